Background: an optimization exercise with open tools, aiming at small area. Do not read the settings as production practice.
The RTL was checked by simulation tests, not by an equivalence proof against the original design.
Order is by start time. A run may have started before the one above it ended, and the first run may already hold edits.
Not every run is shown, and edits may drop behaviour that the tests do not exercise.
No activity file was given, so power comes from the tool's default toggle rates.

==> design/flow/design.v <==
package rv_isa_pkg;
    localparam int XLEN       = 32;
    localparam int INSTR_W    = 32;
    localparam int REG_ADDR_W = 5;
    localparam int NUM_REGS   = 32;
    localparam int OPCODE_W = 7;
    localparam int FUNCT3_W = 3;
    localparam int FUNCT7_W = 7;
    localparam int RD_LSB     = 7;
    localparam int FUNCT3_LSB = 12;
    localparam int RS1_LSB    = 15;
    localparam int RS2_LSB    = 20;
    localparam int FUNCT7_LSB = 25;
    localparam logic [OPCODE_W-1:0] OP_LUI = 7'b0110111;
    localparam logic [OPCODE_W-1:0] OP_IMM = 7'b0010011;
    localparam logic [OPCODE_W-1:0] OP_REG = 7'b0110011;
    localparam logic [FUNCT3_W-1:0] F3_ADD_SUB = 3'b000;
    localparam logic [FUNCT3_W-1:0] F3_SLL     = 3'b001;
    localparam logic [FUNCT3_W-1:0] F3_SLT     = 3'b010;
    localparam logic [FUNCT3_W-1:0] F3_SLTU    = 3'b011;
    localparam logic [FUNCT3_W-1:0] F3_XOR     = 3'b100;
    localparam logic [FUNCT3_W-1:0] F3_SRL_SRA = 3'b101;
    localparam logic [FUNCT3_W-1:0] F3_OR      = 3'b110;
    localparam logic [FUNCT3_W-1:0] F3_AND     = 3'b111;
    localparam logic [FUNCT7_W-1:0] F7_BASE = 7'b0000000;
    localparam logic [FUNCT7_W-1:0] F7_ALT  = 7'b0100000;
endpackage
package core_ctrl_pkg;
    typedef enum logic [3:0] {
        ALU_ADD  = 4'd0,
        ALU_SUB  = 4'd1,
        ALU_OR   = 4'd2,
        ALU_AND  = 4'd3,
        ALU_XOR  = 4'd4,
        ALU_SLL  = 4'd5,
        ALU_SRL  = 4'd6,
        ALU_SRA  = 4'd7,
        ALU_SLT  = 4'd8,
        ALU_SLTU = 4'd9
    } alu_op_e;
    localparam int SHAMT_W = 5;
endpackage
`timescale 1ns/10ps
import rv_isa_pkg::*;
module register_file (
    input  logic                                clk,
    input  logic                                rst_n_i,
    input  logic [rv_isa_pkg::REG_ADDR_W-1:0]   rs1_addr_i,
    input  logic [rv_isa_pkg::REG_ADDR_W-1:0]   rs2_addr_i,
    input  logic                                wr_en_i,
    input  logic [rv_isa_pkg::REG_ADDR_W-1:0]   wr_addr_i,
    input  logic [rv_isa_pkg::XLEN-1:0]         wr_data_i,
    output logic [rv_isa_pkg::XLEN-1:0]         rs1_data_o,
    output logic [rv_isa_pkg::XLEN-1:0]         rs2_data_o
);
    logic [XLEN-1:0] regs [NUM_REGS];
    function automatic logic [XLEN-1:0] read_port(input logic [REG_ADDR_W-1:0] addr);
        if (addr == '0) begin
            read_port = '0;
        end else if (wr_en_i && (wr_addr_i == addr)) begin
            read_port = wr_data_i;
        end else begin
            read_port = regs[addr];
        end
    endfunction
    always_ff @(posedge clk or negedge rst_n_i) begin
        if (!rst_n_i) begin
            for (int i = 0; i < NUM_REGS; i++) begin
                regs[i] <= '0;
            end
        end else if (wr_en_i && (wr_addr_i != '0)) begin
            regs[wr_addr_i] <= wr_data_i;
        end
    end
    always_comb begin
        rs1_data_o = read_port(rs1_addr_i);
        rs2_data_o = read_port(rs2_addr_i);
    end
endmodule
`timescale 1ns/10ps
import rv_isa_pkg::*;
import core_ctrl_pkg::*;
module decode_stage (
    input  logic                                clk,
    input  logic                                rst_n_i,
    input  logic                                instr_valid_i,
    input  logic [rv_isa_pkg::INSTR_W-1:0]      instr_i,
    input  logic [rv_isa_pkg::XLEN-1:0]         rf_rs1_data_i,
    input  logic [rv_isa_pkg::XLEN-1:0]         rf_rs2_data_i,
    output logic [rv_isa_pkg::REG_ADDR_W-1:0]   rf_rs1_addr_o,
    output logic [rv_isa_pkg::REG_ADDR_W-1:0]   rf_rs2_addr_o,
    output logic                                ex_valid_o,
    output core_ctrl_pkg::alu_op_e              ex_alu_op_o,
    output logic                                ex_use_imm_o,
    output logic [rv_isa_pkg::XLEN-1:0]         ex_imm_o,
    output logic [rv_isa_pkg::XLEN-1:0]         ex_rs1_data_o,
    output logic [rv_isa_pkg::XLEN-1:0]         ex_rs2_data_o,
    output logic [rv_isa_pkg::REG_ADDR_W-1:0]   ex_rs1_addr_o,
    output logic [rv_isa_pkg::REG_ADDR_W-1:0]   ex_rs2_addr_o,
    output logic [rv_isa_pkg::REG_ADDR_W-1:0]   ex_rd_addr_o
);
    logic [OPCODE_W-1:0]   opcode;
    logic [FUNCT3_W-1:0]   funct3;
    logic [FUNCT7_W-1:0]   funct7;
    logic [REG_ADDR_W-1:0] rd_addr;
    logic [REG_ADDR_W-1:0] rs1_addr;
    logic [REG_ADDR_W-1:0] rs2_addr;
    logic [XLEN-1:0]       imm_i;
    logic [XLEN-1:0]       imm_sh;
    logic [XLEN-1:0]       imm_u;
    logic                  is_shift;
    logic                  dec_valid;
    core_ctrl_pkg::alu_op_e               dec_alu_op;
    logic                  dec_use_imm;
    logic [XLEN-1:0]       dec_imm;
    function automatic core_ctrl_pkg::alu_op_e base_op(input logic [FUNCT3_W-1:0] f3);
        case (f3)
            F3_ADD_SUB: base_op = ALU_ADD;
            F3_SLL:     base_op = ALU_SLL;
            F3_SLT:     base_op = ALU_SLT;
            F3_SLTU:    base_op = ALU_SLTU;
            F3_XOR:     base_op = ALU_XOR;
            F3_SRL_SRA: base_op = ALU_SRL;
            F3_OR:      base_op = ALU_OR;
            F3_AND:     base_op = ALU_AND;
            default:    base_op = ALU_ADD;
        endcase
    endfunction
    assign opcode  = instr_i[OPCODE_W-1:0];
    assign funct3  = instr_i[FUNCT3_LSB +: FUNCT3_W];
    assign funct7  = instr_i[FUNCT7_LSB +: FUNCT7_W];
    assign rd_addr = instr_i[RD_LSB +: REG_ADDR_W];
    assign rs2_addr = instr_i[RS2_LSB +: REG_ADDR_W];
    assign rs1_addr = (opcode == OP_LUI) ? '0 : instr_i[RS1_LSB +: REG_ADDR_W];
    assign imm_i  = {{(XLEN-12){instr_i[INSTR_W-1]}}, instr_i[INSTR_W-1:RS2_LSB]};
    assign imm_sh = {{(XLEN-SHAMT_W){1'b0}}, instr_i[RS2_LSB +: SHAMT_W]};
    assign imm_u  = {instr_i[INSTR_W-1:FUNCT3_LSB], 12'b0};
    assign is_shift = (funct3 == F3_SLL) || (funct3 == F3_SRL_SRA);
    assign rf_rs1_addr_o = rs1_addr;
    assign rf_rs2_addr_o = rs2_addr;
    always_comb begin
        dec_valid   = 1'b0;
        dec_alu_op  = base_op(funct3);
        dec_use_imm = 1'b0;
        dec_imm     = imm_i;
        case (opcode)
            OP_LUI: begin
                dec_valid   = 1'b1;
                dec_alu_op  = ALU_ADD;
                dec_use_imm = 1'b1;
                dec_imm     = imm_u;
            end
            OP_IMM: begin
                dec_use_imm = 1'b1;
                if (!is_shift) begin
                    dec_valid = 1'b1;
                end else begin
                    dec_imm = imm_sh;
                    if (funct7 == F7_BASE) begin
                        dec_valid = 1'b1;
                    end else if (funct7 == F7_ALT && funct3 == F3_SRL_SRA) begin
                        dec_valid  = 1'b1;
                        dec_alu_op = ALU_SRA;
                    end
                end
            end
            OP_REG: begin
                if (funct7 == F7_BASE) begin
                    dec_valid = 1'b1;
                end else if (funct7 == F7_ALT) begin
                    if (funct3 == F3_ADD_SUB) begin
                        dec_valid  = 1'b1;
                        dec_alu_op = ALU_SUB;
                    end else if (funct3 == F3_SRL_SRA) begin
                        dec_valid  = 1'b1;
                        dec_alu_op = ALU_SRA;
                    end
                end
            end
            default: begin
            end
        endcase
    end
    always_ff @(posedge clk or negedge rst_n_i) begin
        if (!rst_n_i) begin
            ex_valid_o <= 1'b0;
        end else begin
            ex_valid_o <= instr_valid_i && dec_valid;
        end
    end
    always_ff @(posedge clk) begin
        if (instr_valid_i) begin
            ex_alu_op_o   <= dec_alu_op;
            ex_use_imm_o  <= dec_use_imm;
            ex_imm_o      <= dec_imm;
            ex_rs1_data_o <= rf_rs1_data_i;
            ex_rs2_data_o <= rf_rs2_data_i;
            ex_rs1_addr_o <= rs1_addr;
            ex_rs2_addr_o <= rs2_addr;
            ex_rd_addr_o  <= rd_addr;
        end
    end
endmodule
`timescale 1ns/10ps
import rv_isa_pkg::*;
import core_ctrl_pkg::*;
module execute_stage (
    input  logic                                ex_valid_i,
    input  core_ctrl_pkg::alu_op_e              ex_alu_op_i,
    input  logic                                ex_use_imm_i,
    input  logic [rv_isa_pkg::XLEN-1:0]         ex_imm_i,
    input  logic [rv_isa_pkg::XLEN-1:0]         ex_rs1_data_i,
    input  logic [rv_isa_pkg::XLEN-1:0]         ex_rs2_data_i,
    input  logic [rv_isa_pkg::REG_ADDR_W-1:0]   ex_rs1_addr_i,
    input  logic [rv_isa_pkg::REG_ADDR_W-1:0]   ex_rs2_addr_i,
    input  logic [rv_isa_pkg::REG_ADDR_W-1:0]   ex_rd_addr_i,
    input  logic                                wb_valid_i,
    input  logic [rv_isa_pkg::REG_ADDR_W-1:0]   wb_rd_addr_i,
    input  logic [rv_isa_pkg::XLEN-1:0]         wb_data_i,
    output logic                                res_valid_o,
    output logic [rv_isa_pkg::REG_ADDR_W-1:0]   res_rd_addr_o,
    output logic [rv_isa_pkg::XLEN-1:0]         res_data_o
);
    logic [XLEN-1:0]    op_a;
    logic [XLEN-1:0]    rs2_fwd;
    logic [XLEN-1:0]    op_b;
    logic [SHAMT_W-1:0] shamt;
    logic [XLEN-1:0]    alu_result;
    function automatic logic [XLEN-1:0] bypass(input logic [REG_ADDR_W-1:0] addr,
                                               input logic [XLEN-1:0]       data);
        if (wb_valid_i && (addr != '0) && (addr == wb_rd_addr_i)) begin
            bypass = wb_data_i;
        end else begin
            bypass = data;
        end
    endfunction
    always_comb begin
        op_a    = bypass(ex_rs1_addr_i, ex_rs1_data_i);
        rs2_fwd = bypass(ex_rs2_addr_i, ex_rs2_data_i);
    end
    assign op_b = ex_use_imm_i ? ex_imm_i : rs2_fwd;
    assign shamt = op_b[SHAMT_W-1:0];
    always_comb begin
        case (ex_alu_op_i)
            ALU_ADD:  alu_result = op_a + op_b;
            ALU_SUB:  alu_result = op_a - op_b;
            ALU_OR:   alu_result = op_a | op_b;
            ALU_AND:  alu_result = op_a & op_b;
            ALU_XOR:  alu_result = op_a ^ op_b;
            ALU_SLL:  alu_result = op_a << shamt;
            ALU_SRL:  alu_result = op_a >> shamt;
            ALU_SRA:  alu_result = $signed(op_a) >>> shamt;
            ALU_SLT:  alu_result = {{(XLEN-1){1'b0}}, $signed(op_a) < $signed(op_b)};
            ALU_SLTU: alu_result = {{(XLEN-1){1'b0}}, op_a < op_b};
            default:  alu_result = '0;
        endcase
    end
    assign res_valid_o   = ex_valid_i;
    assign res_rd_addr_o = ex_rd_addr_i;
    assign res_data_o    = alu_result;
endmodule
`timescale 1ns/10ps
import rv_isa_pkg::*;
module result_stage (
    input  logic                                clk,
    input  logic                                rst_n_i,
    input  logic                                res_valid_i,
    input  logic [rv_isa_pkg::REG_ADDR_W-1:0]   res_rd_addr_i,
    input  logic [rv_isa_pkg::XLEN-1:0]         res_data_i,
    output logic                                result_valid_o,
    output logic [rv_isa_pkg::REG_ADDR_W-1:0]   result_rd_o,
    output logic [rv_isa_pkg::XLEN-1:0]         result_data_o,
    output logic                                rf_wr_en_o,
    output logic [rv_isa_pkg::XLEN-1:0]         instret_o
);
    always_ff @(posedge clk or negedge rst_n_i) begin
        if (!rst_n_i) begin
            result_valid_o <= 1'b0;
            instret_o      <= '0;
        end else begin
            result_valid_o <= res_valid_i;
            if (result_valid_o) begin
                instret_o <= instret_o + 1'b1;
            end
        end
    end
    always_ff @(posedge clk) begin
        if (res_valid_i) begin
            result_rd_o   <= res_rd_addr_i;
            result_data_o <= res_data_i;
        end
    end
    assign rf_wr_en_o = result_valid_o && (result_rd_o != '0);
endmodule
`timescale 1ns/10ps
import rv_isa_pkg::*;
import core_ctrl_pkg::*;
module rv32i_int_core (
    input  logic                                clk,
    input  logic                                rst_n_i,
    input  logic                                instr_valid_i,
    input  logic [rv_isa_pkg::INSTR_W-1:0]      instr_i,
    output logic                                result_valid_o,
    output logic [rv_isa_pkg::REG_ADDR_W-1:0]   result_rd_o,
    output logic [rv_isa_pkg::XLEN-1:0]         result_data_o,
    output logic [rv_isa_pkg::XLEN-1:0]         instret_o
);
    logic [REG_ADDR_W-1:0] rf_rs1_addr;
    logic [REG_ADDR_W-1:0] rf_rs2_addr;
    logic [XLEN-1:0]       rf_rs1_data;
    logic [XLEN-1:0]       rf_rs2_data;
    logic                  rf_wr_en;
    logic                  ex_valid;
    core_ctrl_pkg::alu_op_e               ex_alu_op;
    logic                  ex_use_imm;
    logic [XLEN-1:0]       ex_imm;
    logic [XLEN-1:0]       ex_rs1_data;
    logic [XLEN-1:0]       ex_rs2_data;
    logic [REG_ADDR_W-1:0] ex_rs1_addr;
    logic [REG_ADDR_W-1:0] ex_rs2_addr;
    logic [REG_ADDR_W-1:0] ex_rd_addr;
    logic                  res_valid;
    logic [REG_ADDR_W-1:0] res_rd_addr;
    logic [XLEN-1:0]       res_data;
    decode_stage u_decode (
        .clk           (clk),
        .rst_n_i       (rst_n_i),
        .instr_valid_i (instr_valid_i),
        .instr_i       (instr_i),
        .rf_rs1_data_i (rf_rs1_data),
        .rf_rs2_data_i (rf_rs2_data),
        .rf_rs1_addr_o (rf_rs1_addr),
        .rf_rs2_addr_o (rf_rs2_addr),
        .ex_valid_o    (ex_valid),
        .ex_alu_op_o   (ex_alu_op),
        .ex_use_imm_o  (ex_use_imm),
        .ex_imm_o      (ex_imm),
        .ex_rs1_data_o (ex_rs1_data),
        .ex_rs2_data_o (ex_rs2_data),
        .ex_rs1_addr_o (ex_rs1_addr),
        .ex_rs2_addr_o (ex_rs2_addr),
        .ex_rd_addr_o  (ex_rd_addr)
    );
    register_file u_regfile (
        .clk        (clk),
        .rst_n_i    (rst_n_i),
        .rs1_addr_i (rf_rs1_addr),
        .rs2_addr_i (rf_rs2_addr),
        .wr_en_i    (rf_wr_en),
        .wr_addr_i  (result_rd_o),
        .wr_data_i  (result_data_o),
        .rs1_data_o (rf_rs1_data),
        .rs2_data_o (rf_rs2_data)
    );
    execute_stage u_execute (
        .ex_valid_i    (ex_valid),
        .ex_alu_op_i   (ex_alu_op),
        .ex_use_imm_i  (ex_use_imm),
        .ex_imm_i      (ex_imm),
        .ex_rs1_data_i (ex_rs1_data),
        .ex_rs2_data_i (ex_rs2_data),
        .ex_rs1_addr_i (ex_rs1_addr),
        .ex_rs2_addr_i (ex_rs2_addr),
        .ex_rd_addr_i  (ex_rd_addr),
        .wb_valid_i    (result_valid_o),
        .wb_rd_addr_i  (result_rd_o),
        .wb_data_i     (result_data_o),
        .res_valid_o   (res_valid),
        .res_rd_addr_o (res_rd_addr),
        .res_data_o    (res_data)
    );
    result_stage u_result (
        .clk            (clk),
        .rst_n_i        (rst_n_i),
        .res_valid_i    (res_valid),
        .res_rd_addr_i  (res_rd_addr),
        .res_data_i     (res_data),
        .result_valid_o (result_valid_o),
        .result_rd_o    (result_rd_o),
        .result_data_o  (result_data_o),
        .rf_wr_en_o     (rf_wr_en),
        .instret_o      (instret_o)
    );
endmodule
==> design/flow/run.sh <==
#!/bin/bash
# synth_recipe.tcl (not shown) runs the flow's synth.tcl, then flattens the netlist and writes it again
# the make line also repeats each setting of config.mk as NAME=value (left out here)
make -C /OpenROAD-flow-scripts/flow DESIGN_CONFIG=/design/flow/config.mk WORK_HOME=/design/flow/orfs CLKGATE_MAP_FILE= SYNTH_SCRIPT=/design/flow/synth_recipe.tcl finish
==> design/flow/config.mk <==
export PLATFORM = sky130hd
export DESIGN_NAME = rv32i_int_core
export DESIGN_NICKNAME = rv32i_int_core
export VERILOG_FILES = /design/flow/design.v
export SDC_FILE = /design/flow/constraint.sdc
export NUM_CORES = 4
export LEC_CHECK = 0
export CAP_MARGIN = 20
export CORE_MARGIN = 2
export CORE_UTILIZATION = 40
export SLEW_MARGIN = 20
==> design/flow/constraint.sdc <==
create_clock -name core_clock -period 5.5 [get_ports {clk}]
set_input_delay 1.1000 -clock core_clock [delete_from_list [all_inputs] [get_ports {clk}]]
set_output_delay 1.1000 -clock core_clock [all_outputs]
set_load 0.01 [all_outputs]
==> run_results.csv, run 1 <==
group,metric,value,unit
grt,grt_first_pass_wirelength,457,mm
floorplanning,io_pins,105,
sta,clock_skew,84.1,ps
clock_network,cts-root-buf,"clkbuf_16",
sta,fin_crit,5230,ps
sta,slew_headroom,0.139,
floorplanning,core_area,0.161,mm2
logic_synthesis,synthArstFlopShare,0.870,
setup_path,arrival,5800,ps
sta,hold_viol,0,
flow_run,cap_violations,0,
logic_synthesis,syn_area_per_cell,11.3,um2
finish,final_nets,6010,
routing,drtIter0Drc,10800,
routing,routed_via_density,7.27,
finish,layout-drive-gt1-share,0.302,
routing,drcViolationCount,0,
setup_path,critPathMaxStageDelay,490,ps
floorplanning,dieArea,0.166,mm2
routing,dr.pass1.iters,15,
placement,place_ws,142,ps
placement,placed_cells,7889,
clock_network,ctsHtreeMaxLevel,4,
logic_synthesis,syn_area,0.0649,mm2
finish,synthToLayoutAreaGrowth,16.6,%
setup_path,crit_path_end,"u_result.result_data_o[28]",
logic_synthesis,synth_edf_count,153,
placement,io_buffers,104,
setup_path,cp_max_fo,13,
clock_network,clock_latency,830,ps
run_status,status,"no timing/DRC/antenna violations",
floorplanning,num_rows,147,
setup_path,r2r_start,"u_result.result_rd_o[4]",
clock_network,path_clk_slew,60,ps
routing,wl,331,mm
routing,vias,59300,
grt,grt_overflow,0,
sta,drv_slew,0,
setup_path,path_cells,"or2_1, o21a_2, nor3_2, buf_4, mux2i_1, o21ai_0, ha_1, nor2b_1, a221oi_1, a211oi_1, buf_4, nor4b_1, buf_4, o41a_1, o21ba_2, nor2_1, a211oi_2, a21oi_1, or3_1",
floorplanning,start_util,0.404,
sta,tns,0,ps
finish,multi_input_area,0.0329,mm2
clock_network,clockBufferDepth,3,
routing,wl_per_cell,40.6,um
setup_path,cp_common_cell,"buf_4",
clock_network,clock-sinks,1179,
setup_path,r2r-end,"u_result.result_data_o[28]",
sta,fmax,0.191,GHz
logic_synthesis,ys_warn_count,5,
sta,worstMarginPinSlew,1290,ps
grt,grt_max_degree,138,
sta,finalCritPeriodShare,0.952,
setup_path,path_class,"reg -> reg",
setup_path,rr_worst_depth,19,
sta,setup_ws,266,ps
placement,dp_hpwl,210,mm
routing,ant_nets,0,
setup_path,reg2reg_slack,270,ps
min_path,min_path_type,"in -> async",
grt,antenna_found_initial,23,
sta,rsz0062_at_grt,"false",
logic_synthesis,postSynthCellCount,5769,
logic_synthesis,synthesis.nets,5904,
floorplanning,die_h,407,um
setup_path,slowest_stage,"a221oi_1",
placement,place_congestion,1.00,
setup_path,cp.required,6070,ps
sta,setup_viol,0,
clock_network,cts_buffers,136,
setup_path,path_delay_family,"compound AO/OA/AOI/OAI gates",
finish,seq_area,0.0303,mm2
setup_path,critical_path_buf_inv_count,3,
setup_path,worst-path-stages,19,
setup_path,endpoint_kind,"flip-flop",
pwr,p_leak,33.7,nW
clock_network,tritoncts,"built",
logic_synthesis,seq_area_frac_synth,0.466,
grt,grt_usage,0.393,
setup_path,start_kind,"flip-flop",
logic_synthesis,synth_cell_type_count,101,
finish,layout.cells.non_filler,8157,
pwr,vdd_drop_max,0.273,mV
clock_network,cts_hold_buf,0,
grt,grt_pass1_vias,57100,
logic_synthesis,synth-seq-cells,1179,
pwr,p_per_area,275,mW/mm2
floorplanning,die_w,407,um
logic_synthesis,synthFlopType,"dfrtp_1",
finish,fillers,14600,
setup_path,crit_start,"u_result.result_rd_o[4]",
finish,fin_util,0.471,
power by group:
part | internal [mW] | switching [mW] | total [mW] | leakage [nW]
sequential | 8.91 | 0.0471 | 8.96 | 15.8
clock | 5.39 | 4.18 | 9.57 | 2.27
combinational | 0.670 | 1.66 | 2.33 | 15.6
total | 15.0 | 5.88 | 20.9 | 33.7
flip-flops by register name, summed over array words and instances (netlist names):
signal,count
u_decode.ex_alu_op_o,4
u_decode.ex_imm_o,32
u_decode.ex_rd_addr_o,5
u_decode.ex_rs1_addr_o,5
u_decode.ex_rs1_data_o,32
u_decode.ex_rs2_addr_o,5
u_decode.ex_rs2_data_o,32
u_decode.ex_use_imm_o,1
u_decode.ex_valid_o,1
u_regfile.regs,992
u_result.instret_o,32
u_result.result_data_o,32
u_result.result_rd_o,5
u_result.result_valid_o,1
routing by layer:
metal	GRT usage	routed length (um)	vias to the layer above
met5	0.00238	159	-
li1	-	-	22700
met4	0.260	27400	24
met3	0.161	47000	1663
met1	0.482	120000	29700
met2	0.563	137000	5245
logic make-up (layout without fill, tap and decap cells):
family / after synthesis / after routing / synth area share
buf+inv: 630 / 847 / 0.0381
fa+ha+maj: 100 / 100 / 0.0195
compound gates: 1578 / 1578 / 0.184
mux: 1226 / 1226 / 0.209
other cells: 0 / 11 / 0
flops: 1179 / 1179 / 0.466
xor+xnor: 49 / 49 / 0.00661
simple gates: 1007 / 1007 / 0.0764
placed cells by master (no fill, tap or decap), types with 14 or more instances in the layout:
cell type,n
ha_1,98
nand3_1,96
nor3_1,50
nor4_1,27
mux2i_1,185
clkbuf_16,137
xnor2_1,41
o21ai_0,128
o32a_1,31
nand2_1,200
o21bai_1,18
and3_1,15
clkbuf_1,38
a31oi_1,14
a211oi_1,24
nand4_1,178
clkinv_2,21
clkdlybuf4s50_1,101
a22o_1,172
nor2_4,64
edfxtp_1,153
mux2_2,1039
and2_1,23
a22oi_1,517
a222oi_1,65
o221ai_1,19
o211ai_1,38
a21oi_1,178
dfrtp_1,1025
buf_12,50
inv_1,91
clkbuf_8,22
buf_4,341
nor2_1,223
nor2b_1,22
o22ai_1,33
a221oi_1,224
synth_stat cells (all sizes together) (12+ instances only):
| master | number | share of area |
|---|---|---|
| mux2 | 1039 | 0.18 |
| o221ai | 19 | 0.0026 |
| o21a | 12 | 0.0015 |
| nand2 | 208 | 0.012 |
| buf | 107 | 0.0078 |
| nor2 | 289 | 0.017 |
| o211ai | 38 | 0.0044 |
| o32a | 31 | 0.0048 |
| a22o | 172 | 0.023 |
| a21oi | 179 | 0.014 |
| mux2i | 187 | 0.029 |
| o31ai | 14 | 0.0019 |
| a222oi | 65 | 0.010 |
| nand2b | 12 | 0.0012 |
| xnor2 | 41 | 0.0055 |
| a31oi | 16 | 0.0017 |
| a211oi | 27 | 0.0034 |
| or3 | 15 | 0.0015 |
| and3 | 17 | 0.0016 |
| a22oi | 518 | 0.060 |
| o22ai | 33 | 0.0032 |
| and2 | 23 | 0.0022 |
| nand3 | 97 | 0.0077 |
| o21ai | 131 | 0.010 |
| a221oi | 225 | 0.030 |
| edfxtp | 153 | 0.071 |
| nand4 | 178 | 0.017 |
| clkbuf | 426 | 0.025 |
| or2 | 13 | 0.0013 |
| dfrtp | 1026 | 0.40 |
| ha | 98 | 0.019 |
| nor4 | 37 | 0.0037 |
| o21bai | 18 | 0.0021 |
| inv | 95 | 0.0056 |
| nor2b | 22 | 0.0021 |
| nor3 | 62 | 0.0049 |
stage by stage:
stage,hold slack (ps),power (mW),cell area [um2]
5_1_grt,394,21.4,75700
2_1_floorplan,400,10.2,64900
6_report,361,20.9,75700
3_5_place_dp,414,11.3,70800
4_1_cts,378,20.8,75500
3_3_place_gp,409,11.4,70700
how the worst min path moves through the flow:
stage / cells past startpoint / end / slack, ps / from
2_1_floorplan: 0 / u_result.result_rd_o[0] / 400 / u_decode.ex_rd_addr_o[0]
3_3_place_gp: 0 / u_result.result_rd_o[1] / 410 / u_decode.ex_rd_addr_o[1]
3_5_place_dp: 0 / u_result.result_rd_o[4] / 410 / u_decode.ex_rd_addr_o[4]
4_1_cts: 1 / u_regfile.regs[30][31] / 380 / rst_n_i
5_1_grt: 1 / u_regfile.regs[12][20] / 390 / rst_n_i
6_report: 1 / u_regfile.regs[12][20] / 360 / rst_n_i
repair_timing:
| action | CTS | global route |
|---|---|---|
| resized for setup | 0 | 5 |
| setup buffers | 0 | 2 |
| setup endpoints to repair | 0 | 9 |
| endpoints found under the hold margin | 0 | 0 |
cell type report:
| class | count | area share |
|---|---|---|
| diodes | 11 | 0.000364 |
| clock buffers | 197 | 0.0512 |
| clock inverters | 52 | 0.0108 |
| inverters | 97 | 0.00487 |
| multi-input cells | 3960 | 0.435 |
| flip-flops and latches | 1179 | 0.400 |
| well taps | 2160 | 0.0357 |
| repair buffers | 501 | 0.0628 |
==> run 2, diff against run 1 <==
==> design/flow/design.v (replaced) <==
package rv_isa_pkg;
    localparam int XLEN       = 32;
    localparam int INSTR_W    = 32;
    localparam int REG_ADDR_W = 5;
    localparam int NUM_REGS   = 32;
    localparam int OPCODE_W = 7;
    localparam int FUNCT3_W = 3;
    localparam int FUNCT7_W = 7;
    localparam int RD_LSB     = 7;
    localparam int FUNCT3_LSB = 12;
    localparam int RS1_LSB    = 15;
    localparam int RS2_LSB    = 20;
    localparam int FUNCT7_LSB = 25;
    localparam logic [OPCODE_W-1:0] OP_LUI = 7'b0110111;
    localparam logic [OPCODE_W-1:0] OP_IMM = 7'b0010011;
    localparam logic [OPCODE_W-1:0] OP_REG = 7'b0110011;
    localparam logic [FUNCT3_W-1:0] F3_ADD_SUB = 3'b000;
    localparam logic [FUNCT3_W-1:0] F3_SLL     = 3'b001;
    localparam logic [FUNCT3_W-1:0] F3_SLT     = 3'b010;
    localparam logic [FUNCT3_W-1:0] F3_SLTU    = 3'b011;
    localparam logic [FUNCT3_W-1:0] F3_XOR     = 3'b100;
    localparam logic [FUNCT3_W-1:0] F3_SRL_SRA = 3'b101;
    localparam logic [FUNCT3_W-1:0] F3_OR      = 3'b110;
    localparam logic [FUNCT3_W-1:0] F3_AND     = 3'b111;
    localparam logic [FUNCT7_W-1:0] F7_BASE = 7'b0000000;
    localparam logic [FUNCT7_W-1:0] F7_ALT  = 7'b0100000;
endpackage
package core_ctrl_pkg;
    typedef enum logic [3:0] {
        ALU_ADD  = 4'd0,
        ALU_SUB  = 4'd1,
        ALU_OR   = 4'd2,
        ALU_AND  = 4'd3,
        ALU_XOR  = 4'd4,
        ALU_SLL  = 4'd5,
        ALU_SRL  = 4'd6,
        ALU_SRA  = 4'd7,
        ALU_SLT  = 4'd8,
        ALU_SLTU = 4'd9
    } alu_op_e;
    localparam int SHAMT_W = 5;
endpackage
`timescale 1ns/10ps
import rv_isa_pkg::*;
module register_file (
    input  logic                                clk,
    input  logic                                rst_n_i,
    input  logic [rv_isa_pkg::REG_ADDR_W-1:0]   rs1_addr_i,
    input  logic [rv_isa_pkg::REG_ADDR_W-1:0]   rs2_addr_i,
    input  logic                                use_imm_i,
    input  logic [rv_isa_pkg::XLEN-1:0]         imm_i,
    input  logic                                wr_en_i,
    input  logic [rv_isa_pkg::REG_ADDR_W-1:0]   wr_addr_i,
    input  logic [rv_isa_pkg::XLEN-1:0]         wr_data_i,
    output logic [rv_isa_pkg::XLEN-1:0]         rs1_data_o,
    output logic [rv_isa_pkg::XLEN-1:0]         op_b_o
);
    logic [NUM_REGS*XLEN-1:0] rf_q;
    logic [NUM_REGS-1:0]      rf_written;
    logic [NUM_REGS-1:0]      we;
    logic [NUM_REGS-1:0]      sel_a;
    logic [NUM_REGS-1:0]      sel_b;
    assign rf_q[XLEN-1:0] = '0;
    assign rf_written[0]  = 1'b0;
    genvar j;
    for (j = 1; j < NUM_REGS; j++) begin : g_reg
        logic [XLEN-1:0] q;
        logic            written;
        assign we[j] = wr_en_i && (wr_addr_i == j);
        always_ff @(posedge clk) begin
            if (we[j]) begin
                q <= wr_data_i;
            end
        end
        always_ff @(posedge clk or negedge rst_n_i) begin
            if (!rst_n_i) begin
                written <= 1'b0;
            end else if (we[j]) begin
                written <= 1'b1;
            end
        end
        assign rf_q[j*XLEN +: XLEN] = q;
        assign rf_written[j]        = written;
    end
    assign we[0] = 1'b0;
    always_comb begin
        for (int i = 0; i < NUM_REGS; i++) begin
            sel_a[i] = rf_written[i] && (rs1_addr_i == i);
            sel_b[i] = rf_written[i] && (rs2_addr_i == i) && !use_imm_i;
        end
    end
    always_comb begin
        rs1_data_o = '0;
        op_b_o     = imm_i & {XLEN{use_imm_i}};
        for (int i = 1; i < NUM_REGS; i++) begin
            rs1_data_o = rs1_data_o | (rf_q[i*XLEN +: XLEN] & {XLEN{sel_a[i]}});
            op_b_o     = op_b_o     | (rf_q[i*XLEN +: XLEN] & {XLEN{sel_b[i]}});
        end
    end
endmodule
`timescale 1ns/10ps
import rv_isa_pkg::*;
module decode_stage (
    input  logic                                clk,
    input  logic                                rst_n_i,
    input  logic                                instr_valid_i,
    input  logic [rv_isa_pkg::INSTR_W-1:0]      instr_i,
    output logic                                ex_valid_o,
    output logic                                ex_lui_o,     
    output logic                                ex_reg_o,     
    output logic [rv_isa_pkg::INSTR_W-1:7]      ex_fields_o   
);
    logic [OPCODE_W-1:0] opcode;
    logic [FUNCT3_W-1:0] funct3;
    logic [FUNCT7_W-1:0] funct7;
    logic                is_lui;
    logic                is_imm;
    logic                is_reg;
    logic                is_shift;
    logic                f7_base;
    logic                f7_alt;
    logic                dec_valid;
    assign opcode = instr_i[OPCODE_W-1:0];
    assign funct3 = instr_i[FUNCT3_LSB +: FUNCT3_W];
    assign funct7 = instr_i[FUNCT7_LSB +: FUNCT7_W];
    assign is_lui   = (opcode == OP_LUI);
    assign is_imm   = (opcode == OP_IMM);
    assign is_reg   = (opcode == OP_REG);
    assign is_shift = (funct3 == F3_SLL) || (funct3 == F3_SRL_SRA);
    assign f7_base  = (funct7 == F7_BASE);
    assign f7_alt   = (funct7 == F7_ALT);
    always_comb begin
        dec_valid = 1'b0;
        if (is_lui) begin
            dec_valid = 1'b1;
        end else if (is_imm) begin
            dec_valid = !is_shift || f7_base || (f7_alt && funct3 == F3_SRL_SRA);
        end else if (is_reg) begin
            dec_valid = f7_base ||
                        (f7_alt && (funct3 == F3_SRL_SRA || funct3 == F3_ADD_SUB));
        end
    end
    always_ff @(posedge clk or negedge rst_n_i) begin
        if (!rst_n_i) begin
            ex_valid_o <= 1'b0;
        end else begin
            ex_valid_o <= instr_valid_i && dec_valid;
        end
    end
    always_ff @(posedge clk) begin
        ex_lui_o    <= opcode[2];
        ex_reg_o    <= opcode[5];
        ex_fields_o <= instr_i[INSTR_W-1:7];
    end
endmodule
`timescale 1ns/10ps
import rv_isa_pkg::*;
module execute_stage (
    input  logic                                ex_lui_i,
    input  logic                                ex_reg_i,
    input  logic [rv_isa_pkg::INSTR_W-1:7]      ex_fields_i,
    input  logic [rv_isa_pkg::XLEN-1:0]         op_a_i,
    input  logic [rv_isa_pkg::XLEN-1:0]         op_b_i,
    output logic [rv_isa_pkg::XLEN-1:0]         result_o
);
    logic [FUNCT3_W-1:0] funct3;
    logic                alt;
    logic                do_sub;
    logic [XLEN-1:0]     sum;
    logic                lt;
    logic                shl;
    logic [XLEN-1:0]     sh_in;
    logic [XLEN-1:0]     sh_out;
    logic [XLEN-1:0]     sh_res;
    logic                fill;
    function automatic logic [XLEN-1:0] rev(input logic [XLEN-1:0] x);
        for (int i = 0; i < XLEN; i++) rev[i] = x[XLEN-1-i];
    endfunction
    assign funct3 = ex_fields_i[FUNCT3_LSB +: FUNCT3_W];
    assign alt    = ex_fields_i[30];
    assign do_sub = funct3[1] || (ex_reg_i && alt);
    assign sum    = op_a_i + (op_b_i ^ {XLEN{do_sub}}) + {{(XLEN-1){1'b0}}, do_sub};
    assign lt = (op_a_i[XLEN-1] ^ op_b_i[XLEN-1]) ?
                (funct3[0] ? op_b_i[XLEN-1] : op_a_i[XLEN-1]) : sum[XLEN-1];
    assign shl    = (funct3 == F3_SLL);
    assign fill   = alt && op_a_i[XLEN-1];
    assign sh_in  = shl ? rev(op_a_i) : op_a_i;
    assign sh_out = XLEN'($signed({fill, sh_in}) >>> op_b_i[4:0]);
    assign sh_res = shl ? rev(sh_out) : sh_out;
    always_comb begin
        if (ex_lui_i) begin
            result_o = {ex_fields_i[INSTR_W-1:FUNCT3_LSB], 12'b0};
        end else begin
            case (funct3)
                F3_ADD_SUB:         result_o = sum;
                F3_SLL, F3_SRL_SRA: result_o = sh_res;
                F3_SLT, F3_SLTU:    result_o = {{(XLEN-1){1'b0}}, lt};
                F3_XOR:             result_o = op_a_i ^ op_b_i;
                F3_OR:              result_o = op_a_i | op_b_i;
                default:            result_o = op_a_i & op_b_i;
            endcase
        end
    end
endmodule
`timescale 1ns/10ps
import rv_isa_pkg::*;
module result_stage (
    input  logic                                clk,
    input  logic                                rst_n_i,
    input  logic                                res_valid_i,
    input  logic [rv_isa_pkg::REG_ADDR_W-1:0]   res_rd_addr_i,
    input  logic [rv_isa_pkg::XLEN-1:0]         res_data_i,
    output logic                                result_valid_o,
    output logic [rv_isa_pkg::REG_ADDR_W-1:0]   result_rd_o,
    output logic [rv_isa_pkg::XLEN-1:0]         result_data_o,
    output logic [rv_isa_pkg::XLEN-1:0]         instret_o
);
    always_ff @(posedge clk or negedge rst_n_i) begin
        if (!rst_n_i) begin
            result_valid_o <= 1'b0;
            instret_o      <= '0;
        end else begin
            result_valid_o <= res_valid_i;
            if (result_valid_o) begin
                instret_o <= instret_o + 1'b1;
            end
        end
    end
    always_ff @(posedge clk) begin
        result_rd_o   <= res_rd_addr_i;
        result_data_o <= res_data_i;
    end
endmodule
`timescale 1ns/10ps
import rv_isa_pkg::*;
module rv32i_int_core (
    input  logic                                clk,
    input  logic                                rst_n_i,
    input  logic                                instr_valid_i,
    input  logic [rv_isa_pkg::INSTR_W-1:0]      instr_i,
    output logic                                result_valid_o,
    output logic [rv_isa_pkg::REG_ADDR_W-1:0]   result_rd_o,
    output logic [rv_isa_pkg::XLEN-1:0]         result_data_o,
    output logic [rv_isa_pkg::XLEN-1:0]         instret_o
);
    logic                  ex_valid;
    logic                  ex_lui;
    logic                  ex_reg;
    logic [INSTR_W-1:7]    ex_fields;
    logic [REG_ADDR_W-1:0] ex_rd;
    logic [XLEN-1:0]       op_a;
    logic [XLEN-1:0]       op_b;
    logic [XLEN-1:0]       alu_result;
    decode_stage u_decode (
        .clk           (clk),
        .rst_n_i       (rst_n_i),
        .instr_valid_i (instr_valid_i),
        .instr_i       (instr_i),
        .ex_valid_o    (ex_valid),
        .ex_lui_o      (ex_lui),
        .ex_reg_o      (ex_reg),
        .ex_fields_o   (ex_fields)
    );
    assign ex_rd = ex_fields[RD_LSB +: REG_ADDR_W];
    register_file u_regfile (
        .clk        (clk),
        .rst_n_i    (rst_n_i),
        .rs1_addr_i (ex_fields[RS1_LSB +: REG_ADDR_W]),
        .rs2_addr_i (ex_fields[RS2_LSB +: REG_ADDR_W]),
        .use_imm_i  (!ex_reg),
        .imm_i      ({{(XLEN-12){ex_fields[INSTR_W-1]}}, ex_fields[INSTR_W-1:RS2_LSB]}),
        .wr_en_i    (ex_valid),
        .wr_addr_i  (ex_rd),
        .wr_data_i  (alu_result),
        .rs1_data_o (op_a),
        .op_b_o     (op_b)
    );
    execute_stage u_execute (
        .ex_lui_i    (ex_lui),
        .ex_reg_i    (ex_reg),
        .ex_fields_i (ex_fields),
        .op_a_i      (op_a),
        .op_b_i      (op_b),
        .result_o    (alu_result)
    );
    result_stage u_result (
        .clk            (clk),
        .rst_n_i        (rst_n_i),
        .res_valid_i    (ex_valid),
        .res_rd_addr_i  (ex_rd),
        .res_data_i     (alu_result),
        .result_valid_o (result_valid_o),
        .result_rd_o    (result_rd_o),
        .result_data_o  (result_data_o),
        .instret_o      (instret_o)
    );
endmodule
==> run 2 against run 1 <==
Effect of this change:
- routed wire length rose by 19%
- highest routed layer unchanged
- critical endpoint is now u_regfile.g_reg[6].q[27]
- setup slack lost 660 ps
- the layout now fails its checks (setup timing)
- register-to-register slack got worse by 660 ps
==> run_results.csv, run 2 <==
group,metric,value,unit
sta,finalCritPeriodShare,1.07,
setup_path,crit_start,"u_regfile.g_reg[20].written",
logic_synthesis,ys_top_cells_by_area,"edfxtp_1 (52%), a22oi_1 (4.5%), nand2_1 (4.2%)",
clock_network,cts_hold_buf,0,
setup_path,path_class,"reg -> reg",
finish,final_nets,6405,
sta,rsz0062_at_grt,"true",
logic_synthesis,syn_area,0.0575,mm2
logic_synthesis,synth_largest_area_cell,"edfxtp_1",
pwr,p_leak,28.2,nW
finish,largest_reg_flops,992,
logic_synthesis,synth.most_common_cell,"edfxtp_1",
clock_network,cts-root-buf,"clkbuf_16",
run_status,status,"complete, but fails checks",
setup_path,rr_worst_depth,22,
finish,regMostFlops,"u_regfile.g.q",
routing,wl_per_cell,47.2,um
finish,multi_input_area,0.0241,mm2
routing,drcViolationCount,0,
sta,slew_headroom,0.111,
placement,dp_hpwl,275,mm
sta,hold_ws,358,ps
logic_synthesis,synthArstFlopShare,0.0580,
sta,hold_viol,0,
routing,dr.pass1.iters,12,
sta,clock_skew,104,ps
sta,worstMarginPinSlew,1330,ps
setup_path,slowest_stage,"or4_4",
logic_synthesis,ys_warn_count,4,
setup_path,path_cells,"buf_4, buf_4, and3_1, buf_4, buf_4, a222oi_1, nand4_1, or4_4, buf_4, ha_2, buf_4, nand2_1, nor2_1, o31ai_1, buf_4, a21oi_4, buf_4, o22ai_2, xnor2_1, a221oi_2, nor2_4, buf_12",
finish,final_common_cell,"buf_4",
logic_synthesis,synthFlopType,"edfxtp_1",
setup_path,start_kind,"flip-flop",
logic_synthesis,synth-seq-cells,1121,
logic_synthesis,synth_cell_type_count,114,
floorplanning,die_h,383,um
logic_synthesis,synth.top_cells.by_count,"edfxtp_1 (992), nand2_1 (648), nor3_1 (458)",
floorplanning,core_area,0.143,mm2
logic_synthesis,synth_top_area_frac,0.518,
logic_synthesis,syn_area_per_cell,11.2,um2
pwr,vdd_drop_max,0.300,mV
floorplanning,start_util,0.402,
setup_path,arrival,6400,ps
finish,layout.cells.non_filler,8329,
logic_synthesis,postSynthCellCount,5110,
sta,fin_crit,5890,ps
clock_network,ctsHtreeMaxLevel,3,
routing,vias,61300,
pwr,p_per_area,267,mW/mm2
floorplanning,num_rows,139,
routing,routed_via_density,7.36,
sta,setup_viol,889,
logic_synthesis,seq_area_frac_synth,0.569,
placement,placed_cells,7997,
clock_network,cts_buffers,120,
finish,layout-drive-gt1-share,0.305,
setup_path,cp.required,6010,ps
clock_network,tritoncts,"built",
setup_path,r2r-end,"u_regfile.g_reg[6].q[27]",
logic_synthesis,synth_edf_count,992,
finish,fin_util,0.544,
sta,tns,-141910,ps
floorplanning,dieArea,0.147,mm2
setup_path,critPathMaxStageDelay,690,ps
finish,synthToLayoutAreaGrowth,35.4,%
sta,setup_ws,-391,ps
min_path,min_path_type,"in -> async",
setup_path,reg2reg_slack,-390,ps
setup_path,endpoint_kind,"flip-flop",
finish,layout_common_cells,"buf_4 (1150), edfxtp_1 (992), nand2_1 (638)",
flow_run,cap_violations,0,
setup_path,worst-path-stages,22,
setup_path,crit_path_end,"u_regfile.g_reg[6].q[27]",
grt,grt_max_degree,66,
clock_network,clock-sinks,1121,
floorplanning,die_w,383,um
logic_synthesis,synthesis.nets,5241,
sta,drv_slew,0,
run_status,check.faults,"setup timing",
routing,ant_nets,0,
clock_network,path_clk_slew,70,ps
setup_path,r2r_start,"u_regfile.g_reg[20].written",
placement,io_buffers,104,
finish,seq_area,0.0327,mm2
routing,wl,393,mm
finish,top_regs,"u_regfile.g.q x992, u_result.instret_o x32, u_result.result_data_o x32",
floorplanning,io_pins,105,
clock_network,clockBufferDepth,3,
placement,place_congestion,1.11,
grt,grt_overflow,0,
grt,grt_usage,0.522,
setup_path,critical_path_buf_inv_count,9,
sta,fmax,0.170,GHz
grt,grt_pass1_vias,55900,
setup_path,cp_max_fo,32,
finish,fillers,12500,
clock_network,clock_latency,850,ps
grt,antenna_found_initial,50,
setup_path,path_delay_family,"buffers and inverters",
grt,grt_first_pass_wirelength,513,mm
routing,drtIter0Drc,12500,
setup_path,cp_common_cell,"buf_4",
-- run 2: cell count changes after synthesis, sizes merged, moves of 121 or more --
cell | before | now
clkbuf | 426 | 241
a2111oi | 4 | 141
a22oi | 518 | 346
nor3 | 62 | 462
mux2 | 1039 | 27
and3 | 17 | 152
dfrtp | 1026 | 65
nand2 | 208 | 649
nor2 | 289 | 168
edfxtp | 153 | 992
mux2i | 187 | 63
a221oi | 225 | 65
-- run 2: worst min path at each step --
stage | startpoint | end | slack (ps) | cells after the start
after detailed placement | u_decode.ex_fields_o[7] | u_result.result_rd_o[0] | 380 | 0
final | rst_n_i | u_result.instret_o[8] | 360 | 1
after CTS | u_decode.ex_fields_o[7] | u_result.result_rd_o[0] | 400 | 0
after floorplan | u_decode.ex_fields_o[7] | u_result.result_rd_o[0] | 370 | 0
after global placement | u_decode.ex_fields_o[7] | u_result.result_rd_o[0] | 380 | 0
after global routing | rst_n_i | u_regfile.g_reg[4].written | 400 | 1
-- run 2: per-layer routing --
layer,up-vias,track usage,part of all wire
li1,22600,-,-
met1,29800,0.631,0.34
met2,6684,0.704,0.39
met3,2155,0.246,0.16
met4,50,0.414,0.10
met5,-,0.0175,0.0015
-- run 2: layout make-up --
class / instances / area share
tap: 1903 / 0.0306
sequential: 1121 / 0.420
multi-input combinational: 3462 / 0.309
timing repair buffer: 1470 / 0.178
clock inverter: 87 / 0.0147
inverter: 99 / 0.00481
clock buffer: 143 / 0.0414
antenna: 44 / 0.00141
-- run 2: what timing repair did --
action                     4_1_cts  5_1_grt
setup endpoints to repair      882      992
cloned                           7        0
setup buffers                   40        9
resized for setup              208       51
pin swaps                       53       33
-- run 2: per-stage QoR --
step | area [um2] | power [mW] | setup WS [ps]
floorplan | 57800 | 10.4 | 3.45
global placement | 71600 | 11.7 | -1340
detailed placement | 71600 | 11.7 | -1150
CTS | 77400 | 20.7 | -221
global route | 77700 | 21.1 | -436
finish | 77800 | 20.8 | -391
-- run 2: logic make-up after synthesis --
logic type	share of synthesized area
flip-flops	0.569
buffers and inverters	0.0412
XOR/XNOR	0.0137
AO/OA/AOI/OAI	0.163
adder cells (fa/ha/maj)	0.0210
multiplexers	0.0172
AND/OR/NAND/NOR	0.175
-- run 2: power breakdown --
| group | internal [mW] | switching [mW] |
|---|---|---|
| Combinational | 0.865 | 1.44 |
| Sequential | 9.39 | 0.0551 |
| Clock | 5.13 | 3.92 |
| Total | 15.4 | 5.41 |
==> run 3, diff against run 2 <==
--- a/design/flow/design.v
+++ b/design/flow/design.v
@@ -49,3 +49,9 @@
     input  logic [rv_isa_pkg::REG_ADDR_W-1:0]   rs2_addr_i,
-    input  logic                                use_imm_i,
+    input  logic                                rd_a_en_i,    
+    input  logic                                rd_b_en_i,    
+    input  logic                                byp_a_i,
+    input  logic                                byp_b_i,
+    input  logic [rv_isa_pkg::XLEN-1:0]         byp_data_i,
+    input  logic                                imm_lo_en_i,  
+    input  logic                                imm_hi_en_i,  
     input  logic [rv_isa_pkg::XLEN-1:0]         imm_i,
@@ -54,12 +60,9 @@
     input  logic [rv_isa_pkg::XLEN-1:0]         wr_data_i,
-    output logic [rv_isa_pkg::XLEN-1:0]         rs1_data_o,
+    output logic [rv_isa_pkg::XLEN-1:0]         op_a_o,
     output logic [rv_isa_pkg::XLEN-1:0]         op_b_o
 );
-    logic [NUM_REGS*XLEN-1:0] rf_q;
-    logic [NUM_REGS-1:0]      rf_written;
-    logic [NUM_REGS-1:0]      we;
-    logic [NUM_REGS-1:0]      sel_a;
-    logic [NUM_REGS-1:0]      sel_b;
-    assign rf_q[XLEN-1:0] = '0;
-    assign rf_written[0]  = 1'b0;
+    logic [NUM_REGS*XLEN-1:XLEN] rf_q;
+    logic [NUM_REGS-1:1]         rf_written;
+    logic [NUM_REGS-1:1]         sel_a;
+    logic [NUM_REGS-1:1]         sel_b;
     genvar j;
@@ -68,5 +71,6 @@
         logic            written;
-        assign we[j] = wr_en_i && (wr_addr_i == j);
+        logic            we;
+        assign we = wr_en_i && (wr_addr_i == j);
         always_ff @(posedge clk) begin
-            if (we[j]) begin
+            if (we) begin
                 q <= wr_data_i;
@@ -77,3 +81,3 @@
                 written <= 1'b0;
-            end else if (we[j]) begin
+            end else if (we) begin
                 written <= 1'b1;
@@ -83,19 +87,54 @@
         assign rf_written[j]        = written;
+        assign sel_a[j] = written && rd_a_en_i && (rs1_addr_i == j);
+        assign sel_b[j] = written && rd_b_en_i && (rs2_addr_i == j);
     end
-    assign we[0] = 1'b0;
-    always_comb begin
-        for (int i = 0; i < NUM_REGS; i++) begin
-            sel_a[i] = rf_written[i] && (rs1_addr_i == i);
-            sel_b[i] = rf_written[i] && (rs2_addr_i == i) && !use_imm_i;
+    genvar b;
+    for (b = 0; b < XLEN; b++) begin : g_bit
+        logic [NUM_REGS-1:0] da;
+        logic [NUM_REGS-1:0] sa;
+        logic [NUM_REGS:0]   db;
+        logic [NUM_REGS:0]   sb;
+        logic [10:0]         na;
+        logic [10:0]         nb;
+        for (j = 1; j < NUM_REGS; j++) begin : g_col
+            assign da[j] = rf_q[j*XLEN + b];
         end
-    end
-    always_comb begin
-        rs1_data_o = '0;
-        op_b_o     = imm_i & {XLEN{use_imm_i}};
-        for (int i = 1; i < NUM_REGS; i++) begin
-            rs1_data_o = rs1_data_o | (rf_q[i*XLEN +: XLEN] & {XLEN{sel_a[i]}});
-            op_b_o     = op_b_o     | (rf_q[i*XLEN +: XLEN] & {XLEN{sel_b[i]}});
+        assign da[0] = byp_data_i[b];
+        assign sa    = {sel_a, byp_a_i};
+        assign db = {byp_data_i[b], da[NUM_REGS-1:1], imm_i[b]};
+        assign sb = {byp_b_i, sel_b, (b < 12) ? imm_lo_en_i : imm_hi_en_i};
+        for (j = 0; j < 10; j++) begin : g_aoi
+            rf_aoi3 u_a (.a0(sa[3*j]),   .b0(da[3*j]),
+                         .a1(sa[3*j+1]), .b1(da[3*j+1]),
+                         .a2(sa[3*j+2]), .b2(da[3*j+2]), .y(na[j]));
         end
+        rf_aoi2 u_a10 (.a0(sa[30]), .b0(da[30]),
+                       .a1(sa[31]), .b1(da[31]), .y(na[10]));
+        for (j = 0; j < 11; j++) begin : g_boi
+            rf_aoi3 u_b (.a0(sb[3*j]),   .b0(db[3*j]),
+                         .a1(sb[3*j+1]), .b1(db[3*j+1]),
+                         .a2(sb[3*j+2]), .b2(db[3*j+2]), .y(nb[j]));
+        end
+        rf_nand11 u_ca (.a(na), .y(op_a_o[b]));
+        rf_nand11 u_cb (.a(nb), .y(op_b_o[b]));
     end
 endmodule
+module rf_aoi3 (
+    input  logic a0, b0, a1, b1, a2, b2,
+    output logic y
+);
+    assign y = ~((a0 & b0) | (a1 & b1) | (a2 & b2));
+endmodule
+module rf_aoi2 (
+    input  logic a0, b0, a1, b1,
+    output logic y
+);
+    assign y = ~((a0 & b0) | (a1 & b1));
+endmodule
+module rf_nand11 (
+    input  logic [10:0] a,
+    output logic        y
+);
+    assign y = ~&a;
+endmodule
 `timescale 1ns/10ps
@@ -107,20 +146,39 @@
     input  logic [rv_isa_pkg::INSTR_W-1:0]      instr_i,
+    output logic [rv_isa_pkg::REG_ADDR_W-1:0]   rf_rs1_addr_o,
+    output logic [rv_isa_pkg::REG_ADDR_W-1:0]   rf_rs2_addr_o,
+    output logic                                rf_rd_a_en_o,
+    output logic                                rf_rd_b_en_o,
+    output logic                                rf_byp_a_o,
+    output logic                                rf_byp_b_o,
+    output logic                                rf_imm_lo_en_o,
+    output logic                                rf_imm_hi_en_o,
+    output logic [rv_isa_pkg::XLEN-1:0]         rf_imm_o,
+    input  logic [rv_isa_pkg::XLEN-1:0]         rf_op_a_i,
+    input  logic [rv_isa_pkg::XLEN-1:0]         rf_op_b_i,
     output logic                                ex_valid_o,
-    output logic                                ex_lui_o,     
-    output logic                                ex_reg_o,     
-    output logic [rv_isa_pkg::INSTR_W-1:7]      ex_fields_o   
+    output logic [rv_isa_pkg::REG_ADDR_W-1:0]   ex_rd_o,
+    output logic [rv_isa_pkg::FUNCT3_W-1:0]     ex_funct3_o,
+    output logic                                ex_sub_o,
+    output logic                                ex_alt_o,
+    output logic [rv_isa_pkg::XLEN-1:0]         ex_op_a_o,
+    output logic [rv_isa_pkg::XLEN-1:0]         ex_op_b_o
 );
-    logic [OPCODE_W-1:0] opcode;
-    logic [FUNCT3_W-1:0] funct3;
-    logic [FUNCT7_W-1:0] funct7;
-    logic                is_lui;
-    logic                is_imm;
-    logic                is_reg;
-    logic                is_shift;
-    logic                f7_base;
-    logic                f7_alt;
-    logic                dec_valid;
-    assign opcode = instr_i[OPCODE_W-1:0];
-    assign funct3 = instr_i[FUNCT3_LSB +: FUNCT3_W];
-    assign funct7 = instr_i[FUNCT7_LSB +: FUNCT7_W];
+    logic [OPCODE_W-1:0]   opcode;
+    logic [FUNCT3_W-1:0]   funct3;
+    logic [FUNCT7_W-1:0]   funct7;
+    logic [REG_ADDR_W-1:0] rs1_addr;
+    logic [REG_ADDR_W-1:0] rs2_addr;
+    logic                  is_lui;
+    logic                  is_imm;
+    logic                  is_reg;
+    logic                  is_shift;
+    logic                  f7_base;
+    logic                  f7_alt;
+    logic                  dec_valid;
+    logic                  wr_pending;
+    assign opcode   = instr_i[OPCODE_W-1:0];
+    assign funct3   = instr_i[FUNCT3_LSB +: FUNCT3_W];
+    assign funct7   = instr_i[FUNCT7_LSB +: FUNCT7_W];
+    assign rs1_addr = instr_i[RS1_LSB +: REG_ADDR_W];
+    assign rs2_addr = instr_i[RS2_LSB +: REG_ADDR_W];
     assign is_lui   = (opcode == OP_LUI);
@@ -142,2 +200,13 @@
     end
+    assign wr_pending = ex_valid_o && (ex_rd_o != '0);
+    assign rf_rs1_addr_o  = rs1_addr;
+    assign rf_rs2_addr_o  = rs2_addr;
+    assign rf_byp_a_o     = wr_pending && (rs1_addr == ex_rd_o) && !opcode[2];
+    assign rf_byp_b_o     = wr_pending && (rs2_addr == ex_rd_o) && opcode[5] && !opcode[2];
+    assign rf_rd_a_en_o   = !opcode[2] && !rf_byp_a_o;
+    assign rf_rd_b_en_o   = opcode[5] && !opcode[2] && !rf_byp_b_o;
+    assign rf_imm_lo_en_o = !opcode[5];
+    assign rf_imm_hi_en_o = !opcode[5] || opcode[2];
+    assign rf_imm_o       = opcode[2] ? {instr_i[INSTR_W-1:FUNCT3_LSB], 12'b0}
+                                      : {{(XLEN-12){instr_i[INSTR_W-1]}}, instr_i[INSTR_W-1:RS2_LSB]};
     always_ff @(posedge clk or negedge rst_n_i) begin
@@ -150,5 +219,9 @@
     always_ff @(posedge clk) begin
-        ex_lui_o    <= opcode[2];
-        ex_reg_o    <= opcode[5];
-        ex_fields_o <= instr_i[INSTR_W-1:7];
+        ex_rd_o     <= instr_i[RD_LSB +: REG_ADDR_W];
+        ex_funct3_o <= opcode[2] ? F3_ADD_SUB : funct3;
+        ex_sub_o    <= !opcode[2] && ((funct3[2:1] == 2'b01) ||
+                                      (funct3 == F3_ADD_SUB && opcode[5] && funct7[5]));
+        ex_alt_o    <= funct7[5];
+        ex_op_a_o   <= rf_op_a_i;
+        ex_op_b_o   <= rf_op_b_i;
     end
@@ -158,5 +231,5 @@
 module execute_stage (
-    input  logic                                ex_lui_i,
-    input  logic                                ex_reg_i,
-    input  logic [rv_isa_pkg::INSTR_W-1:7]      ex_fields_i,
+    input  logic [rv_isa_pkg::FUNCT3_W-1:0]     ex_funct3_i,
+    input  logic                                ex_sub_i,
+    input  logic                                ex_alt_i,
     input  logic [rv_isa_pkg::XLEN-1:0]         op_a_i,
@@ -166,39 +239,164 @@
     logic [FUNCT3_W-1:0] funct3;
-    logic                alt;
-    logic                do_sub;
     logic [XLEN-1:0]     sum;
+    logic [XLEN-1:0]     prop;
+    logic [XLEN-1:0]     gen;
     logic                lt;
     logic                shl;
-    logic [XLEN-1:0]     sh_in;
-    logic [XLEN-1:0]     sh_out;
-    logic [XLEN-1:0]     sh_res;
     logic                fill;
-    function automatic logic [XLEN-1:0] rev(input logic [XLEN-1:0] x);
-        for (int i = 0; i < XLEN; i++) rev[i] = x[XLEN-1-i];
-    endfunction
-    assign funct3 = ex_fields_i[FUNCT3_LSB +: FUNCT3_W];
-    assign alt    = ex_fields_i[30];
-    assign do_sub = funct3[1] || (ex_reg_i && alt);
-    assign sum    = op_a_i + (op_b_i ^ {XLEN{do_sub}}) + {{(XLEN-1){1'b0}}, do_sub};
-    assign lt = (op_a_i[XLEN-1] ^ op_b_i[XLEN-1]) ?
-                (funct3[0] ? op_b_i[XLEN-1] : op_a_i[XLEN-1]) : sum[XLEN-1];
-    assign shl    = (funct3 == F3_SLL);
-    assign fill   = alt && op_a_i[XLEN-1];
-    assign sh_in  = shl ? rev(op_a_i) : op_a_i;
-    assign sh_out = XLEN'($signed({fill, sh_in}) >>> op_b_i[4:0]);
-    assign sh_res = shl ? rev(sh_out) : sh_out;
+    logic [XLEN-1:0]     sh_n;
+    logic sel_add, sel_p, sel_g, nsel_sh, sel_lt;
+    assign funct3 = ex_funct3_i;
+    alu_addsub u_add (
+        .a_i    (op_a_i),
+        .b_i    (op_b_i),
+        .sub_i  (ex_sub_i),
+        .sum_o  (sum),
+        .prop_o (prop),
+        .gen_o  (gen)
+    );
+    assign lt = prop[XLEN-1] ? sum[XLEN-1] :
+                (funct3[0] ? op_b_i[XLEN-1] : op_a_i[XLEN-1]);
+    assign shl  = (funct3 == F3_SLL);
+    assign fill = ex_alt_i && op_a_i[XLEN-1];
+    alu_shifter u_sh (
+        .a_i     (op_a_i),
+        .shamt_i (op_b_i[4:0]),
+        .shl_i   (shl),
+        .fill_i  (fill),
+        .res_n_o (sh_n)
+    );
+    assign sel_add = (funct3 == F3_ADD_SUB);
+    assign sel_p   = (funct3 == F3_XOR || funct3 == F3_OR);
+    assign sel_g   = (funct3 == F3_AND || funct3 == F3_OR);
+    assign nsel_sh = !(funct3 == F3_SLL || funct3 == F3_SRL_SRA);
+    assign sel_lt  = (funct3[2:1] == 2'b01);
+    genvar i;
+    for (i = 0; i < XLEN; i++) begin : g_res
+        logic n_arith;
+        alu_aoi222 u_ar (.a0(sel_add), .b0(sum[i]),
+                         .a1(sel_p),   .b1(prop[i]),
+                         .a2(sel_g),   .b2(gen[i]), .y(n_arith));
+        if (i == 0) begin : g_lt
+            logic n_lt;
+            alu_nand2   u_x (.a(sel_lt), .b(lt), .y(n_lt));
+            alu_o211ai  u_o (.a1(sh_n[i]), .a2(nsel_sh), .b(n_arith), .c(n_lt),
+                             .y(result_o[i]));
+        end else begin : g_plain
+            alu_o21ai   u_o (.a1(sh_n[i]), .a2(nsel_sh), .b(n_arith), .y(result_o[i]));
+        end
+    end
+endmodule
+module alu_addsub (
+    input  logic [rv_isa_pkg::XLEN-1:0] a_i,
+    input  logic [rv_isa_pkg::XLEN-1:0] b_i,
+    input  logic                        sub_i,
+    output logic [rv_isa_pkg::XLEN-1:0] sum_o,
+    output logic [rv_isa_pkg::XLEN-1:0] prop_o,
+    output logic [rv_isa_pkg::XLEN-1:0] gen_o
+);
+    logic [XLEN-1:0] bb;
+    logic [XLEN-1:0] pg_g;
+    logic [XLEN-1:0] pg_p;
+    logic [XLEN:0]   carry;
+    assign bb     = b_i ^ {XLEN{sub_i}};
+    assign prop_o = a_i ^ bb;
+    assign gen_o  = a_i & bb;
     always_comb begin
-        if (ex_lui_i) begin
-            result_o = {ex_fields_i[INSTR_W-1:FUNCT3_LSB], 12'b0};
-        end else begin
-            case (funct3)
-                F3_ADD_SUB:         result_o = sum;
-                F3_SLL, F3_SRL_SRA: result_o = sh_res;
-                F3_SLT, F3_SLTU:    result_o = {{(XLEN-1){1'b0}}, lt};
-                F3_XOR:             result_o = op_a_i ^ op_b_i;
-                F3_OR:              result_o = op_a_i | op_b_i;
-                default:            result_o = op_a_i & op_b_i;
-            endcase
+        pg_g = gen_o;
+        pg_p = prop_o;
+        pg_g[0] = gen_o[0] | (prop_o[0] & sub_i);
+        for (int l = 0; l < 5; l++) begin
+            for (int k = (2 << l) - 1; k < XLEN; k += (2 << l)) begin
+                pg_g[k] = pg_g[k] | (pg_p[k] & pg_g[k - (1 << l)]);
+                pg_p[k] = pg_p[k] & pg_p[k - (1 << l)];
+            end
+        end
+        for (int l = 3; l >= 0; l--) begin
+            for (int k = 3 * (1 << l) - 1; k < XLEN; k += (2 << l)) begin
+                pg_g[k] = pg_g[k] | (pg_p[k] & pg_g[k - (1 << l)]);
+                pg_p[k] = pg_p[k] & pg_p[k - (1 << l)];
+            end
+        end
+    end
+    assign carry = {pg_g, sub_i};
+    assign sum_o = prop_o ^ carry[XLEN-1:0];
+endmodule
+module alu_shifter (
+    input  logic [rv_isa_pkg::XLEN-1:0] a_i,
+    input  logic [4:0]                  shamt_i,
+    input  logic                        shl_i,
+    input  logic                        fill_i,
+    output logic [rv_isa_pkg::XLEN-1:0] res_n_o
+);
+    logic [XLEN-1:0] st [6];
+    logic [4:0]      keep;
+    logic [4:0]      right;
+    logic [4:0]      left;
+    assign st[0] = a_i;
+    assign keep  = ~shamt_i;
+    assign right = shamt_i & {5{!shl_i}};
+    assign left  = shamt_i & {5{shl_i}};
+    genvar i, k;
+    for (k = 0; k < 5; k++) begin : g_stage
+        localparam bit INV = (k % 2 == 1);
+        logic fill_k;
+        assign fill_k = INV ? !fill_i : fill_i;
+        for (i = 0; i < XLEN; i++) begin : g_bit
+            logic r;
+            if (i + (1 << k) < XLEN) begin : g_r
+                assign r = st[k][i + (1 << k)];
+            end else begin : g_rf
+                assign r = fill_k;
+            end
+            if (i >= (1 << k)) begin : g_l
+                alu_aoi222 u_m (.a0(keep[k]),  .b0(st[k][i]),
+                                .a1(right[k]), .b1(r),
+                                .a2(left[k]),  .b2(st[k][i - (1 << k)]), .y(st[k+1][i]));
+            end else if (INV) begin : g_lz_inv
+                alu_aoi221 u_m (.a0(keep[k]),  .b0(st[k][i]),
+                                .a1(right[k]), .b1(r),
+                                .c(left[k]), .y(st[k+1][i]));
+            end else begin : g_lz
+                alu_aoi22 u_m (.a0(keep[k]),  .b0(st[k][i]),
+                               .a1(right[k]), .b1(r), .y(st[k+1][i]));
+            end
         end
     end
+    assign res_n_o = st[5];
+endmodule
+module alu_aoi222 (
+    input  logic a0, b0, a1, b1, a2, b2,
+    output logic y
+);
+    assign y = ~((a0 & b0) | (a1 & b1) | (a2 & b2));
+endmodule
+module alu_aoi22 (
+    input  logic a0, b0, a1, b1,
+    output logic y
+);
+    assign y = ~((a0 & b0) | (a1 & b1));
+endmodule
+module alu_nand2 (
+    input  logic a, b,
+    output logic y
+);
+    assign y = ~(a & b);
+endmodule
+module alu_aoi221 (
+    input  logic a0, b0, a1, b1, c,
+    output logic y
+);
+    assign y = ~((a0 & b0) | (a1 & b1) | c);
+endmodule
+module alu_o21ai (
+    input  logic a1, a2, b,
+    output logic y
+);
+    assign y = ~((a1 | a2) & b);
+endmodule
+module alu_o211ai (
+    input  logic a1, a2, b, c,
+    output logic y
+);
+    assign y = ~((a1 | a2) & b & c);
 endmodule
@@ -245,40 +443,70 @@
 );
+    logic [REG_ADDR_W-1:0] rf_rs1_addr;
+    logic [REG_ADDR_W-1:0] rf_rs2_addr;
+    logic                  rf_rd_a_en;
+    logic                  rf_rd_b_en;
+    logic                  rf_byp_a;
+    logic                  rf_byp_b;
+    logic                  rf_imm_lo_en;
+    logic                  rf_imm_hi_en;
+    logic [XLEN-1:0]       rf_imm;
+    logic [XLEN-1:0]       rf_op_a;
+    logic [XLEN-1:0]       rf_op_b;
     logic                  ex_valid;
-    logic                  ex_lui;
-    logic                  ex_reg;
-    logic [INSTR_W-1:7]    ex_fields;
     logic [REG_ADDR_W-1:0] ex_rd;
-    logic [XLEN-1:0]       op_a;
-    logic [XLEN-1:0]       op_b;
+    logic [FUNCT3_W-1:0]   ex_funct3;
+    logic                  ex_sub;
+    logic                  ex_alt;
+    logic [XLEN-1:0]       ex_op_a;
+    logic [XLEN-1:0]       ex_op_b;
     logic [XLEN-1:0]       alu_result;
     decode_stage u_decode (
-        .clk           (clk),
-        .rst_n_i       (rst_n_i),
-        .instr_valid_i (instr_valid_i),
-        .instr_i       (instr_i),
-        .ex_valid_o    (ex_valid),
-        .ex_lui_o      (ex_lui),
-        .ex_reg_o      (ex_reg),
-        .ex_fields_o   (ex_fields)
+        .clk            (clk),
+        .rst_n_i        (rst_n_i),
+        .instr_valid_i  (instr_valid_i),
+        .instr_i        (instr_i),
+        .rf_rs1_addr_o  (rf_rs1_addr),
+        .rf_rs2_addr_o  (rf_rs2_addr),
+        .rf_rd_a_en_o   (rf_rd_a_en),
+        .rf_rd_b_en_o   (rf_rd_b_en),
+        .rf_byp_a_o     (rf_byp_a),
+        .rf_byp_b_o     (rf_byp_b),
+        .rf_imm_lo_en_o (rf_imm_lo_en),
+        .rf_imm_hi_en_o (rf_imm_hi_en),
+        .rf_imm_o       (rf_imm),
+        .rf_op_a_i      (rf_op_a),
+        .rf_op_b_i      (rf_op_b),
+        .ex_valid_o     (ex_valid),
+        .ex_rd_o        (ex_rd),
+        .ex_funct3_o    (ex_funct3),
+        .ex_sub_o       (ex_sub),
+        .ex_alt_o       (ex_alt),
+        .ex_op_a_o      (ex_op_a),
+        .ex_op_b_o      (ex_op_b)
     );
-    assign ex_rd = ex_fields[RD_LSB +: REG_ADDR_W];
     register_file u_regfile (
-        .clk        (clk),
-        .rst_n_i    (rst_n_i),
-        .rs1_addr_i (ex_fields[RS1_LSB +: REG_ADDR_W]),
-        .rs2_addr_i (ex_fields[RS2_LSB +: REG_ADDR_W]),
-        .use_imm_i  (!ex_reg),
-        .imm_i      ({{(XLEN-12){ex_fields[INSTR_W-1]}}, ex_fields[INSTR_W-1:RS2_LSB]}),
-        .wr_en_i    (ex_valid),
-        .wr_addr_i  (ex_rd),
-        .wr_data_i  (alu_result),
-        .rs1_data_o (op_a),
-        .op_b_o     (op_b)
+        .clk         (clk),
+        .rst_n_i     (rst_n_i),
+        .rs1_addr_i  (rf_rs1_addr),
+        .rs2_addr_i  (rf_rs2_addr),
+        .rd_a_en_i   (rf_rd_a_en),
+        .rd_b_en_i   (rf_rd_b_en),
+        .byp_a_i     (rf_byp_a),
+        .byp_b_i     (rf_byp_b),
+        .byp_data_i  (alu_result),
+        .imm_lo_en_i (rf_imm_lo_en),
+        .imm_hi_en_i (rf_imm_hi_en),
+        .imm_i       (rf_imm),
+        .wr_en_i     (ex_valid),
+        .wr_addr_i   (ex_rd),
+        .wr_data_i   (alu_result),
+        .op_a_o      (rf_op_a),
+        .op_b_o      (rf_op_b)
     );
     execute_stage u_execute (
-        .ex_lui_i    (ex_lui),
-        .ex_reg_i    (ex_reg),
-        .ex_fields_i (ex_fields),
-        .op_a_i      (op_a),
-        .op_b_i      (op_b),
+        .ex_funct3_i (ex_funct3),
+        .ex_sub_i    (ex_sub),
+        .ex_alt_i    (ex_alt),
+        .op_a_i      (ex_op_a),
+        .op_b_i      (ex_op_b),
         .result_o    (alu_result)
--- a/design/flow/config.mk
+++ b/design/flow/config.mk
@@ -7,5 +7,9 @@
 export LEC_CHECK = 0
-export CAP_MARGIN = 20
+export CAP_MARGIN = 10
 export CORE_MARGIN = 2
-export CORE_UTILIZATION = 40
-export SLEW_MARGIN = 20
+export CORE_UTILIZATION = 60
+export CTS_BUF_LIST = sky130_fd_sc_hd__clkbuf_16
+export CTS_CLUSTER_DIAMETER = 100
+export CTS_CLUSTER_SIZE = 20
+export SLEW_MARGIN = 10
+export SYNTH_HIERARCHICAL = 1
==> run 3 against run 2 <==
Effect of this change:
- now clean on timing, DRC and antenna
- maximum frequency rose by 10%
- via count fell by 36%
- worst hold slack improved by 130 ps
- cell count fell by 47%
- sequential power rose by 4.6%
- clock skew fell by 56 ps
- die area fell by 43%
- count of clock-buffer cells in the layout fell by 74
- non-clock buffer count fell by 1143
- area after synthesis fell by 15%
- highest routed layer unchanged
==> run_results.csv, run 3 <==
group,metric,value,unit
placement,dp_hpwl,121,mm
logic_synthesis,synth_xor_area_frac,0.0160,
floorplanning,die_h,289,um
pwr,sw_frac_of_total,0.232,
logic_synthesis,synthFlopType,"edfxtp_1",
routing,vias,39200,
logic_synthesis,synth-compound-area-share,0.202,
grt,grt_pass1_vias,37300,
grt,grt_usage,0.465,
finish,final_common_cell,"edfxtp_1",
clock_network,post-cts-setup-buffer-count,0,
finish,fin_util,0.688,
run_status,status,"no timing/DRC/antenna violations",
sta,worstMarginPinSlew,1350,ps
grt,grt_overflow,0,
sta,setup_viol,0,
routing,wl,197,mm
sta,fmax,0.187,GHz
pwr,power,16.3,mW
logic_synthesis,synthesis.nets,3048,
finish,largest_reg_flops,992,
clock_network,clock-sinks,1168,
min_path,whs_endpoint,"u_result.instret_o[26]",
pwr,p_seq_frac,0.604,
routing,wl_per_cell,44.4,um
clock_network,ctsHtreeMaxLevel,3,
min_path,hold_depth,1,
finish,final_nets,3402,
setup_path,arrival,5910,ps
placement,io_buffers,104,
logic_synthesis,synth.top_cells.by_count,"edfxtp_1 (992), a222oi_1 (833), nand4_1 (136)",
grt,grt_max_degree,66,
finish,layout_common_cells,"edfxtp_1 (992), a222oi_1 (833), buf_4 (202)",
sta,drv_slew,0,
setup_path,start_kind,"flip-flop",
pwr,pwr-share-clk,0.327,
sta,finalCritPeriodShare,0.973,
clock_network,clockBufferDepth,3,
sta,slew_headroom,0.0996,
flow_run,cap_violations,0,
logic_synthesis,ys_warn_count,13,
min_path,hp-start,"u_result.instret_o[26]",
pwr,vdd_drop_max,0.286,mV
sta,fin_crit,5350,ps
logic_synthesis,synthArstFlopShare,0.0557,
logic_synthesis,synthAdderAreaFrac,0.0150,
logic_synthesis,synth-seq-cells,1168,
logic_synthesis,synth_cell_type_count,67,
clock_network,clock_latency,680,ps
clock_network,cts_buffers,68,
sta,rsz0062_at_grt,"false",
floorplanning,io_pins,105,
logic_synthesis,synth.most_common_cell,"edfxtp_1",
logic_synthesis,seq_area_frac_synth,0.690,
placement,place_congestion,1.06,
routing,drtIter0Drc,12700,
clock_network,path_clk_slew,90,ps
floorplanning,die_w,289,um
setup_path,cp_max_fo,32,
setup_path,path_class,"reg -> reg",
floorplanning,start_util,0.605,
logic_synthesis,postSynthCellCount,2964,
logic_synthesis,synth_edf_count,992,
finish,synthToLayoutAreaGrowth,13.7,%
pwr,p_int,12.5,mW
logic_synthesis,synth_top_area_frac,0.611,
clock_network,cts_hold_buf,0,
logic_synthesis,synth_comb_area_leader,"compound AO/OA/AOI/OAI gates",
setup_path,cp.required,6050,ps
clock_network,tritoncts,"built",
setup_path,endpoint_kind,"flip-flop",
logic_synthesis,ys_top_cells_by_area,"edfxtp_1 (61%), a222oi_1 (17%), dfxtp_1 (4.6%)",
clock_network,cts-root-buf,"clkbuf_16",
setup_path,rr_worst_depth,12,
clock_network,cts_resized,0,
finish,regMostFlops,"u_regfile.g.q",
routing,ant_nets,0,
setup_path,r2r_start,"u_decode.ex_funct3_o[0]",
logic_synthesis,synth_largest_area_cell,"edfxtp_1",
pwr,power_switching,3.78,mW
sta,hold_viol,0,
setup_path,r2r-end,"u_decode.ex_op_a_o[27]",
min_path,min_path_type,"reg -> reg",
pwr,p_leak,17.5,nW
routing,dr.pass1.iters,19,
logic_synthesis,syn_area_per_cell,16.5,um2
grt,antenna_found_initial,7,
floorplanning,num_rows,104,
floorplanning,dieArea,0.0836,mm2
logic_synthesis,syn_area,0.0488,mm2
logic_synthesis,synth-simple-area-share,0.0684,
sta,clock_skew,48.5,ps
finish,fillers,5438,
routing,drcViolationCount,0,
logic_synthesis,muxShareOfSynthArea,0.000641,
pwr,comb_power_share,0.069,
pwr,p_per_area,295,mW/mm2
grt,grt_first_pass_wirelength,271,mm
sta,tns,0,ps
floorplanning,core_area,0.0805,mm2
finish,layout-drive-gt1-share,0.145,
setup_path,reg2reg_slack,150,ps
routing,routed_via_density,8.84,
run 3: final cells by class:
class                   instances  area (um2)  share of cell area
multi-input cells            1712       15200               0.275
well taps                    1060        1330              0.0239
clock buffers                  69        1730              0.0312
clock inverters                56         363             0.00655
repair buffers                327        2970              0.0536
diodes                          5        12.5            0.000226
flip-flops and latches       1168       33600               0.607
inverters                      41         154             0.00278
run 3: worst max path at each step:
stage	from	end	cells after the start
4_1_cts	u_decode.ex_sub_o	u_decode.ex_op_a_o[21]	15
6_report	u_decode.ex_funct3_o[0]	u_decode.ex_op_a_o[27]	12
2_1_floorplan	u_decode.ex_funct3_o[0]	u_decode.ex_op_a_o[24]	11
5_1_grt	u_decode.ex_sub_o	u_decode.ex_op_a_o[21]	15
3_5_place_dp	u_decode.ex_sub_o	u_decode.ex_op_a_o[21]	15
3_3_place_gp	u_decode.ex_funct3_o[0]	u_decode.ex_op_a_o[27]	12
run 3: modules after synthesis (local to each module, per instance), excerpt:
module         cells  cell area [um2]  flops+latches  copies in the design
register_file   1205            31700           1023                     1
result_stage     172             2300             70                     1
decode_stage     186             2110             75                     1
alu_addsub       190             1630              0                     1
alu_shifter       16             85.1              0                     1
execute_stage     10             65.1              0                     1
rf_nand11          4             23.8              0                    64
alu_aoi221         1             15.0              0                    10
alu_aoi22          1             12.5              0                    21
alu_o211ai         1             12.5              0                     1
rf_aoi2            1             12.5              0                    32
alu_aoi222         1             10.0              0                   161
rf_aoi3            1             10.0              0                   672
alu_o21ai          1             5.00              0                    31
alu_nand2          1             3.75              0                     1
run 3: per-layer routing:
| layer | global-route usage | up-vias | share of wire |
|---|---|---|---|
| li1 | - | 14900 | - |
| met1 | 0.591 | 18900 | 0.31 |
| met2 | 0.652 | 4485 | 0.41 |
| met3 | 0.170 | 919 | 0.18 |
| met4 | 0.351 | 4 | 0.095 |
| met5 | 0 | - | 0.00013 |
run 3: kinds of logic (layout without fill, tap and decap cells):
family                     after synthesis  in the layout
DFF                                   1168           1168
AOI/OAI and AO/OA                     1004           1004
and+or+nand+nor                        567            567
xor gates and xnor gates                89             89
buffers and inverters                   84            493
adders and majority gates               49             49
muxes                                    3              3
other                                    0              5
run 3: metrics by stage:
stage	area [um2]	hold slack, ps	worst slack [ps]	cells
global route	55400	507	52.8	4433
CTS	55400	492	402	4433
detailed placement	53300	467	413	4308
floorplan	48800	387	655	2964
global placement	53300	468	392	4308
finish	55400	488	149	4438
run 3: power by group through the flow:
stage	clock, mW	sequential (mW)	combinational [mW]
after global routing	5.64	9.87	1.16
after global placement	0	10.1	1.04
after detailed placement	0	10.1	1.07
final	5.34	9.87	1.12
after CTS	5.32	9.86	1.08
after floorplan	0	10.1	0.479
run 3: worst max-delay path, cell delays in order, from the launching register on:
cell	delay, ps
dfxtp_1	450
nor3b_1	450
nor2b_2	340
a222oi_1	650
a222oi_1	300
a222oi_1	570
a222oi_1	220
a222oi_1	590
buf_4	260
o21ai_4	210
a222oi_1	410
nand4_1	330
or3_1	480

==> afterwards: timing with drivers on the ports <==
No port has a modelled driver above. Below, the same layouts with a new extraction and two added sets of constraints. Step 1: set_driving_cell puts a clkbuf_16 on clk and a buf_2 on each other input, an assumption about the parent block. Step 2 moves the port delays by t, midway between the first and last clock arrival at a register: inputs arrive t later, outputs are due t later. That takes back most of the time a late clock gives input paths. Three values: ideal, step 1, step 2; two values: the first two.
| run | t (ns) | setup slack, ns | worst hold slack (ns) | latest minus earliest clock arrival (ns) | worst slew at a driven data input, ns |
|---|---|---|---|---|---|
| run 1 | 0.883 | 0.266 / 0.266 / 0.046 | 0.361 / 0.324 / 0.427 | 0.091 / 0.091 | 0.18 |
| run 2 | 0.883 | -0.391 / -0.391 / -0.391 | 0.358 / 0.314 / 0.398 | 0.104 / 0.104 | 0.06 |
| run 3 | 0.725 | 0.149 / 0.149 / 0.149 | 0.488 / 0.488 / 0.488 | 0.049 / 0.050 | 0.05 |
For run 1, which loses most, drivers alone change the setup slack by 0.000 ns; drivers and shift together by -0.220 ns.
